Background: an optimization exercise with open tools, aiming at small area and a short achievable clock period. Do not read the settings as production practice.
The RTL was checked by simulation tests, not by an equivalence proof against the original design.
Runs are listed by start time; runs that overlapped did not see each other's results, and the first one shown may already differ from the original design.
The series may have gaps, and a smaller design here may also do less where the tests do not look.
Power is estimated from default activity; no workload was simulated.

$ cat flow/config.mk
export PLATFORM = sky130hd
export DESIGN_NAME = bru_bht
export DESIGN_NICKNAME = bru_bht
export VERILOG_FILES = /design/flow/design.v
export SDC_FILE = /design/flow/constraint.sdc
export NUM_CORES = 4
export LEC_CHECK = 0
export CAP_MARGIN = 20
export CORE_MARGIN = 2
export CORE_UTILIZATION = 40
export SLEW_MARGIN = 20
$ cat flow/constraint.sdc
create_clock -name core_clock -period 12.0 [get_ports {clk_i}]
set_input_delay 2.4000 -clock core_clock [delete_from_list [all_inputs] [get_ports {clk_i}]]
set_output_delay 2.4000 -clock core_clock [all_outputs]
set_load 0.01 [all_outputs]
$ cat flow/design.v
package bru_pkg;
  localparam logic [2:0] F3_BEQ  = 3'b000;
  localparam logic [2:0] F3_BNE  = 3'b001;
  localparam logic [2:0] F3_BLT  = 3'b100;
  localparam logic [2:0] F3_BGE  = 3'b101;
  localparam logic [2:0] F3_BLTU = 3'b110;
  localparam logic [2:0] F3_BGEU = 3'b111;
  localparam logic [1:0] CNT_SNT = 2'b00;
  localparam logic [1:0] CNT_WNT = 2'b01;
  localparam logic [1:0] CNT_WT  = 2'b10;
  localparam logic [1:0] CNT_ST  = 2'b11;
  typedef enum logic {S_INIT, S_RUN} state_t;
  function automatic logic [1:0] sat_update(input logic [1:0] cnt, input logic taken);
    logic [1:0] res;
    res = cnt;
    if (taken) begin
      if (cnt != CNT_ST) res = cnt + 2'd1;
    end else begin
      if (cnt != CNT_SNT) res = cnt - 2'd1;
    end
    sat_update = res;
  endfunction
endpackage
module bru_cmp #(
  parameter int XLEN = 32
) (
  input  logic [XLEN-1:0] rs1,
  input  logic [XLEN-1:0] rs2,
  output logic            eq,
  output logic            lt,
  output logic            ltu
);
  logic [XLEN:0] sub;
  logic          ovf;
  assign sub = {1'b0, rs1} + {1'b0, ~rs2} + {{XLEN{1'b0}}, 1'b1};
  assign ovf = (rs1[XLEN-1] ^ rs2[XLEN-1]) & (sub[XLEN-1] ^ rs1[XLEN-1]);
  assign eq  = (sub[XLEN-1:0] == '0);
  assign lt  = sub[XLEN-1] ^ ovf;
  assign ltu = ~sub[XLEN];
endmodule
module bru_bht #(
  parameter int XLEN      = 32,
  parameter int BHT_DEPTH = 64,
  parameter int TAG_W     = 8
) (
  input  logic            clk_i,
  input  logic            rst_i,
  input  logic [XLEN-1:0] if_pc_i,
  output logic            if_pred_taken_o,
  output logic [XLEN-1:0] if_pred_target_o,
  input  logic            ex_valid_i,
  input  logic [XLEN-1:0] ex_pc_i,
  input  logic [XLEN-1:0] rs1_data_i,
  input  logic [XLEN-1:0] rs2_data_i,
  input  logic            is_br_i,
  input  logic            is_uncbr_i,
  input  logic [2:0]      funct3_i,
  input  logic [XLEN-1:0] ex_target_i,
  input  logic            ex_pred_taken_i,
  input  logic [XLEN-1:0] ex_pred_target_i,
  output logic            true_br_decision_o,
  output logic            mispredict_o,
  output logic [XLEN-1:0] redirect_pc_o,
  output logic            busy_o
);
  localparam int IDX_W = $clog2(BHT_DEPTH);
  localparam logic [XLEN-1:0] PC_STEP = XLEN'(4);
  localparam logic [IDX_W-1:0] LAST_IDX = IDX_W'(BHT_DEPTH - 1);
  logic [1:0]       cnt_mem   [BHT_DEPTH];
  logic             valid_mem [BHT_DEPTH];
  logic [TAG_W-1:0] tag_mem   [BHT_DEPTH];
  logic [XLEN-1:0]  tgt_mem   [BHT_DEPTH];
  bru_pkg::state_t           state_reg, state_next;
  logic [IDX_W-1:0] ptr_reg, ptr_next;
  logic             eq, lt, ltu, cond, taken;
  logic [IDX_W-1:0] if_idx, ex_idx;
  logic [TAG_W-1:0] if_tag, ex_tag;
  logic             hit, upd_en, init_wr;
  logic [1:0]       cnt_new;
  bru_cmp #(.XLEN(XLEN)) u_cmp (
    .rs1 (rs1_data_i),
    .rs2 (rs2_data_i),
    .eq  (eq),
    .lt  (lt),
    .ltu (ltu)
  );
  always_comb begin
    cond = 1'b0;
    case (funct3_i)
      bru_pkg::F3_BEQ:  cond = eq;
      bru_pkg::F3_BNE:  cond = ~eq;
      bru_pkg::F3_BLT:  cond = lt;
      bru_pkg::F3_BGE:  cond = ~lt;
      bru_pkg::F3_BLTU: cond = ltu;
      bru_pkg::F3_BGEU: cond = ~ltu;
      default: cond = 1'b0;
    endcase
  end
  assign taken              = is_uncbr_i | (is_br_i & cond);
  assign true_br_decision_o = taken;
  assign mispredict_o       = ex_valid_i &
                              ((taken != ex_pred_taken_i) |
                               (taken & (ex_pred_target_i != ex_target_i)));
  assign redirect_pc_o      = taken ? ex_target_i : ex_pc_i + PC_STEP;
  assign busy_o = rst_i | (state_reg == bru_pkg::S_INIT);
  assign if_idx = if_pc_i[IDX_W+1:2];
  assign if_tag = if_pc_i[IDX_W+TAG_W+1:IDX_W+2];
  assign ex_idx = ex_pc_i[IDX_W+1:2];
  assign ex_tag = ex_pc_i[IDX_W+TAG_W+1:IDX_W+2];
  assign hit              = valid_mem[if_idx] & (tag_mem[if_idx] == if_tag);
  assign if_pred_taken_o  = ~busy_o & hit & cnt_mem[if_idx][1];
  assign if_pred_target_o = if_pred_taken_o ? tgt_mem[if_idx] : if_pc_i + PC_STEP;
  always_comb begin
    state_next = state_reg;
    ptr_next   = ptr_reg;
    case (state_reg)
      bru_pkg::S_INIT: begin
        ptr_next = ptr_reg + 1'b1;
        if (ptr_reg == LAST_IDX) state_next = bru_pkg::S_RUN;
      end
      default: ;
    endcase
  end
  always_ff @(posedge clk_i) begin
    if (rst_i) begin
      state_reg <= bru_pkg::S_INIT;
      ptr_reg   <= '0;
    end else begin
      state_reg <= state_next;
      ptr_reg   <= ptr_next;
    end
  end
  assign init_wr = ~rst_i & (state_reg == bru_pkg::S_INIT);
  assign upd_en  = ex_valid_i & ~busy_o & (is_br_i | is_uncbr_i);
  assign cnt_new = is_uncbr_i ? bru_pkg::CNT_ST : bru_pkg::sat_update(cnt_mem[ex_idx], taken);
  always_ff @(posedge clk_i) begin
    if (init_wr) begin
      cnt_mem[ptr_reg]   <= bru_pkg::CNT_WNT;
      valid_mem[ptr_reg] <= 1'b0;
      tag_mem[ptr_reg]   <= '0;
      tgt_mem[ptr_reg]   <= '0;
    end else if (upd_en) begin
      cnt_mem[ex_idx] <= cnt_new;
      if (taken) begin
        valid_mem[ex_idx] <= 1'b1;
        tag_mem[ex_idx]   <= ex_tag;
        tgt_mem[ex_idx]   <= ex_target_i;
      end
    end
  end
endmodule
$ cat flow/run.sh
#!/bin/bash
# synth_recipe.tcl (not shown) runs the flow's synth.tcl, then flattens the netlist and writes it again
# the make line also repeats each setting of config.mk as NAME=value (left out here)
make -C /OpenROAD-flow-scripts/flow DESIGN_CONFIG=/design/flow/config.mk WORK_HOME=/design/flow/orfs CLKGATE_MAP_FILE= SYNTH_SCRIPT=/design/flow/synth_recipe.tcl finish
==> metrics.yaml, run 1 <==
ctsRootBufferMaster: "clkbuf_16"
rrSetupSlack_ns: 7.82
drv_cap: 0
synth_ff_type: "edfxtp_1"
pre_cts_slack_ns: 0.8091
finalClockSkew_ns: 0.03045
grt_use_total_pct: 24.04
ir_worst_vdd_uv: 138.9
swShare_pct: 20.88
final_hold_viol_count: 0
worst_pin_slew_ns: 1.245
cts_buffer_depth: 4
boundaryPins: 269
crit_required_ns: 9.60
drv_slew: 0
final_cell_mix: "2752 x edfxtp_1, 867 x mux4_2, 300 x clkbuf_16"
vias_per_cell: 6.096
die-area_sq_um: 281200
cts.sinks: 2759
syn-instance-count: 5091
clkPwrFrac_pct: 43.0
cp.arrival_ns: 8.99
vias: 57842
regMostFlops: "tgt_mem"
cp-start-kind: "input port"
path_clk_slew_ns: 0.07
r2r-end: "tgt_mem[53][30]$_DFFE_PP_"
drtIter0Drc: 8394
startpoint: "rs2_data_i[8]"
dr.pass1.iters: 7
start_util_pct: 40.14
synth_comb_area_leader: "multiplexers"
post-route-period-util_pct: 94.93
layout_setup_ws_ns: 0.6082
max_freq_mhz: 87.78
rsz0062_at_grt: "false"
grt_max_degree: 134
first_global_vias: 57210
cts_hold_buf: 0
ys_seq_elements: 2759
gp_congestion: 0.8355
synth_edf_count: 2752
synthAdderAreaFrac_pct: 0.4314
synth_warnings: 1
numCtsBuffers: 292
async_reset_ff_share_pct: 0
synth_compound_area_share_pct: 1.925
grt_pass1_wl_um: 463800
hold_ws_ns: 0.6995
wirelength_um: 339200
nets: 5799
fp.dieH_um: 530.3
ctsHtreeMaxLevel: 5
syn2layout_area_growth_pct: 15.82
period_minus_slack_ns: 11.39
antenna_found_initial: 17
drc: 0
syn_area_sq_um: 110800
ys_types: 78
crit_path_end_kind: "primary output"
clock_latency_ns: 0.94
finalSetupTns_ns: 0
core_area_sq_um: 276000
combPwrFrac_pct: 4.6
reg_top3: "tgt_mem (2048), tag_mem (512), cnt_mem (128)"
endpoint: "redirect_pc_o[16]"
largest_reg_flops: 2048
port-buffer-count: 268
crit-reg2reg-launch: "state_reg$_SDFF_PP0_"
wl_per_cell_um: 35.75
fillers: 22799
gr-total-overflow: 0
final_common_cell: "edfxtp_1"
setup-violations-final: 0
synthMuxAreaShare_pct: 18.19
power_frac_seq_pct: 52.4
path_max_fanout: 74
status: "timing/DRC/antenna clean"
path_class: "input port to primary output"
final_antenna_net_count: 0
netSwitchingPower_mw: 4.172
dpl.hpwl_um: 185000
seq_area_frac_synth_pct: 74.71
post_synth_and_or_nand_nor_area_fraction_pct: 2.609
drive_gt1_share_pct: 27.35
hp-class: "flip-flop to flip-flop"
die_w_um: 530.3
p_per_area_nw_per_um2: 155.7
reg2regPathDepth: 6
cts_resized: 0
cts_tree: "done"
syn_avg_cell_area_sq_um: 21.76
synthXorXnorAreaFrac_pct: 0.8696
post-cts-setup-buffers: 0
intPower_mw: 15.81
slew_headroom_pct: 16.73
synth_nets: 5329
power.leakage_nw: 45.62
fp-row-count: 193
## cells in the mapped netlist, drive strengths merged (51+ instances only)
cell	count	area (sq um)
nand2	233	874.6
mux2i	51	510.5
xnor2	65	569.3
mux4	867	19530
nor2	143	536.8
o21ai	82	410.4
a22oi	62	465.5
and3	53	331.6
clkbuf	137	515.5
buf	140	694.4
inv	51	191.4
a21oi	66	337.8
edfxtp	2752	82640
## worst min-delay path by stage
stage                                  startpoint                 endpoint  slack (ns)  depth (start not counted)
after floorplan           ptr_reg[1]$_SDFFE_PP0N_  ptr_reg[1]$_SDFFE_PP0N_        0.57                          3
after global placement    ptr_reg[1]$_SDFFE_PP0N_  ptr_reg[1]$_SDFFE_PP0N_        0.66                          2
after detailed placement  ptr_reg[1]$_SDFFE_PP0N_  ptr_reg[1]$_SDFFE_PP0N_        0.67                          2
after CTS                 ptr_reg[1]$_SDFFE_PP0N_  ptr_reg[1]$_SDFFE_PP0N_        0.68                          2
after global routing      ptr_reg[1]$_SDFFE_PP0N_  ptr_reg[1]$_SDFFE_PP0N_        0.73                          2
final                     ptr_reg[1]$_SDFFE_PP0N_  ptr_reg[1]$_SDFFE_PP0N_        0.70                          2
## final cells by class
| type | instances | area (sq um) | area share [%] |
|---|---|---|---|
| flip-flops and latches | 2759 | 82780 | 64.51 |
| multi-input cells | 2004 | 27190 | 21.19 |
| clock buffers | 361 | 7736 | 6.029 |
| well taps | 3705 | 4636 | 3.613 |
| repair buffers | 453 | 4619 | 3.600 |
| clock inverters | 135 | 1117 | 0.8707 |
| inverters | 51 | 196.4 | 0.1531 |
| diodes | 20 | 50.05 | 0.03900 |
## critical path, stage by stage
cell and delay, ns:
clkdlybuf4s50_1 0.45, inv_1 0.04, ha_1 0.45, and2_1 0.28, nand3_1 0.14, or3_1 0.39
o22a_1 0.23, a211o_1 0.32, a21oi_1 0.13, o21ai_0 0.08, a21oi_1 0.18, o21a_1 0.13
nor2_1 0.05, fa_1 0.48, nand3_1 0.08, a221oi_1 0.26, o2111ai_1 0.19, nor4_1 0.29
nand4_1 0.21, nor4_2 0.46, nor4_4 0.11, inv_4 0.62, nand2_1 0.14, o21ai_0 0.14
clkdlybuf4s50_1 0.60
## cells by family (layout without fill, tap and decap cells)
logic type | Yosys count | count (layout)
XOR/XNOR | 110 | 110
AND/OR/NAND/NOR | 605 | 605
adder cells (fa/ha/maj) | 37 | 37
flip-flops | 2759 | 2759
buffers and inverters | 328 | 1000
AO/OA/AOI/OAI | 324 | 324
multiplexers | 928 | 928
other | 0 | 20
## per-layer routing
layer	GRT usage, %	up-vias	routed length, um
li1	-	22555	-
met1	33.60	31711	134400
met2	37.93	3024	160500
met3	4.164	552	30100
met4	8.969	0	14120
met5	0	-	0
## power groups by stage
stage	clock [mW]	sequential (mW)	combinational, mW
2_1_floorplan	0	10.7	0.527
3_3_place_gp	0	10.7	0.928
3_5_place_dp	0	10.7	0.925
4_1_cts	8.69	10.5	0.928
5_1_grt	9.03	10.5	0.971
6_report	8.58	10.5	0.922
## per-stage QoR
step | cells | power, mW | utilization, % | cell area, sq um
6_report | 9488 | 19.98 | 46.49 | 128300
5_1_grt | 9475 | 20.47 | 46.48 | 128300
4_1_cts | 9467 | 20.09 | 46.43 | 128200
3_5_place_dp | 8971 | 11.60 | 43.22 | 119300
3_3_place_gp | 8971 | 11.61 | 43.23 | 119300
2_1_floorplan | 5091 | 11.20 | - | 110800
==> run 2, diff against run 1 <==
==> flow/design.v (replaced) <==
package bru_pkg;
  localparam logic [2:0] F3_BEQ  = 3'b000;
  localparam logic [2:0] F3_BNE  = 3'b001;
  localparam logic [2:0] F3_BLT  = 3'b100;
  localparam logic [2:0] F3_BGE  = 3'b101;
  localparam logic [2:0] F3_BLTU = 3'b110;
  localparam logic [2:0] F3_BGEU = 3'b111;
  localparam logic [1:0] CNT_SNT = 2'b00;
  localparam logic [1:0] CNT_WNT = 2'b01;
  localparam logic [1:0] CNT_WT  = 2'b10;
  localparam logic [1:0] CNT_ST  = 2'b11;
  typedef enum logic {S_INIT, S_RUN} state_t;
  function automatic logic [1:0] sat_update(input logic [1:0] cnt, input logic taken);
    logic [1:0] res;
    res = cnt;
    if (taken) begin
      if (cnt != CNT_ST) res = cnt + 2'd1;
    end else begin
      if (cnt != CNT_SNT) res = cnt - 2'd1;
    end
    sat_update = res;
  endfunction
endpackage
module bru_cmp #(
  parameter int XLEN = 32
) (
  input  logic [XLEN-1:0] rs1,
  input  logic [XLEN-1:0] rs2,
  output logic            eq,
  output logic            lt,
  output logic            ltu
);
  localparam int N = XLEN - 1;
  localparam int LVL = $clog2(N);
  logic [N-1:0] g [LVL+1];
  logic [N-1:0] e [LVL+1];
  assign g[0] = ~rs1[N-1:0] & rs2[N-1:0];
  assign e[0] = ~(rs1[N-1:0] ^ rs2[N-1:0]);
  for (genvar l = 0; l < LVL; l++) begin : g_lvl
    localparam int W = (N + (1 << l) - 1) >> l;    
    for (genvar j = 0; j < N; j++) begin : g_grp
      if (2*j+1 < W) begin : g_pair
        assign g[l+1][j] = g[l][2*j+1] | (e[l][2*j+1] & g[l][2*j]);
        assign e[l+1][j] = e[l][2*j+1] & e[l][2*j];
      end else if (2*j < W) begin : g_pass
        assign g[l+1][j] = g[l][2*j];
        assign e[l+1][j] = e[l][2*j];
      end else begin : g_zero
        assign g[l+1][j] = 1'b0;
        assign e[l+1][j] = 1'b0;
      end
    end
  end
  logic s_eq;
  assign s_eq = ~(rs1[N] ^ rs2[N]);
  assign eq  = s_eq & e[LVL][0];
  assign ltu = (~rs1[N] & rs2[N]) | (s_eq & g[LVL][0]);
  assign lt  = (rs1[N] & ~rs2[N]) | (s_eq & g[LVL][0]);
endmodule
module bru_bht #(
  parameter int XLEN      = 32,
  parameter int BHT_DEPTH = 64,
  parameter int TAG_W     = 8
) (
  input  logic            clk_i,
  input  logic            rst_i,
  input  logic [XLEN-1:0] if_pc_i,
  output logic            if_pred_taken_o,
  output logic [XLEN-1:0] if_pred_target_o,
  input  logic            ex_valid_i,
  input  logic [XLEN-1:0] ex_pc_i,
  input  logic [XLEN-1:0] rs1_data_i,
  input  logic [XLEN-1:0] rs2_data_i,
  input  logic            is_br_i,
  input  logic            is_uncbr_i,
  input  logic [2:0]      funct3_i,
  input  logic [XLEN-1:0] ex_target_i,
  input  logic            ex_pred_taken_i,
  input  logic [XLEN-1:0] ex_pred_target_i,
  output logic            true_br_decision_o,
  output logic            mispredict_o,
  output logic [XLEN-1:0] redirect_pc_o,
  output logic            busy_o
);
  localparam int IDX_W = $clog2(BHT_DEPTH);
  localparam logic [IDX_W-1:0] LAST_IDX = IDX_W'(BHT_DEPTH - 1);
  logic [1:0]       cnt_mem   [BHT_DEPTH];
  logic [TAG_W-1:0] tag_mem   [BHT_DEPTH];
  logic [XLEN-1:0]  tgt_mem   [BHT_DEPTH];
  logic             init_q;
  logic [IDX_W-1:0] ptr_q;
  logic             eq, lt, ltu, taken;
  logic [IDX_W-1:0] if_idx, ex_idx;
  logic [TAG_W-1:0] if_tag, ex_tag;
  logic             upd_en, tt_en;
  logic [1:0]       cnt_new;
  localparam int IW = XLEN - 2;
  localparam int IL = $clog2(IW);
  function automatic logic [XLEN-1:0] pc_plus4(input logic [XLEN-1:0] pc);
    logic [IW-1:0] p [IL+1];
    logic [XLEN-1:0] r;
    p[0] = pc[XLEN-1:2];
    for (int l = 0; l < IL; l++)
      for (int i = 0; i < IW; i++)
        p[l+1][i] = (i >= (1 << l)) ? (p[l][i] & p[l][i-(1<<l)]) : p[l][i];
    r[1:0] = pc[1:0];
    r[2]   = ~pc[2];
    for (int i = 1; i < IW; i++) r[i+2] = pc[i+2] ^ p[IL][i-1];
    pc_plus4 = r;
  endfunction
  logic [XLEN-1:0] if_pc4, ex_pc4;
  assign if_pc4 = pc_plus4(if_pc_i);
  assign ex_pc4 = pc_plus4(ex_pc_i);
  bru_cmp #(.XLEN(XLEN)) u_cmp (
    .rs1 (rs1_data_i),
    .rs2 (rs2_data_i),
    .eq  (eq),
    .lt  (lt),
    .ltu (ltu)
  );
  logic s_eq, s_ne, s_lt, s_ge, s_ltu, s_geu, tgt_ne;
  assign s_eq  = is_br_i & (funct3_i == bru_pkg::F3_BEQ);
  assign s_ne  = is_br_i & (funct3_i == bru_pkg::F3_BNE);
  assign s_lt  = is_br_i & (funct3_i == bru_pkg::F3_BLT);
  assign s_ge  = is_br_i & (funct3_i == bru_pkg::F3_BGE);
  assign s_ltu = is_br_i & (funct3_i == bru_pkg::F3_BLTU);
  assign s_geu = is_br_i & (funct3_i == bru_pkg::F3_BGEU);
  assign taken = is_uncbr_i | (eq ? s_eq : s_ne) | (lt ? s_lt : s_ge) | (ltu ? s_ltu : s_geu);
  assign tgt_ne             = (ex_pred_target_i != ex_target_i);
  assign true_br_decision_o = taken;
  assign mispredict_o       = ex_valid_i & (taken ? (~ex_pred_taken_i | tgt_ne) : ex_pred_taken_i);
  assign redirect_pc_o      = taken ? ex_target_i : ex_pc4;
  assign busy_o = rst_i | init_q;
  assign if_idx = if_pc_i[IDX_W+1:2];
  assign if_tag = if_pc_i[IDX_W+TAG_W+1:IDX_W+2];
  assign ex_idx = ex_pc_i[IDX_W+1:2];
  assign ex_tag = ex_pc_i[IDX_W+TAG_W+1:IDX_W+2];
  localparam int NG = BHT_DEPTH / 8;
  localparam int RW = XLEN + 1;                    
  logic [7:0]           if_lo, ex_lo;
  logic [NG-1:0]        if_hi, ex_hi;
  logic [BHT_DEPTH-1:0] ex_dec;
  logic [BHT_DEPTH-1:0] match;
  logic [XLEN-1:0]      rd_tgt;
  logic                 rd_hit;
  logic [1:0]           rd_cnt_ex;
  logic [NG*RW-1:0]     if_grp;
  logic [NG*2-1:0]      ex_grp;
  always_comb begin
    for (int j = 0; j < 8; j++) begin
      if_lo[j] = (if_idx[2:0] == 3'(j));
      ex_lo[j] = (ex_idx[2:0] == 3'(j));
    end
    for (int g = 0; g < NG; g++) begin
      if_hi[g] = (if_idx[IDX_W-1:3] == (IDX_W-3)'(g));
      ex_hi[g] = (ex_idx[IDX_W-1:3] == (IDX_W-3)'(g));
    end
    for (int i = 0; i < BHT_DEPTH; i++) begin
      ex_dec[i] = ex_lo[i % 8] & ex_hi[i / 8];
      match[i]  = cnt_mem[i][1] & (tag_mem[i] == if_tag);
    end
  end
  for (genvar g = 0; g < NG; g++) begin : g_grp
    logic [8*RW-1:0] if_d;
    logic [8*2-1:0]  ex_d;
    for (genvar j = 0; j < 8; j++) begin : g_ent
      assign if_d[j*RW +: RW] = {match[8*g+j], tgt_mem[8*g+j]};
      assign ex_d[j*2 +: 2]   = cnt_mem[8*g+j];
    end
    bru_sel8 #(.W(RW)) u_if (.sel(if_lo), .d(if_d), .y(if_grp[g*RW +: RW]));
    bru_sel8 #(.W(2))  u_ex (.sel(ex_lo), .d(ex_d), .y(ex_grp[g*2 +: 2]));
  end
  bru_sel8 #(.W(RW)) u_if_fin (.sel(if_hi), .d(if_grp), .y({rd_hit, rd_tgt}));
  bru_sel8 #(.W(2))  u_ex_fin (.sel(ex_hi), .d(ex_grp), .y(rd_cnt_ex));
  assign if_pred_taken_o  = ~busy_o & rd_hit;
  assign if_pred_target_o = if_pred_taken_o ? rd_tgt : if_pc4;
  always_ff @(posedge clk_i) begin
    if (rst_i) begin
      init_q <= 1'b1;
      ptr_q  <= '0;
    end else if (init_q) begin
      ptr_q  <= ptr_q + 1'b1;
      if (ptr_q == LAST_IDX) init_q <= 1'b0;
    end
  end
  assign upd_en  = ex_valid_i & ~busy_o & (is_br_i | is_uncbr_i);
  assign tt_en   = upd_en & taken;
  assign cnt_new = is_uncbr_i ? bru_pkg::CNT_ST : bru_pkg::sat_update(rd_cnt_ex, taken);
  logic [1:0] cnt_wd;
  assign cnt_wd = rst_i ? bru_pkg::CNT_WNT : cnt_new;
  always_ff @(posedge clk_i) begin
    for (int i = 0; i < BHT_DEPTH; i++) begin
      if (rst_i | (upd_en & ex_dec[i])) cnt_mem[i] <= cnt_wd;
      if (tt_en & ex_dec[i]) begin
        tag_mem[i] <= ex_tag;
        tgt_mem[i] <= ex_target_i;
      end
    end
  end
endmodule
module bru_sel8 #(
  parameter int W = 1
) (
  input  logic [7:0]     sel,
  input  logic [8*W-1:0] d,
  output logic [W-1:0]   y
);
  always_comb begin
    y = '0;
    for (int j = 0; j < 8; j++) y = y | ({W{sel[j]}} & d[j*W +: W]);
  end
endmodule
--- a/flow/config.mk
+++ b/flow/config.mk
@@ -7,5 +7,9 @@
 export LEC_CHECK = 0
 export CAP_MARGIN = 20
 export CORE_MARGIN = 2
-export CORE_UTILIZATION = 40
+export CORE_UTILIZATION = 50
+export CTS_BUF_LIST = sky130_fd_sc_hd__clkbuf_8
+export SETUP_SLACK_MARGIN = 5
 export SLEW_MARGIN = 20
+export SYNTH_HIERARCHICAL = 1
+export SYNTH_MINIMUM_KEEP_SIZE = 0
==> metrics.yaml, run 2 <==
dpl.hpwl_um: 192500  # was 185000 um
drv_cap: 0  # unchanged
reg2regPathDepth: 7  # was 6
cts.sinks: 2695  # was 2759
first_global_vias: 64521  # was 57210
hp-class: "flip-flop to flip-flop"  # unchanged
numCtsBuffers: 444  # was 292
ctsHtreeMaxLevel: 5  # unchanged
p_total_mw: 18.94  # was 19.98 mW
cp.buffers_inverters: 8  # was 4
async_reset_ff_share_pct: 0  # unchanged
crit_path_end_kind: "primary output"  # unchanged
boundaryPins: 269  # unchanged
clock_latency_ns: 1.07  # was 0.94 ns
final_antenna_net_count: 0  # unchanged
path_depth: 16  # was 25
syn-instance-count: 6070  # was 5091
final_common_cell: "edfxtp_1"  # unchanged
rsz0062_at_grt: "true"  # was false
grt_max_degree: 75  # was 134
place_inst: 9007  # was 8971
max_freq_mhz: 127.9  # was 87.78 MHz
synthMuxAreaShare_pct: 0.06066  # was 18.19%
drive_gt1_share_pct: 25.44  # was 27.35%
cts_tree: "done"  # unchanged
startpoint: "if_pc_i[3]"  # was rs2_data_i[8]
nets: 7134  # was 5799
post_synth_and_or_nand_nor_area_fraction_pct: 4.499  # was 2.609%
setup-violations-final: 0  # unchanged
placed_cell_area_sq_um: 112100  # was 119300 sq um
final_util_pct: 59.21  # was 46.49%
drv_slew: 0  # unchanged
cp.arrival_ns: 5.42  # was 8.99 ns
cts_hold_buf: 0  # unchanged
power.leakage_nw: 40.54  # was 45.62 nW
syn_area_sq_um: 107300  # was 110800 sq um
endpoint: "if_pred_target_o[1]"  # was redirect_pc_o[16]
crit_required_ns: 9.60  # about the same
wl_per_cell_um: 38.75  # was 35.75 um
ys_types: 55  # was 78
path_cells: "buf_12, inv_8, ha_4, nor2b_4, buf_6, buf_16, buf_16, buf_4, buf_4, a22oi_2, nand4_1, a22oi_2, nand4_1, nand2_2, nand2_4, buf_6"
stdcell_count: 10041  # was 9488
path_class: "input port to primary output"  # unchanged
syn2layout_area_growth_pct: 18.13  # was 15.82%
vias: 66494  # was 57842
ir_worst_vdd_uv: 128.2  # was 138.9 uV
synth_comb_area_leader: "compound AO/OA/AOI/OAI gates"  # was multiplexers
finalSetupTns_ns: 0  # unchanged
synth_warnings: 17  # was 1
synth_top_area_share_pct: 75.25  # was 74.59%
die-area_sq_um: 218200  # was 281200 sq um
drc: 0  # unchanged
slowest_delay_ns: 0.55  # was 0.62 ns
crit-reg2reg-launch: "init_q$_SDFF_PP1_"  # was state_reg$_SDFF_PP0_
crit_family: "simple AND/OR/NAND/NOR gates"  # unchanged
holdPathStages: 2  # unchanged
synth_ff_type: "edfxtp_1"  # unchanged
fillers: 16116  # was 22799
synth_common_cells: "2688 x edfxtp_1, 990 x a22oi_1, 381 x nand4_1, 372 x xor2_1, 270 x a22oi_2"  # was 2752 x edfxtp_1, 867 x mux4_2, 233 x nand2_1, 143 x nor2_1, 136 x clkbuf_1
synth_edf_count: 2688  # was 2752
antenna_found_initial: 14  # was 17
die_w_um: 467.2  # was 530.3 um
cp_slowest_cell: "a22oi_2"  # was inv_4
synth_nets: 6317  # was 5329
dr.pass1.iters: 6  # was 7
seq_area_frac_synth_pct: 75.38  # was 74.71%
largest_reg_flops: 2048  # unchanged
cts_buffer_depth: 4  # unchanged
final_hold_viol_count: 0  # unchanged
gp_congestion: 0.8500  # was 0.8355
pre_cts_slack_ns: 1.909  # was 0.8091 ns
synth_top_cell_by_area: "edfxtp_1"  # unchanged
design_area_sq_um: 126700  # was 128300 sq um
grt_use_total_pct: 35.27  # was 24.04%
final_cell_mix: "2688 x edfxtp_1, 936 x a22oi_1, 448 x clkbuf_8"  # was 2752 x edfxtp_1, 867 x mux4_2, 300 x clkbuf_16
path_clk_slew_ns: 0.06  # was 0.07 ns
ys_seq_elements: 2695  # was 2759
layout_setup_ws_ns: 4.183  # was 0.6082 ns
ys_top_cells_by_area: "edfxtp_1 75%, a22oi_1 6.9%, a22oi_2 3.1%, xor2_1 3.0%, buf_6 2.7%"  # was edfxtp_1 75%, mux4_2 18%, nand2_1 0.79%, xnor2_1 0.51%, nor2_1 0.48%
wirelength_um: 389100  # was 339200 um
synthXorXnorAreaFrac_pct: 4.899  # was 0.8696%
worst_pin_slew_ns: 1.207  # was 1.245 ns
slew_headroom_pct: 19.32  # was 16.73%
grt_pass1_wl_um: 528400  # was 463800 um
gr-total-overflow: 0  # unchanged
cp-start-kind: "input port"  # unchanged
rrSetupSlack_ns: 7.32  # was 7.82 ns
port-buffer-count: 268  # unchanged
vias_per_cell: 6.622  # was 6.096
regMostFlops: "tgt_mem"  # unchanged
drtIter0Drc: 10052  # was 8394
r2r-end: "tgt_mem[38][8]$_DFFE_PP_"  # was tgt_mem[53][30]$_DFFE_PP_
synthAdderAreaFrac_pct: 0.5471  # was 0.4314%
start_util_pct: 50.13  # was 40.14%
p_per_area_nw_per_um2: 149.5  # was 155.7 nW/um^2
status: "timing/DRC/antenna clean"  # unchanged
post-route-period-util_pct: 65.14  # was 94.93%
synth_compound_area_share_pct: 11.00  # was 1.925%
fp-row-count: 170  # was 193
ctsRootBufferMaster: "clkbuf_8"  # was clkbuf_16
period_minus_slack_ns: 7.817  # was 11.39 ns
reg_top3: "tgt_mem (2048), tag_mem (512), cnt_mem (128)"  # unchanged
fp.dieH_um: 467.2  # was 530.3 um
yosys.cell_count.top_type: "edfxtp_1"  # unchanged
path_max_fanout: 6  # was 74
syn_avg_cell_area_sq_um: 17.67  # was 21.76 sq um
hold_ws_ns: 0.5035  # was 0.6995 ns
core_area_sq_um: 214000  # was 276000 sq um
finalClockSkew_ns: 0.05362  # was 0.03045 ns
-- run 2: cell types whose count changed after synthesis, moves of 96 or more --
cell	before	now
mux4_2	867	0
a22oi_2	0	270
xor2_1	45	372
nand2_1	233	105
xnor2_1	65	228
nor4_1	4	100
buf_6	10	261
clkbuf_1	136	31
nand4_1	48	381
a22oi_1	62	990
-- run 2: report_power, final --
part | switching, mW | leakage [nW] | internal [mW]
Combinational | 0.898 | 11.9 | 0.496
Clock | 3.60 | 4.41 | 3.52
Sequential | 0.0228 | 24.3 | 10.4
-- run 2: cells by family (layout without fill, tap and decap cells) --
logic type	count (synthesis)	after routing
adders and majority gates	47	47
buffers and inverters	454	1576
muxes	6	6
xor gates and xnor gates	600	600
and+or+nand+nor	850	853
AOI/OAI and AO/OA	1418	1419
other	0	7
DFF	2695	2695
-- run 2: what timing repair did --
action | 4_1_cts | 5_1_grt
setup endpoints to repair | 1564 | 67
resized for setup | 1085 | 150
gates cloned | 78 | 1
setup buffers | 158 | 33
pin swaps | 157 | 82
-- run 2: worst register-to-register path, cell delays in order, from the launching register on --
cell     delay (ns)
dfxtp_1        0.39
nor2_1         0.53
inv_1          0.19
nor2_1         0.31
nand3_1        0.78
buf_4          0.54
nor2_4         0.96
buf_4          0.63
-- run 2: area by class of cell --
cell class                 count  area [sq um]  share of cell area, %
antenna                        7         17.52                0.01382
timing repair inverter         1         16.27                0.01284
multi-input combinational   2925         25110                  19.82
inverter                      55         266.5                 0.2103
timing repair buffer         765          9378                  7.401
clock buffer                 448          6166                  4.866
sequential                  2695         80860                  63.81
tap                         2838          3551                  2.802
clock inverter               307          1343                  1.060
-- run 2: per-layer routing --
| metal | GRT usage (%) | routed length (um) | vias up |
|---|---|---|---|
| li1 | - | - | 26439 |
| met1 | 46.66 | 142600 | 34269 |
| met2 | 54.10 | 177400 | 4797 |
| met3 | 8.710 | 44860 | 975 |
| met4 | 18.71 | 24140 | 14 |
| met5 | 0 | 91 | - |
-- run 2: worst min path at each step --
stage                            endpoint  slack [ns]             startpoint
floorplan           ptr_q[5]$_SDFFE_PP0P_        0.46  ptr_q[5]$_SDFFE_PP0P_
finish              ptr_q[5]$_SDFFE_PP0P_        0.50  ptr_q[5]$_SDFFE_PP0P_
global route        ptr_q[5]$_SDFFE_PP0P_        0.53  ptr_q[5]$_SDFFE_PP0P_
global placement    ptr_q[5]$_SDFFE_PP0P_        0.47  ptr_q[5]$_SDFFE_PP0P_
CTS                 ptr_q[5]$_SDFFE_PP0P_        0.51  ptr_q[5]$_SDFFE_PP0P_
detailed placement  ptr_q[5]$_SDFFE_PP0P_        0.50  ptr_q[5]$_SDFFE_PP0P_
==> run 3, diff against run 2 <==
--- a/flow/design.v
+++ b/flow/design.v
@@ -118,31 +118,39 @@
     .lt  (lt),
     .ltu (ltu)
   );
-  logic s_eq, s_ne, s_lt, s_ge, s_ltu, s_geu, tgt_ne;
-  assign s_eq  = is_br_i & (funct3_i == bru_pkg::F3_BEQ);
-  assign s_ne  = is_br_i & (funct3_i == bru_pkg::F3_BNE);
-  assign s_lt  = is_br_i & (funct3_i == bru_pkg::F3_BLT);
-  assign s_ge  = is_br_i & (funct3_i == bru_pkg::F3_BGE);
-  assign s_ltu = is_br_i & (funct3_i == bru_pkg::F3_BLTU);
-  assign s_geu = is_br_i & (funct3_i == bru_pkg::F3_BGEU);
-  assign taken = is_uncbr_i | (eq ? s_eq : s_ne) | (lt ? s_lt : s_ge) | (ltu ? s_ltu : s_geu);
+  localparam int NTK = XLEN / 8;
+  localparam int TK_MIS = NTK;
+  localparam int TK_UPD = NTK + 1;
+  logic [NTK+1:0] tk;
+  logic           tgt_ne;
+  for (genvar c = 0; c < NTK + 2; c++) begin : g_tk
+    bru_taken u_tk (
+      .eq (eq), .lt (lt), .ltu (ltu),
+      .is_br (is_br_i), .is_uncbr (is_uncbr_i), .funct3 (funct3_i),
+      .taken (tk[c])
+    );
+  end
+  assign taken              = tk[TK_UPD];
   assign tgt_ne             = (ex_pred_target_i != ex_target_i);
-  assign true_br_decision_o = taken;
-  assign mispredict_o       = ex_valid_i & (taken ? (~ex_pred_taken_i | tgt_ne) : ex_pred_taken_i);
-  assign redirect_pc_o      = taken ? ex_target_i : ex_pc4;
+  assign true_br_decision_o = tk[TK_MIS];
+  assign mispredict_o       = ex_valid_i & (tk[TK_MIS] ? (~ex_pred_taken_i | tgt_ne) : ex_pred_taken_i);
+  for (genvar k = 0; k < XLEN; k++) begin : g_red
+    assign redirect_pc_o[k] = tk[k / 8] ? ex_target_i[k] : ex_pc4[k];
+  end
   assign busy_o = rst_i | init_q;
   assign if_idx = if_pc_i[IDX_W+1:2];
   assign if_tag = if_pc_i[IDX_W+TAG_W+1:IDX_W+2];
   assign ex_idx = ex_pc_i[IDX_W+1:2];
   assign ex_tag = ex_pc_i[IDX_W+TAG_W+1:IDX_W+2];
   localparam int NG = BHT_DEPTH / 8;
-  localparam int RW = XLEN + 1;                    
+  localparam int NH = XLEN / 8;                    
+  localparam int RW = XLEN + NH;                   
   logic [7:0]           if_lo, ex_lo;
   logic [NG-1:0]        if_hi, ex_hi;
-  logic [BHT_DEPTH-1:0] ex_dec;
+  logic [BHT_DEPTH-1:0] if_dec, ex_dec;
   logic [BHT_DEPTH-1:0] match;
   logic [XLEN-1:0]      rd_tgt;
-  logic                 rd_hit;
+  logic [NH-1:0]        rd_hit, pred;
   logic [1:0]           rd_cnt_ex;
   logic [NG*RW-1:0]     if_grp;
   logic [NG*2-1:0]      ex_grp;
@@ -156,6 +164,7 @@
       ex_hi[g] = (ex_idx[IDX_W-1:3] == (IDX_W-3)'(g));
     end
     for (int i = 0; i < BHT_DEPTH; i++) begin
+      if_dec[i] = if_lo[i % 8] & if_hi[i / 8];
       ex_dec[i] = ex_lo[i % 8] & ex_hi[i / 8];
       match[i]  = cnt_mem[i][1] & (tag_mem[i] == if_tag);
     end
@@ -164,16 +173,19 @@
     logic [8*RW-1:0] if_d;
     logic [8*2-1:0]  ex_d;
     for (genvar j = 0; j < 8; j++) begin : g_ent
-      assign if_d[j*RW +: RW] = {match[8*g+j], tgt_mem[8*g+j]};
+      assign if_d[j*RW +: RW] = {{NH{match[8*g+j]}}, tgt_mem[8*g+j]};
       assign ex_d[j*2 +: 2]   = cnt_mem[8*g+j];
     end
-    bru_sel8 #(.W(RW)) u_if (.sel(if_lo), .d(if_d), .y(if_grp[g*RW +: RW]));
+    bru_sel8 #(.W(RW)) u_if (.sel(if_dec[8*g +: 8]), .d(if_d), .y(if_grp[g*RW +: RW]));
     bru_sel8 #(.W(2))  u_ex (.sel(ex_lo), .d(ex_d), .y(ex_grp[g*2 +: 2]));
   end
-  bru_sel8 #(.W(RW)) u_if_fin (.sel(if_hi), .d(if_grp), .y({rd_hit, rd_tgt}));
+  bru_or8 #(.W(RW)) u_if_fin (.d(if_grp), .y({rd_hit, rd_tgt}));
   bru_sel8 #(.W(2))  u_ex_fin (.sel(ex_hi), .d(ex_grp), .y(rd_cnt_ex));
-  assign if_pred_taken_o  = ~busy_o & rd_hit;
-  assign if_pred_target_o = if_pred_taken_o ? rd_tgt : if_pc4;
+  assign pred            = {NH{~busy_o}} & rd_hit;
+  assign if_pred_taken_o = pred[0];
+  for (genvar k = 0; k < XLEN; k++) begin : g_ptgt
+    assign if_pred_target_o[k] = pred[k / 8] ? rd_tgt[k] : if_pc4[k];
+  end
   always_ff @(posedge clk_i) begin
     if (rst_i) begin
       init_q <= 1'b1;
@@ -210,3 +222,32 @@
     for (int j = 0; j < 8; j++) y = y | ({W{sel[j]}} & d[j*W +: W]);
   end
 endmodule
+module bru_or8 #(
+  parameter int W = 1
+) (
+  input  logic [8*W-1:0] d,
+  output logic [W-1:0]   y
+);
+  always_comb begin
+    y = '0;
+    for (int j = 0; j < 8; j++) y = y | d[j*W +: W];
+  end
+endmodule
+module bru_taken (
+  input  logic       eq,
+  input  logic       lt,
+  input  logic       ltu,
+  input  logic       is_br,
+  input  logic       is_uncbr,
+  input  logic [2:0] funct3,
+  output logic       taken
+);
+  logic s_eq, s_ne, s_lt, s_ge, s_ltu, s_geu;
+  assign s_eq  = is_br & (funct3 == bru_pkg::F3_BEQ);
+  assign s_ne  = is_br & (funct3 == bru_pkg::F3_BNE);
+  assign s_lt  = is_br & (funct3 == bru_pkg::F3_BLT);
+  assign s_ge  = is_br & (funct3 == bru_pkg::F3_BGE);
+  assign s_ltu = is_br & (funct3 == bru_pkg::F3_BLTU);
+  assign s_geu = is_br & (funct3 == bru_pkg::F3_BGEU);
+  assign taken = is_uncbr | (eq ? s_eq : s_ne) | (lt ? s_lt : s_ge) | (ltu ? s_ltu : s_geu);
+endmodule
--- a/flow/config.mk
+++ b/flow/config.mk
@@ -8,7 +8,9 @@
 export CAP_MARGIN = 20
 export CORE_MARGIN = 2
 export CORE_UTILIZATION = 50
-export CTS_BUF_LIST = sky130_fd_sc_hd__clkbuf_8
+export CTS_BUF_LIST = sky130_fd_sc_hd__clkbuf_16
+export CTS_CLUSTER_DIAMETER = 100
+export CTS_CLUSTER_SIZE = 30
 export SETUP_SLACK_MARGIN = 5
 export SLEW_MARGIN = 20
 export SYNTH_HIERARCHICAL = 1
==> metrics.yaml, run 3 <==
status: "timing/DRC/antenna clean"  # unchanged
regMostFlops: "tgt_mem"  # unchanged
path_class: "input port to primary output"  # unchanged
cp.arrival_ns: 5.32  # was 5.42 ns
final_cell_mix: "2688 x edfxtp_1, 1182 x a22oi_1, 377 x nand4_1"  # was 2688 x edfxtp_1, 936 x a22oi_1, 448 x clkbuf_8
numCtsBuffers: 103  # was 444
holdPathStages: 2  # unchanged
syn-instance-count: 6183  # was 6070
crit-reg2reg-launch: "init_q$_SDFF_PP1_"  # unchanged
setup-violations-final: 0  # unchanged
min_from: "ptr_q[5]$_SDFFE_PP0P_"  # unchanged
synth_ff_type: "edfxtp_1"  # unchanged
final_antenna_net_count: 0  # unchanged
synth_nets: 6430  # was 6317
path_clk_slew_ns: 0.12  # was 0.06 ns
drv_cap: 0  # unchanged
finalClockSkew_ns: 0.03284  # was 0.05362 ns
grt_pass1_wl_um: 476400  # was 528400 um
power.leakage_nw: 37.58  # was 40.54 nW
worst_pin_slew_ns: 1.179  # was 1.207 ns
largest_reg_flops: 2048  # unchanged
grt_max_degree: 75  # unchanged
path_cells: "buf_16, buf_16, buf_12, xor2_2, nor4_2, nand3_2, nor4_4, a22oi_2, nand4_1, nor4_4, nand2_4, nand2_4, a21oi_1, clkdlybuf4s15_1"  # was buf_12, inv_8, ha_4, nor2b_4, buf_6, buf_16, buf_16, buf_4, buf_4, a22oi_2, nand4_1, a22oi_2, nand4_1, nand2_2, nand2_4, buf_6
cts_buffer_depth: 3  # was 4
period_minus_slack_ns: 7.720  # was 7.817 ns
drv_slew: 0  # unchanged
crit_family: "simple AND/OR/NAND/NOR gates"  # unchanged
path_max_fanout: 8  # was 6
gp_congestion: 0.9133  # was 0.8500
async_reset_ff_share_pct: 0  # unchanged
die_w_um: 465.1  # was 467.2 um
reg2regPathDepth: 8  # was 7
die-area_sq_um: 216400  # was 218200 sq um
seq_area_frac_synth_pct: 76.05  # was 75.38%
cts_tree: "done"  # unchanged
ys_types: 51  # was 55
synth_edf_count: 2688  # unchanged
clock_latency_ns: 0.83  # was 1.07 ns
final_hold_viol_count: 0  # unchanged
drive_gt1_share_pct: 20.50  # was 25.44%
finalSetupTns_ns: 0  # unchanged
syn_avg_cell_area_sq_um: 17.20  # was 17.67 sq um
wirelength_um: 345000  # was 389100 um
antenna_found_initial: 20  # was 14
rrSetupSlack_ns: 8.08  # was 7.32 ns
synth_common_cells: "2688 x edfxtp_1, 1224 x a22oi_1, 377 x nand4_1, 351 x xor2_1, 260 x xnor2_1"  # was 2688 x edfxtp_1, 990 x a22oi_1, 381 x nand4_1, 372 x xor2_1, 270 x a22oi_2
slew_headroom_pct: 21.05  # was 19.32%
fp.dieH_um: 465.1  # was 467.2 um
grt_use_total_pct: 31.31  # was 35.27%
cp_slowest_cell: "nor4_4"  # was a22oi_2
ys_seq_elements: 2695  # unchanged
cp.buffers_inverters: 4  # was 8
ir_worst_vdd_uv: 176.5  # was 128.2 uV
slowest_delay_ns: 0.39  # was 0.55 ns
vias: 62878  # was 66494
final_util_pct: 57.65  # was 59.21%
fp-row-count: 169  # was 170
dr.pass1.iters: 7  # was 6
reg_top3: "tgt_mem (2048), tag_mem (512), cnt_mem (128)"  # unchanged
max_freq_mhz: 129.5  # was 127.9 MHz
yosys.cell_count.top_type: "edfxtp_1"  # unchanged
p_total_mw: 16.04  # was 18.94 mW
nets: 6967  # was 7134
boundaryPins: 269  # unchanged
synth_top_cell_by_area: "edfxtp_1"  # unchanged
final_common_cell: "edfxtp_1"  # unchanged
crit_required_ns: 9.60  # about the same
p_per_area_nw_per_um2: 131.5  # was 149.5 nW/um^2
hp-class: "flip-flop to flip-flop"  # unchanged
cp-start-kind: "input port"  # unchanged
rsz0062_at_grt: "true"  # unchanged
synth_top_area_share_pct: 75.91  # was 75.25%
wl_per_cell_um: 36.04  # was 38.75 um
vias_per_cell: 6.570  # was 6.622
drtIter0Drc: 10183  # was 10052
startpoint: "if_pc_i[10]"  # was if_pc_i[3]
gr-total-overflow: 0  # unchanged
crit_path_end_kind: "primary output"  # unchanged
dpl.hpwl_um: 204600  # was 192500 um
r2r-end: "tgt_mem[60][5]$_DFFE_PP_"  # was tgt_mem[38][8]$_DFFE_PP_
ctsHtreeMaxLevel: 3  # was 5
first_global_vias: 60529  # was 64521
syn2layout_area_growth_pct: 14.77  # was 18.13%
port-buffer-count: 268  # unchanged
min_to: "ptr_q[5]$_SDFFE_PP0P_"  # unchanged
synth_warnings: 18  # was 17
core_area_sq_um: 211700  # was 214000 sq um
ctsRootBufferMaster: "clkbuf_16"  # was clkbuf_8
syn_area_sq_um: 106300  # was 107300 sq um
start_util_pct: 50.23  # was 50.13%
post-route-period-util_pct: 64.34  # was 65.14%
ys_top_cells_by_area: "edfxtp_1 76%, a22oi_1 8.6%, xor2_1 2.9%, buf_6 2.7%, nand4_1 2.2%"  # was edfxtp_1 75%, a22oi_1 6.9%, a22oi_2 3.1%, xor2_1 3.0%, buf_6 2.7%
drc: 0  # unchanged
cts.sinks: 2695  # unchanged
==> run 3: cell count changes after synthesis, moves of 8 or more <==
cell / previous run / this run
nor2_1: 94 / 176
a22oi_2: 270 / 0
nand2_1: 105 / 132
xnor2_1: 228 / 260
buf_2: 71 / 55
nor4_1: 100 / 166
buf_4: 33 / 4
a22oi_1: 990 / 1224
a21oi_1: 21 / 32
xor2_1: 372 / 351
clkbuf_1: 31 / 39
==> run 3: tightest hold or removal path, delay by kind of cell, from the launching register on <==
| kind | cells | cell delay, ns |
|---|---|---|
| flops | 1 | 0.34 |
| compound gates | 2 | 0.13 |
==> run 3: power by group <==
part	leakage, nW	internal, mW	total (mW)	switching (mW)
logic	11.9	0.402	1.18	0.780
registers	24.2	10.4	10.4	0.0200
clock network	1.45	1.65	4.46	2.81
total	37.6	12.4	16.0	3.61
==> run 3: what timing repair did <==
item                                    4_1_cts  5_1_grt
pin swaps                                   226       85
gates cloned                                 46        3
hold buffers                                  0        0
endpoints found under the setup margin       67       67
setup buffers                               199       45
gates resized for setup                    1221      172
==> run 3: logic make-up after synthesis <==
| logic type | Yosys count | synth area share [%] |
|---|---|---|
| AND/OR/NAND/NOR | 1011 | 5.257 |
| adder cells (fa/ha/maj) | 46 | 0.5413 |
| AO/OA/AOI/OAI | 1387 | 9.590 |
| XOR/XNOR | 611 | 5.033 |
| buffers and inverters | 415 | 3.351 |
| multiplexers | 18 | 0.1812 |
| flip-flops | 2695 | 76.05 |
==> run 3: modules after synthesis (local to each module, per instance), a selection <==
module     copies in the design  area (sq um)  flops+latches  cells
bru_bht                       1         90620           2695   4126
bru_taken                     6         46.29              0      7
==> run 3: through the flow <==
step | cell area (sq um) | hold slack, ns | setup slack, ns | std cells
6_report | 122000 | 0.5143 | 4.280 | 9571
5_1_grt | 122000 | 0.5492 | 4.271 | 9570
4_1_cts | 120900 | 0.5134 | 4.311 | 9519
3_5_place_dp | 111900 | 0.4943 | 1.653 | 9143
3_3_place_gp | 111900 | 0.4669 | 1.671 | 9142
2_1_floorplan | 106600 | 0.4537 | 5.002 | 6183
==> run 3: worst max path at each step <==
stage / end / slack [ns] / depth (start not counted)
after floorplan: if_pred_target_o[29] / 5.00 / 14
after global placement: if_pred_target_o[15] / 1.67 / 13
after detailed placement: if_pred_target_o[29] / 1.65 / 13
after CTS: if_pred_target_o[7] / 4.31 / 14
after global routing: if_pred_target_o[29] / 4.27 / 16
final: if_pred_target_o[17] / 4.28 / 14
==> run 3: routing by layer <==
| metal | track usage, % | vias up | routed length, um |
|---|---|---|---|
| met5 | 0 | - | 16 |
| li1 | - | 25993 | - |
| met2 | 49.87 | 3567 | 163000 |
| met4 | 13.79 | 2 | 18210 |
| met3 | 4.796 | 574 | 32040 |
| met1 | 43.00 | 32742 | 131700 |
==> run 3: layout make-up <==
type                       count  area [sq um]
sequential                  2695         80860
tap                         2821          3530
fill                       15906         89630
clock inverter                25         277.8
antenna                        4         10.01
inverter                      52         222.7
multi-input combinational   3081         26100
timing repair buffer         787          8384
clock buffer                 106          2653
==> run 4, diff against run 3 <==
--- a/flow/design.v
+++ b/flow/design.v
@@ -133,9 +133,15 @@
   assign taken              = tk[TK_UPD];
   assign tgt_ne             = (ex_pred_target_i != ex_target_i);
   assign true_br_decision_o = tk[TK_MIS];
-  assign mispredict_o       = ex_valid_i & (tk[TK_MIS] ? (~ex_pred_taken_i | tgt_ne) : ex_pred_taken_i);
-  for (genvar k = 0; k < XLEN; k++) begin : g_red
-    assign redirect_pc_o[k] = tk[k / 8] ? ex_target_i[k] : ex_pc4[k];
+  bru_mux2 #(.W(1)) u_mis (
+    .s (tk[TK_MIS]),
+    .a (ex_valid_i & (~ex_pred_taken_i | tgt_ne)),
+    .b (ex_valid_i & ex_pred_taken_i),
+    .y (mispredict_o)
+  );
+  for (genvar c = 0; c < NTK; c++) begin : g_red
+    bru_mux2 #(.W(8)) u_mux (
+      .s(tk[c]), .a(ex_target_i[8*c +: 8]), .b(ex_pc4[8*c +: 8]), .y(redirect_pc_o[8*c +: 8]));
   end
   assign busy_o = rst_i | init_q;
   assign if_idx = if_pc_i[IDX_W+1:2];
@@ -166,7 +172,7 @@
     for (int i = 0; i < BHT_DEPTH; i++) begin
       if_dec[i] = if_lo[i % 8] & if_hi[i / 8];
       ex_dec[i] = ex_lo[i % 8] & ex_hi[i / 8];
-      match[i]  = cnt_mem[i][1] & (tag_mem[i] == if_tag);
+      match[i]  = ~busy_o & cnt_mem[i][1] & (tag_mem[i] == if_tag);
     end
   end
   for (genvar g = 0; g < NG; g++) begin : g_grp
@@ -181,10 +187,11 @@
   end
   bru_or8 #(.W(RW)) u_if_fin (.d(if_grp), .y({rd_hit, rd_tgt}));
   bru_sel8 #(.W(2))  u_ex_fin (.sel(ex_hi), .d(ex_grp), .y(rd_cnt_ex));
-  assign pred            = {NH{~busy_o}} & rd_hit;
+  assign pred            = rd_hit;
   assign if_pred_taken_o = pred[0];
-  for (genvar k = 0; k < XLEN; k++) begin : g_ptgt
-    assign if_pred_target_o[k] = pred[k / 8] ? rd_tgt[k] : if_pc4[k];
+  for (genvar c = 0; c < NH; c++) begin : g_ptgt
+    bru_mux2 #(.W(8)) u_mux (
+      .s(pred[c]), .a(rd_tgt[8*c +: 8]), .b(if_pc4[8*c +: 8]), .y(if_pred_target_o[8*c +: 8]));
   end
   always_ff @(posedge clk_i) begin
     if (rst_i) begin
@@ -228,10 +235,62 @@
   input  logic [8*W-1:0] d,
   output logic [W-1:0]   y
 );
-  always_comb begin
-    y = '0;
-    for (int j = 0; j < 8; j++) y = y | d[j*W +: W];
-  end
+  logic [4*W-1:0] n;
+  for (genvar p = 0; p < 4; p++) begin : g_pair
+    bru_nor2 #(.W(W)) u_nor (.a(d[(2*p)*W +: W]), .b(d[(2*p+1)*W +: W]), .y(n[p*W +: W]));
+  end
+  bru_nand4 #(.W(W)) u_nand (.a(n[0 +: W]), .b(n[W +: W]), .c(n[2*W +: W]), .d(n[3*W +: W]), .y(y));
+endmodule
+module bru_nor2 #(
+  parameter int W = 1
+) (
+  input  logic [W-1:0] a,
+  input  logic [W-1:0] b,
+  output logic [W-1:0] y
+);
+  assign y = ~(a | b);
+endmodule
+module bru_nand4 #(
+  parameter int W = 1
+) (
+  input  logic [W-1:0] a,
+  input  logic [W-1:0] b,
+  input  logic [W-1:0] c,
+  input  logic [W-1:0] d,
+  output logic [W-1:0] y
+);
+  assign y = ~(a & b & c & d);
+endmodule
+module bru_mux2 #(
+  parameter int W = 1
+) (
+  input  logic         s,
+  input  logic [W-1:0] a,
+  input  logic [W-1:0] b,
+  output logic [W-1:0] y
+);
+  logic [W-1:0] pa_n, pb_n;
+  bru_nand2 #(.W(W)) u_pa (.a({W{s}}), .b(a), .y(pa_n));
+  bru_orn2  #(.W(W)) u_pb (.a({W{s}}), .b(b), .y(pb_n));
+  bru_nand2 #(.W(W)) u_y  (.a(pa_n), .b(pb_n), .y(y));
+endmodule
+module bru_nand2 #(
+  parameter int W = 1
+) (
+  input  logic [W-1:0] a,
+  input  logic [W-1:0] b,
+  output logic [W-1:0] y
+);
+  assign y = ~(a & b);
+endmodule
+module bru_orn2 #(
+  parameter int W = 1
+) (
+  input  logic [W-1:0] a,
+  input  logic [W-1:0] b,
+  output logic [W-1:0] y
+);
+  assign y = a | ~b;
 endmodule
 module bru_taken (
   input  logic       eq,
@@ -243,11 +302,23 @@
   output logic       taken
 );
   logic s_eq, s_ne, s_lt, s_ge, s_ltu, s_geu;
+  logic t_eq_n, t_lt_n, t_ltu_n;
   assign s_eq  = is_br & (funct3 == bru_pkg::F3_BEQ);
   assign s_ne  = is_br & (funct3 == bru_pkg::F3_BNE);
   assign s_lt  = is_br & (funct3 == bru_pkg::F3_BLT);
   assign s_ge  = is_br & (funct3 == bru_pkg::F3_BGE);
   assign s_ltu = is_br & (funct3 == bru_pkg::F3_BLTU);
   assign s_geu = is_br & (funct3 == bru_pkg::F3_BGEU);
-  assign taken = is_uncbr | (eq ? s_eq : s_ne) | (lt ? s_lt : s_ge) | (ltu ? s_ltu : s_geu);
-endmodule
+  bru_mux2i u_eq  (.s(eq),  .a(s_eq),  .b(s_ne),  .y(t_eq_n));
+  bru_mux2i u_lt  (.s(lt),  .a(s_lt),  .b(s_ge),  .y(t_lt_n));
+  bru_mux2i u_ltu (.s(ltu), .a(s_ltu), .b(s_geu), .y(t_ltu_n));
+  bru_nand4 #(.W(1)) u_or (.a(t_eq_n), .b(t_lt_n), .c(t_ltu_n), .d(~is_uncbr), .y(taken));
+endmodule
+module bru_mux2i (
+  input  logic s,
+  input  logic a,
+  input  logic b,
+  output logic y
+);
+  assign y = ~(s ? a : b);
+endmodule
--- a/flow/config.mk
+++ b/flow/config.mk
@@ -7,10 +7,11 @@
 export LEC_CHECK = 0
 export CAP_MARGIN = 20
 export CORE_MARGIN = 2
-export CORE_UTILIZATION = 50
+export CORE_UTILIZATION = 60
 export CTS_BUF_LIST = sky130_fd_sc_hd__clkbuf_16
-export CTS_CLUSTER_DIAMETER = 100
-export CTS_CLUSTER_SIZE = 30
+export CTS_CLUSTER_DIAMETER = 80
+export CTS_CLUSTER_SIZE = 24
+export PLACE_DENSITY = 0.68
 export SETUP_SLACK_MARGIN = 5
 export SLEW_MARGIN = 20
 export SYNTH_HIERARCHICAL = 1
==> metrics.yaml, run 4 <==
vias_per_cell: 6.959  # was 6.570
async_reset_ff_share_pct: 0  # unchanged
min_from: "ptr_q[5]$_SDFFE_PP0P_"  # unchanged
first_global_vias: 61426  # was 60529
yosys.cell_count.top_type: "edfxtp_1"  # unchanged
path_cells: "buf_12, buf_4, ha_4, nand2_8, nor2_2, buf_8, a22oi_2, nand4_1, nor2_4, nand4_1, nand2_1, nand2_2, buf_6"  # was buf_16, buf_16, buf_12, xor2_2, nor4_2, nand3_2, nor4_4, a22oi_2, nand4_1, nor4_4, nand2_4, nand2_4, a21oi_1, clkdlybuf4s15_1
slowest_delay_ns: 0.41  # was 0.39 ns
crit_path_end_kind: "primary output"  # unchanged
syn_avg_cell_area_sq_um: 16.75  # was 17.20 sq um
drv_cap: 0  # unchanged
cts_hold_buf: 0  # unchanged
ys_seq_elements: 2695  # unchanged
finalSetupTns_ns: 0  # unchanged
cpMostUsedCell: "nand4_1"
hold_ws_ns: 0.4876  # was 0.5143 ns
cts_tree: "done"  # unchanged
placed_cell_area_sq_um: 112100  # was 111900 sq um
r2r-end: "tgt_mem[63][8]$_DFFE_PP_"  # was tgt_mem[60][5]$_DFFE_PP_
syn-instance-count: 6409  # was 6183
gr-total-overflow: 0  # unchanged
cp.arrival_ns: 5.08  # was 5.32 ns
seq_area_frac_synth_pct: 75.31  # was 76.05%
dr.pass1.iters: 9  # was 7
status: "timing/DRC/antenna clean"  # unchanged
wirelength_um: 332400  # was 345000 um
start_util_pct: 60.30  # was 50.23%
clock_latency_ns: 0.84  # was 0.83 ns
final_hold_viol_count: 0  # unchanged
drtIter0Drc: 10443  # was 10183
finalClockSkew_ns: 0.03558  # was 0.03284 ns
ctsRootBufferMaster: "clkbuf_16"  # unchanged
synth_nets: 6656  # was 6430
worst_pin_slew_ns: 1.408  # was 1.179 ns
path_class: "input port to primary output"  # unchanged
vias: 64993  # was 62878
dpl.hpwl_um: 198500  # was 204600 um
reg_top3: "tgt_mem (2048), tag_mem (512), cnt_mem (128)"  # unchanged
cts.sinks: 2695  # unchanged
die-area_sq_um: 182300  # was 216400 sq um
synth_top_area_share_pct: 75.18  # was 75.91%
rsz0062_at_grt: "true"  # unchanged
final_common_cell: "edfxtp_1"  # unchanged
cp_slowest_cell: "nand4_1"  # was nor4_4
ir_worst_vdd_uv: 153.5  # was 176.5 uV
ys_top_cells_by_area: "edfxtp_1 75%, a22oi_1 8.6%, xnor2_1 3.9%, buf_6 2.7%, nand4_1 2.5%"  # was edfxtp_1 76%, a22oi_1 8.6%, xor2_1 2.9%, buf_6 2.7%, nand4_1 2.2%
max_freq_mhz: 133.7  # was 129.5 MHz
path_clk_slew_ns: 0.09  # was 0.12 ns
numCtsBuffers: 136  # was 103
post-route-period-util_pct: 62.31  # was 64.34%
setup-violations-final: 0  # unchanged
min_to: "ptr_q[5]$_SDFFE_PP0P_"  # unchanged
nets: 7171  # was 6967
boundaryPins: 269  # unchanged
hp-class: "flip-flop to flip-flop"  # unchanged
drc: 0  # unchanged
syn_area_sq_um: 107400  # was 106300 sq um
reg2regPathDepth: 7  # was 8
power.leakage_nw: 37.72  # was 37.58 nW
ctsHtreeMaxLevel: 4  # was 3
port-buffer-count: 268  # unchanged
p_per_area_nw_per_um2: 135.7  # was 131.5 nW/um^2
drive_gt1_share_pct: 20.02  # was 20.50%
synth_warnings: 17  # was 18
synth_ff_type: "edfxtp_1"  # unchanged
rrSetupSlack_ns: 8.62  # was 8.08 ns
cts_buffer_depth: 3  # unchanged
crit_required_ns: 9.60  # about the same
regMostFlops: "tgt_mem"  # unchanged
final_antenna_net_count: 0  # unchanged
cp-start-kind: "input port"  # unchanged
fp-row-count: 155  # was 169
core_area_sq_um: 178000  # was 211700 sq um
crit-reg2reg-launch: "init_q$_SDFF_PP1_"  # unchanged
period_minus_slack_ns: 7.478  # was 7.720 ns
gp_congestion: 0.9266  # was 0.9133
design_area_sq_um: 122300  # was 122000 sq um
synth_common_cells: "2688 x edfxtp_1, 1224 x a22oi_1, 474 x xnor2_1, 428 x nand4_1, 297 x nor2_1"  # was 2688 x edfxtp_1, 1224 x a22oi_1, 377 x nand4_1, 351 x xor2_1, 260 x xnor2_1
antenna_found_initial: 22  # was 20
path_max_fanout: 36  # was 8
grt_pass1_wl_um: 459900  # was 476400 um
grt_use_total_pct: 36.14  # was 31.31%
slew_headroom_pct: 5.449  # was 21.05%
drv_slew: 0  # unchanged
synth_top_cell_by_area: "edfxtp_1"  # unchanged
holdPathStages: 2  # unchanged
fp.dieH_um: 427.0  # was 465.1 um
wl_per_cell_um: 35.58  # was 36.04 um
largest_reg_flops: 2048  # unchanged
grt_max_degree: 67  # was 75
syn2layout_area_growth_pct: 13.91  # was 14.77%
synth_edf_count: 2688  # unchanged
final_cell_mix: "2688 x edfxtp_1, 1177 x a22oi_1, 471 x xnor2_1"  # was 2688 x edfxtp_1, 1182 x a22oi_1, 377 x nand4_1
die_w_um: 427.0  # was 465.1 um
ys_types: 54  # was 51
-- run 4: layout make-up --
type	instances	area [sq um]
timing repair buffer	729	7797
inverter	65	260.3
tap	2355	2947
clock buffer	139	3478
clock inverter	39	379.1
fill	11679	55740
antenna	21	52.55
sequential	2695	80860
multi-input combinational	3297	26530
-- run 4: cell families after synthesis --
group	share of synthesized area (%)
flip-flops	75.31
XOR/XNOR	4.911
adder cells (fa/ha/maj)	0.5547
buffers and inverters	3.335
AO/OA/AOI/OAI	9.164
AND/OR/NAND/NOR	6.543
multiplexers	0.1771
-- run 4: power by group --
part / internal (mW) / total (mW) / switching (mW) / leakage [nW]
logic: 0.375 / 1.11 / 0.733 / 11.6
registers: 10.4 / 10.4 / 0.0245 / 24.2
clock network: 2.17 / 5.08 / 2.90 / 1.90
total: 12.9 / 16.6 / 3.66 / 37.7
-- run 4: metrics by stage --
step           utilization (%)  setup WS, ns  instances  total power [mW]
3_3_place_gp             62.97         2.465       8908             11.49
6_report                 68.69         4.522       9340             16.59
4_1_cts                  68.02         4.605       9278             16.52
2_1_floorplan                -         5.010       6409             10.96
3_5_place_dp             62.97         2.376       8908             11.50
5_1_grt                  68.67         4.532       9323             16.92
-- run 4: modules after synthesis, one instance, submodules excluded, a selection --
module | flops+latches | area [sq um] | times used | cells
bru_bht | 2695 | 90180 | 1 | 4061
bru_mux2i | 0 | 10.01 | 18 | 1
bru_taken | 0 | 76.32 | 6 | 7
-- run 4: worst max-delay path by stage --
stage,cells past startpoint,start,end
after global routing,17,if_pc_i[3],if_pred_target_o[10]
after CTS,18,if_pc_i[12],if_pred_target_o[8]
after floorplan,11,rs1_data_i[27],redirect_pc_o[0]
after global placement,13,if_pc_i[2],if_pred_target_o[23]
final,13,if_pc_i[3],if_pred_target_o[28]
after detailed placement,13,if_pc_i[4],if_pred_target_o[23]
-- run 4: what timing repair did --
action,4_1_cts,5_1_grt
setup endpoints to repair,67,67
gates resized for setup,1157,169
cloned,37,7
setup buffers,155,34
hold endpoints to repair,0,0
pin swaps,229,160
-- run 4: worst max-delay path, delay by kind of cell --
kind / cells / cell delay [ns]
fa+ha+maj: 1 / 0.22
buf+inv: 4 / 0.54
compound gates: 1 / 0.21
simple gates: 7 / 1.61
-- run 4: metal layers --
metal  global-route usage, %  share of wire (%)
met5                       0             0.0039
met4                   18.52                5.8
met3                   8.085                 12
met2                   56.09                 47
met1                   48.44                 35
==> run 5, diff against run 4 <==
--- a/flow/design.v
+++ b/flow/design.v
@@ -151,8 +151,9 @@
   localparam int NG = BHT_DEPTH / 8;
   localparam int NH = XLEN / 8;                    
   localparam int RW = XLEN + NH;                   
-  logic [7:0]           if_lo, ex_lo;
-  logic [NG-1:0]        if_hi, ex_hi;
+  logic [7:0]           ex_lo;
+  logic [NG-1:0]        ex_hi;
+  logic [7:0]           if_lo_n, if_hi_n;
   logic [BHT_DEPTH-1:0] if_dec, ex_dec;
   logic [BHT_DEPTH-1:0] match;
   logic [XLEN-1:0]      rd_tgt;
@@ -162,19 +163,21 @@
   logic [NG*2-1:0]      ex_grp;
   always_comb begin
     for (int j = 0; j < 8; j++) begin
-      if_lo[j] = (if_idx[2:0] == 3'(j));
       ex_lo[j] = (ex_idx[2:0] == 3'(j));
     end
     for (int g = 0; g < NG; g++) begin
-      if_hi[g] = (if_idx[IDX_W-1:3] == (IDX_W-3)'(g));
       ex_hi[g] = (ex_idx[IDX_W-1:3] == (IDX_W-3)'(g));
     end
     for (int i = 0; i < BHT_DEPTH; i++) begin
-      if_dec[i] = if_lo[i % 8] & if_hi[i / 8];
       ex_dec[i] = ex_lo[i % 8] & ex_hi[i / 8];
       match[i]  = ~busy_o & cnt_mem[i][1] & (tag_mem[i] == if_tag);
     end
   end
+  bru_pdec3 u_if_lo (.a(if_idx[2:0]), .y_n(if_lo_n));
+  bru_pdec3 u_if_hi (.a(if_idx[5:3]), .y_n(if_hi_n));
+  for (genvar g = 0; g < NG; g++) begin : g_dec
+    bru_nor2 #(.W(8)) u_dec (.a(if_lo_n), .b({8{if_hi_n[g]}}), .y(if_dec[8*g +: 8]));
+  end
   for (genvar g = 0; g < NG; g++) begin : g_grp
     logic [8*RW-1:0] if_d;
     logic [8*2-1:0]  ex_d;
@@ -322,3 +325,11 @@
 );
   assign y = ~(s ? a : b);
 endmodule
+module bru_pdec3 (
+  input  logic [2:0] a,
+  output logic [7:0] y_n
+);
+  always_comb begin
+    for (int j = 0; j < 8; j++) y_n[j] = ~(a == 3'(j));
+  end
+endmodule
==> metrics.yaml, run 5 <==
dr.pass1.iters: 10  # was 9
crit_required_ns: 9.60  # about the same
cp_slowest_cell: "nand4_1"  # unchanged
grt_max_degree: 67  # unchanged
finalClockSkew_ns: 0.02546  # was 0.03558 ns
reg_top3: "tgt_mem (2048), tag_mem (512), cnt_mem (128)"  # unchanged
grt_pass1_wl_um: 441300  # was 459900 um
vias_per_cell: 6.859  # was 6.959
synth_warnings: 18  # was 17
path_max_fanout: 30  # was 36
holdPathStages: 2  # unchanged
numCtsBuffers: 133  # was 136
die-area_sq_um: 182100  # was 182300 sq um
drc: 0  # unchanged
final_common_cell: "edfxtp_1"  # unchanged
slowest_delay_ns: 0.41  # about the same
path_clk_slew_ns: 0.08  # was 0.09 ns
seq_area_frac_synth_pct: 75.42  # was 75.31%
yosys.cell_count.top_type: "edfxtp_1"  # unchanged
boundaryPins: 269  # unchanged
wirelength_um: 316000  # was 332400 um
syn_area_sq_um: 107200  # was 107400 sq um
p_per_area_nw_per_um2: 135.7  # about the same
first_global_vias: 60481  # was 61426
synth_edf_count: 2688  # unchanged
path_cells: "buf_4, nand3b_1, buf_4, buf_12, nor2_4, buf_8, a22oi_1, nand4_1, nor2_1, nand4_1, nand2_1, nand2_2, buf_6"  # was buf_12, buf_4, ha_4, nand2_8, nor2_2, buf_8, a22oi_2, nand4_1, nor2_4, nand4_1, nand2_1, nand2_2, buf_6
drtIter0Drc: 9247  # was 10443
synth_top_area_share_pct: 75.29  # was 75.18%
post-route-period-util_pct: 62.68  # was 62.31%
core_area_sq_um: 178000  # unchanged
drv_slew: 0  # unchanged
port-buffer-count: 268  # unchanged
wl_per_cell_um: 34.08  # was 35.58 um
layout_setup_ws_ns: 4.479  # was 4.522 ns
vias: 63606  # was 64993
synth_nets: 6622  # was 6656
cts_hold_buf: 0  # unchanged
start_util_pct: 60.22  # was 60.30%
ctsHtreeMaxLevel: 4  # unchanged
regMostFlops: "tgt_mem"  # unchanged
largest_reg_flops: 2048  # unchanged
worst_pin_slew_ns: 1.059  # was 1.408 ns
antenna_found_initial: 19  # was 22
cts.sinks: 2695  # unchanged
stdcell_count: 9273  # was 9340
syn_avg_cell_area_sq_um: 16.80  # was 16.75 sq um
clock_latency_ns: 0.84  # about the same
reg2regPathDepth: 9  # was 7
period_minus_slack_ns: 7.521  # was 7.478 ns
die_w_um: 426.7  # was 427.0 um
gp_congestion: 0.9330  # was 0.9266
syn-instance-count: 6380  # was 6409
syn2layout_area_growth_pct: 12.69  # was 13.91%
ys_seq_elements: 2695  # unchanged
placed_cell_area_sq_um: 112000  # was 112100 sq um
grt_use_total_pct: 34.43  # was 36.14%
crit_path_end_kind: "primary output"  # unchanged
slew_headroom_pct: 29.22  # was 5.449%
crit_family: "simple AND/OR/NAND/NOR gates"  # unchanged
power.leakage_nw: 37.20  # was 37.72 nW
ys_types: 53  # was 54
rsz0062_at_grt: "true"  # unchanged
setup-violations-final: 0  # unchanged
cts_buffer_depth: 3  # unchanged
synth_common_cells: "2688 x edfxtp_1, 1224 x a22oi_1, 522 x xnor2_1, 441 x nand4_1, 300 x nor2_1"  # was 2688 x edfxtp_1, 1224 x a22oi_1, 474 x xnor2_1, 428 x nand4_1, 297 x nor2_1
fp-row-count: 155  # unchanged
pre_cts_slack_ns: 2.447  # was 2.376 ns
synth_ff_type: "edfxtp_1"  # unchanged
status: "timing/DRC/antenna clean"  # unchanged
final_hold_viol_count: 0  # unchanged
cp-start-kind: "input port"  # unchanged
ir_worst_vdd_uv: 174.0  # was 153.5 uV
finalSetupTns_ns: 0  # unchanged
synth_top_cell_by_area: "edfxtp_1"  # unchanged
design_area_sq_um: 120800  # was 122300 sq um
ys_top_cells_by_area: "edfxtp_1 75%, a22oi_1 8.6%, xnor2_1 4.3%, buf_6 2.7%, nand4_1 2.6%"  # was edfxtp_1 75%, a22oi_1 8.6%, xnor2_1 3.9%, buf_6 2.7%, nand4_1 2.5%
cts_tree: "done"  # unchanged
p_total_mw: 16.39  # was 16.59 mW
path_class: "input port to primary output"  # unchanged
fp.dieH_um: 426.7  # was 427.0 um
cp.arrival_ns: 5.12  # was 5.08 ns
place_inst: 8884  # was 8908
dpl.hpwl_um: 190100  # was 198500 um
ctsRootBufferMaster: "clkbuf_16"  # unchanged
final_cell_mix: "2688 x edfxtp_1, 1207 x a22oi_1, 514 x xnor2_1"  # was 2688 x edfxtp_1, 1177 x a22oi_1, 471 x xnor2_1
gr-total-overflow: 0  # unchanged
drive_gt1_share_pct: 19.04  # was 20.02%
async_reset_ff_share_pct: 0  # unchanged
hp-class: "flip-flop to flip-flop"  # unchanged
path_depth: 13  # unchanged
final_antenna_net_count: 0  # unchanged
max_freq_mhz: 133.0  # was 133.7 MHz
drv_cap: 0  # unchanged
cp.buffers_inverters: 5  # was 4
nets: 7116  # was 7171
==> run 5: layout make-up <==
cell class	instances	area, sq um
diodes	8	20.02
repair buffers	707	7081
fillers	11793	57210
clock inverters	34	259.0
inverters	56	212.7
multi-input cells	3281	26010
well taps	2355	2947
clock buffers	137	3428
flip-flops and latches	2695	80860
==> run 5: worst min-delay path, cell delays in order, from the launching register on <==
cell and delay (ns):
dfxtp_1 0.32, o21ai_0 0.07, a21oi_1 0.06
==> run 5: through the flow <==
step	util, %	hold slack, ns
6_report	67.86	0.4974
3_5_place_dp	62.90	0.4817
2_1_floorplan	-	0.4537
3_3_place_gp	62.88	0.4652
4_1_cts	67.16	0.4935
5_1_grt	67.85	0.5182
==> run 5: power by group <==
group | internal [mW] | switching [mW]
Combinational | 0.363 | 0.704
Sequential | 10.4 | 0.0232
Clock | 2.09 | 2.83
Total | 12.8 | 3.56
==> run 5: worst paths after layout <==
| check | endpoint | slack (ns) | start |
|---|---|---|---|
| worst min-delay path | ptr_q[5]$_SDFFE_PP0P_ | 0.50 | ptr_q[5]$_SDFFE_PP0P_ |
| worst max-delay path | if_pred_target_o[24] | 4.48 | if_pc_i[5] |
| worst min register to register | ptr_q[5]$_SDFFE_PP0P_ | 0.50 | ptr_q[5]$_SDFFE_PP0P_ |
| worst max register to register | tgt_mem[10][16]$_DFFE_PP_ | 8.09 | init_q$_SDFF_PP1_ |
==> run 5: per-module statistics from Yosys, one instance, submodules excluded, a selection <==
module,flip-flops and latches,copies in the design,cells inside
bru_bht,2695,1,3952
bru_pdec3,0,2,8
bru_taken,0,6,7
bru_mux2i,0,18,1
==> run 5: cell families (layout without fill, tap and decap cells) <==
kind of cell               count (synthesis)  in the layout  share of synthesized area [%]
AOI/OAI and AO/OA                       1317           1317                          9.179
xor gates and xnor gates                 603            603                          4.926
adders and majority gates                 43             43                         0.4972
buffers and inverters                    406            934                          3.282
DFF                                     2695           2695                          75.42
muxes                                     19             19                         0.1774
other                                      0              8                              0
and+or+nand+nor                         1297           1299                          6.520
==> run 5: what timing repair did <==
action                                   CTS  global route
setup buffers                            138            49
resized for setup                       1057           178
pin swaps                                144            98
cloned                                    20             3
endpoints found under the setup margin    67            67
==> run 5: layer usage <==
metal	track usage [%]	wire length, um
met1	46.78	115300
met2	54.19	148000
met3	6.368	34380
met4	16.81	18330
met5	0	0
==> run 6, diff against run 5 <==
--- a/flow/config.mk
+++ b/flow/config.mk
@@ -12,7 +12,7 @@
 export CTS_CLUSTER_DIAMETER = 80
 export CTS_CLUSTER_SIZE = 24
 export PLACE_DENSITY = 0.68
-export SETUP_SLACK_MARGIN = 5
+export SETUP_SLACK_MARGIN = 4.7
 export SLEW_MARGIN = 20
 export SYNTH_HIERARCHICAL = 1
 export SYNTH_MINIMUM_KEEP_SIZE = 0
==> metrics.yaml, run 6 <==
status: "timing/DRC/antenna clean"  # unchanged
fp.dieH_um: 426.7  # unchanged
synth_common_cells: "2688 x edfxtp_1, 1224 x a22oi_1, 522 x xnor2_1, 441 x nand4_1, 300 x nor2_1"  # unchanged
setup-violations-final: 0  # unchanged
grt_pass1_wl_um: 463500  # was 441300 um
ys_top_cells_by_area: "edfxtp_1 75%, a22oi_1 8.6%, xnor2_1 4.3%, buf_6 2.7%, nand4_1 2.6%"  # unchanged
cts_hold_buf: 0  # unchanged
die-area_sq_um: 182100  # unchanged
syn_area_sq_um: 107200  # unchanged
fp-row-count: 155  # unchanged
ys_seq_elements: 2695  # unchanged
p_per_area_nw_per_um2: 135.1  # was 135.7 nW/um^2
largest_reg_flops: 2048  # unchanged
rsz0062_at_grt: "true"  # unchanged
cp.arrival_ns: 5.08  # was 5.12 ns
gp_congestion: 0.9576  # was 0.9330
final_common_cell: "edfxtp_1"  # unchanged
worst_pin_slew_ns: 1.103  # was 1.059 ns
grt_use_total_pct: 36.47  # was 34.43%
seq_area_frac_synth_pct: 75.42  # unchanged
crit_path_end_kind: "primary output"  # unchanged
nets: 7239  # was 7116
wirelength_um: 337500  # was 316000 um
crit_required_ns: 9.60  # about the same
synth_top_area_share_pct: 75.29  # unchanged
design_area_sq_um: 123300  # was 120800 sq um
core_area_sq_um: 178000  # unchanged
max_freq_mhz: 133.7  # was 133.0 MHz
cts_tree: "done"  # unchanged
path_cells: "buf_12, buf_16, nand3b_1, buf_6, buf_4, nor2_4, buf_4, a22oi_1, nand4_1, nor2_4, nand4_1, nand2_1, nand2_1, buf_2"  # was buf_4, nand3b_1, buf_4, buf_12, nor2_4, buf_8, a22oi_1, nand4_1, nor2_1, nand4_1, nand2_1, nand2_2, buf_6
wl_per_cell_um: 35.88  # was 34.08 um
p_total_mw: 16.66  # was 16.39 mW
syn_avg_cell_area_sq_um: 16.80  # unchanged
synth_edf_count: 2688  # unchanged
slowest_delay_ns: 0.50  # was 0.41 ns
clock_latency_ns: 0.85  # was 0.84 ns
drc: 0  # unchanged
drive_gt1_share_pct: 20.83  # was 19.04%
numCtsBuffers: 137  # was 133
vias_per_cell: 6.994  # was 6.859
post-route-period-util_pct: 62.34  # was 62.68%
die_w_um: 426.7  # unchanged
ir_worst_vdd_uv: 141.6  # was 174.0 uV
regMostFlops: "tgt_mem"  # unchanged
first_global_vias: 61903  # was 60481
hp-class: "flip-flop to flip-flop"  # unchanged
period_minus_slack_ns: 7.480  # was 7.521 ns
final_cell_mix: "2688 x edfxtp_1, 1153 x a22oi_1, 513 x xnor2_1"  # was 2688 x edfxtp_1, 1207 x a22oi_1, 514 x xnor2_1
antenna_found_initial: 16  # was 19
final_util_pct: 69.24  # was 67.86%
port-buffer-count: 268  # unchanged
yosys.cell_count.top_type: "edfxtp_1"  # unchanged
synth_warnings: 18  # unchanged
cp_slowest_cell: "nand4_1"  # unchanged
grt_max_degree: 74  # was 67
drtIter0Drc: 10708  # was 9247
start_util_pct: 60.22  # unchanged
cp-start-kind: "input port"  # unchanged
final_antenna_net_count: 0  # unchanged
cp.buffers_inverters: 6  # was 5
synth_nets: 6622  # unchanged
synth_ff_type: "edfxtp_1"  # unchanged
path_max_fanout: 12  # was 30
hold_ws_ns: 0.5351  # was 0.4974 ns
synth_top_cell_by_area: "edfxtp_1"  # unchanged
dpl.hpwl_um: 194500  # was 190100 um
syn2layout_area_growth_pct: 14.97  # was 12.69%
ctsHtreeMaxLevel: 4  # unchanged
dr.pass1.iters: 6  # was 10
reg_top3: "tgt_mem (2048), tag_mem (512), cnt_mem (128)"  # unchanged
finalSetupTns_ns: 0  # unchanged
power.leakage_nw: 38.39  # was 37.20 nW
ys_types: 53  # unchanged
vias: 65792  # was 63606
gr-total-overflow: 0  # unchanged
drv_slew: 0  # unchanged
syn-instance-count: 6380  # unchanged
finalClockSkew_ns: 0.03516  # was 0.02546 ns
path_clk_slew_ns: 0.09  # was 0.08 ns
boundaryPins: 269  # unchanged
path_class: "input port to primary output"  # unchanged
placed_cell_area_sq_um: 111900  # was 112000 sq um
cts.sinks: 2695  # unchanged
final_hold_viol_count: 0  # unchanged
drv_cap: 0  # unchanged
crit_family: "simple AND/OR/NAND/NOR gates"  # unchanged
async_reset_ff_share_pct: 0  # unchanged
cts_buffer_depth: 3  # unchanged
ctsRootBufferMaster: "clkbuf_16"  # unchanged
slew_headroom_pct: 26.46  # was 29.22%
## run 6: path summary, 6_finish.rpt
check,from,to,slack [ns],depth (start not counted)
hold / removal,ptr_q[5]$_SDFFE_PP0P_,ptr_q[5]$_SDFFE_PP0P_,0.54,2
hold reg to reg,ptr_q[5]$_SDFFE_PP0P_,ptr_q[5]$_SDFFE_PP0P_,0.54,2
setup reg to reg,init_q$_SDFF_PP1_,tgt_mem[29][21]$_DFFE_PP_,8.15,9
setup / recovery,if_pc_i[2],if_pred_target_o[5],4.52,14
## run 6: timing repair
action,4_1_cts,5_1_grt
gates resized for setup,977,295
endpoints found under the setup margin,67,67
cloned,41,7
pin swaps,270,210
setup buffers,226,64
## run 6: kinds of logic after synthesis
group / count (synthesis) / share of synthesized area, %
xor gates and xnor gates: 603 / 4.926
DFF: 2695 / 75.42
adders and majority gates: 43 / 0.4972
and+or+nand+nor: 1297 / 6.520
buffers and inverters: 406 / 3.282
AOI/OAI and AO/OA: 1317 / 9.179
muxes: 19 / 0.1774
## run 6: modules after synthesis, one instance, submodules excluded, excerpt
module	cells inside	flops+latches	times used
bru_pdec3	8	0	2
bru_bht	3952	2695	1
bru_taken	7	0	6
bru_mux2i	1	0	18
## run 6: metal layers
metal,share of wire (%),track usage (%),vias up
li1,-,-,26753
met3,13,8.928,851
met1,35,48.24,33437
met4,6.7,20.26,8
met2,46,56.00,4743
met5,0.017,0,-
## run 6: stage by stage
stage                     worst slack (ns)  cells
after CTS                            4.635   9332
after global placement               2.478   8875
after floorplan                      4.772   6380
after global routing                 4.563   9404
after detailed placement             2.287   8875
final                                4.520   9407
## run 6: power by group
part | switching [mW] | leakage (nW) | internal (mW)
Clock | 2.93 | 1.99 | 2.23
Combinational | 0.725 | 12.2 | 0.367
Sequential | 0.0251 | 24.2 | 10.4
Total | 3.68 | 38.4 | 13.0
## run 6: final cells by class
type	instances	area, sq um
sequential	2695	80860
fill	11436	54770
multi-input combinational	3288	26300
timing repair buffer	819	8940
clock buffer	138	3453
tap	2355	2947
clock inverter	52	553.0
inverter	56	210.2
antenna	4	10.01
## run 6: worst register-to-register path: cells and delay by family, from the launching register on
kind	cells	cell delay, ns
and+or+nand+nor	4	1.36
DFF	1	0.51
buffers and inverters	5	1.54
==> run 7, diff against run 6 <==
--- a/flow/config.mk
+++ b/flow/config.mk
@@ -7,12 +7,12 @@
 export LEC_CHECK = 0
 export CAP_MARGIN = 20
 export CORE_MARGIN = 2
-export CORE_UTILIZATION = 60
+export CORE_UTILIZATION = 55
 export CTS_BUF_LIST = sky130_fd_sc_hd__clkbuf_16
 export CTS_CLUSTER_DIAMETER = 80
 export CTS_CLUSTER_SIZE = 24
-export PLACE_DENSITY = 0.68
-export SETUP_SLACK_MARGIN = 4.7
+export PLACE_DENSITY = 0.64
+export SETUP_SLACK_MARGIN = 5
 export SLEW_MARGIN = 20
 export SYNTH_HIERARCHICAL = 1
 export SYNTH_MINIMUM_KEEP_SIZE = 0
==> metrics.yaml, run 7 <==
boundaryPins: 269  # unchanged
cts_buffer_depth: 3  # unchanged
final_hold_viol_count: 0  # unchanged
grt_pass1_wl_um: 454300  # was 463500 um
synth_edf_count: 2688  # unchanged
synth_ff_type: "edfxtp_1"  # unchanged
cp-start-kind: "input port"  # unchanged
syn_avg_cell_area_sq_um: 16.80  # unchanged
synth_common_cells: "2688 x edfxtp_1, 1224 x a22oi_1, 522 x xnor2_1, 441 x nand4_1, 300 x nor2_1"  # unchanged
min_to: "ptr_q[5]$_SDFFE_PP0P_"  # unchanged
crit_required_ns: 9.60  # about the same
drv_slew: 0  # unchanged
gr-total-overflow: 0  # unchanged
synth_top_area_share_pct: 75.29  # unchanged
antenna_found_initial: 18  # was 16
synth_warnings: 18  # unchanged
fp.dieH_um: 445.5  # was 426.7 um
path_cells: "buf_12, nand3b_1, buf_6, clkbuf_16, buf_4, nor2_4, buf_12, buf_6, a22oi_1, nand4_1, nor2_4, nand4_1, nand2_2, nand2_1, buf_2"  # was buf_12, buf_16, nand3b_1, buf_6, buf_4, nor2_4, buf_4, a22oi_1, nand4_1, nor2_4, nand4_1, nand2_1, nand2_1, buf_2
min_from: "ptr_q[5]$_SDFFE_PP0P_"  # unchanged
seq_area_frac_synth_pct: 75.42  # unchanged
path_clk_slew_ns: 0.09  # about the same
design_area_sq_um: 122700  # was 123300 sq um
placed_cell_area_sq_um: 112400  # was 111900 sq um
crit_path_end_kind: "primary output"  # unchanged
rsz0062_at_grt: "true"  # unchanged
dpl.hpwl_um: 194000  # was 194500 um
start_util_pct: 55.15  # was 60.22%
drive_gt1_share_pct: 20.46  # was 20.83%
holdPathStages: 2  # unchanged
p_per_area_nw_per_um2: 135.1  # about the same
clock_latency_ns: 0.84  # was 0.85 ns
die_w_um: 445.5  # was 426.7 um
port-buffer-count: 268  # unchanged
p_total_mw: 16.58  # was 16.66 mW
ir_worst_vdd_uv: 158.1  # was 141.6 uV
clkPwrFrac_pct: 30.6  # was 31.0%
reg2regPathDepth: 7  # was 9
path_max_fanout: 14  # was 12
regMostFlops: "tgt_mem"  # unchanged
cp.arrival_ns: 5.11  # was 5.08 ns
combPwrFrac_pct: 6.6  # about the same
worst_pin_slew_ns: 1.102  # was 1.103 ns
drtIter0Drc: 8706  # was 10708
slowest_delay_ns: 0.50  # about the same
setup-violations-final: 0  # unchanged
synth_top_cell_by_area: "edfxtp_1"  # unchanged
yosys.cell_count.top_type: "edfxtp_1"  # unchanged
dr.pass1.iters: 7  # was 6
reg_top3: "tgt_mem (2048), tag_mem (512), cnt_mem (128)"  # unchanged
grt_max_degree: 72  # was 74
cts_tree: "done"  # unchanged
first_global_vias: 61178  # was 61903
power.leakage_nw: 37.96  # was 38.39 nW
syn_area_sq_um: 107200  # unchanged
final_cell_mix: "2688 x edfxtp_1, 1196 x a22oi_1, 520 x xnor2_1"  # was 2688 x edfxtp_1, 1153 x a22oi_1, 513 x xnor2_1
ctsHtreeMaxLevel: 4  # unchanged
max_freq_mhz: 133.2  # was 133.7 MHz
post-route-period-util_pct: 62.55  # was 62.34%
status: "timing/DRC/antenna clean"  # unchanged
hp-class: "flip-flop to flip-flop"  # unchanged
ys_types: 53  # unchanged
ys_top_cells_by_area: "edfxtp_1 75%, a22oi_1 8.6%, xnor2_1 4.3%, buf_6 2.7%, nand4_1 2.6%"  # unchanged
fp-row-count: 162  # was 155
netSwitchingPower_mw: 3.691  # was 3.684 mW
rrSetupSlack_ns: 8.69  # was 8.15 ns
final_util_pct: 63.10  # was 69.24%
swShare_pct: 22.27  # was 22.11%
final_antenna_net_count: 0  # unchanged
syn-instance-count: 6380  # unchanged
syn2layout_area_growth_pct: 14.41  # was 14.97%
ys_seq_elements: 2695  # unchanged
cp_slowest_cell: "nand4_1"  # unchanged
largest_reg_flops: 2048  # unchanged
intPower_mw: 12.88  # was 12.97 mW
synth_nets: 6622  # unchanged
r2r-end: "tgt_mem[0][11]$_DFFE_PP_"  # was tgt_mem[29][21]$_DFFE_PP_
drv_cap: 0  # unchanged
async_reset_ff_share_pct: 0  # unchanged
vias: 63925  # was 65792
vias_per_cell: 6.662  # was 6.994
crit-reg2reg-launch: "init_q$_SDFF_PP1_"  # unchanged
power_frac_seq_pct: 62.8  # was 62.5%
stdcell_count: 9595  # was 9407
place_inst: 9093  # was 8875
drc: 0  # unchanged
finalClockSkew_ns: 0.02796  # was 0.03516 ns
ctsRootBufferMaster: "clkbuf_16"  # unchanged
period_minus_slack_ns: 7.506  # was 7.480 ns
gp_congestion: 0.9110  # was 0.9576
wl_per_cell_um: 33.98  # was 35.88 um
wirelength_um: 326100  # was 337500 um
slew_headroom_pct: 26.32  # was 26.46%
final_common_cell: "edfxtp_1"  # unchanged
die-area_sq_um: 198500  # was 182100 sq um
numCtsBuffers: 135  # was 137
path_class: "input port to primary output"  # unchanged
core_area_sq_um: 194400  # was 178000 sq um
cts.sinks: 2695  # unchanged
nets: 7248  # was 7239
finalSetupTns_ns: 0  # unchanged
grt_use_total_pct: 32.38  # was 36.47%
run 7: logic make-up after synthesis:
| family | after synthesis | synth area share (%) |
|---|---|---|
| flip-flops | 2695 | 75.42 |
| AO/OA/AOI/OAI | 1317 | 9.179 |
| AND/OR/NAND/NOR | 1297 | 6.520 |
| XOR/XNOR | 603 | 4.926 |
| buffers and inverters | 406 | 3.282 |
| adder cells (fa/ha/maj) | 43 | 0.4972 |
| multiplexers | 19 | 0.1774 |
run 7: metrics by stage:
step	hold WS (ns)	setup WS, ns
4_1_cts	0.4900	4.601
5_1_grt	0.5435	4.515
2_1_floorplan	0.4537	5.010
6_report	0.4921	4.494
3_5_place_dp	0.4779	2.162
3_3_place_gp	0.4630	2.264
run 7: layout make-up:
type	instances	area, sq um
Tap cell	2542	3181
Clock inverter	43	431.7
Multi-Input combinational cell	3302	26280
Timing Repair Buffer	816	8279
Fill cell	13742	71720
Antenna cell	5	12.51
Inverter	56	215.2
Clock buffer	136	3403
Sequential cell	2695	80860
run 7: worst max path at each step:
stage | start | slack (ns) | cells past startpoint | endpoint
after floorplan | rs1_data_i[27] | 5.01 | 11 | redirect_pc_o[0]
after global placement | if_pc_i[2] | 2.26 | 11 | if_pred_target_o[15]
after detailed placement | if_pc_i[2] | 2.16 | 11 | if_pred_target_o[11]
final | if_pc_i[7] | 4.49 | 15 | if_pred_target_o[31]
after CTS | if_pc_i[11] | 4.60 | 18 | if_pred_target_o[27]
after global routing | if_pc_i[11] | 4.51 | 19 | if_pred_target_o[13]
run 7: critical path, delay by kind of cell:
| kind | cells | cell delay, ns |
|---|---|---|
| and+or+nand+nor | 7 | 1.53 |
| buffers and inverters | 7 | 0.97 |
| AOI/OAI and AO/OA | 1 | 0.15 |
run 7: Yosys stat by module (local to each module, per instance), a selection:
module | flops+latches | times used | cell area, sq um
bru_pdec3 | 0 | 2 | 60.06
bru_mux2i | 0 | 18 | 10.01
bru_bht | 2695 | 1 | 89670
bru_taken | 0 | 6 | 76.32
run 7: power groups by stage:
stage	combinational (mW)	clock, mW	sequential [mW]
after detailed placement	0.878	0	10.6
after CTS	1.03	5.11	10.4
after global placement	0.863	0	10.6
after global routing	1.14	5.41	10.4
after floorplan	0.354	0	10.6
final	1.10	5.08	10.4
run 7: layer usage:
layer	global-route usage (%)	part of all wire, %	up-vias
met1	44.25	37	33072
met4	14.01	4.6	6
met2	51.64	48	3539
met3	5.582	10	513
li1	-	-	26795
met5	0	0.015	-
run 7: what timing repair did:
action / 4_1_cts / 5_1_grt
setup buffers: 204 / 68
resized for setup: 1070 / 208
gates cloned: 42 / 4
setup endpoints to repair: 67 / 67
hold buffers: 0 / 0
pin swaps: 197 / 118
==> run 8, diff against run 7 <==
--- a/flow/config.mk
+++ b/flow/config.mk
@@ -7,11 +7,11 @@
 export LEC_CHECK = 0
 export CAP_MARGIN = 20
 export CORE_MARGIN = 2
-export CORE_UTILIZATION = 55
+export CORE_UTILIZATION = 60
 export CTS_BUF_LIST = sky130_fd_sc_hd__clkbuf_16
-export CTS_CLUSTER_DIAMETER = 80
-export CTS_CLUSTER_SIZE = 24
-export PLACE_DENSITY = 0.64
+export CTS_CLUSTER_DIAMETER = 90
+export CTS_CLUSTER_SIZE = 28
+export PLACE_DENSITY = 0.68
 export SETUP_SLACK_MARGIN = 5
 export SLEW_MARGIN = 20
 export SYNTH_HIERARCHICAL = 1
==> metrics.yaml, run 8 <==
status: "timing/DRC/antenna clean"  # unchanged
wirelength_um: 316300  # was 326100 um
cts_buffer_depth: 3  # unchanged
crit_path_end_kind: "primary output"  # unchanged
drv_cap: 0  # unchanged
synthMuxAreaShare_pct: 0.1774  # unchanged
final_antenna_net_count: 0  # unchanged
drive_gt1_share_pct: 19.30  # was 20.46%
drc: 0  # unchanged
final_cell_mix: "2688 x edfxtp_1, 1206 x a22oi_1, 511 x xnor2_1"  # was 2688 x edfxtp_1, 1196 x a22oi_1, 520 x xnor2_1
dr.pass1.iters: 7  # unchanged
vias: 63491  # was 63925
combPwrFrac_pct: 6.7  # was 6.6%
ctsRootBufferMaster: "clkbuf_16"  # unchanged
ys_top_cells_by_area: "edfxtp_1 75%, a22oi_1 8.6%, xnor2_1 4.3%, buf_6 2.7%, nand4_1 2.6%"  # unchanged
clock_latency_ns: 0.80  # was 0.84 ns
ir_worst_vdd_uv: 124.5  # was 158.1 uV
period_minus_slack_ns: 7.587  # was 7.506 ns
layout_setup_ws_ns: 4.414  # was 4.494 ns
async_reset_ff_share_pct: 0  # unchanged
regMostFlops: "tgt_mem"  # unchanged
fp-row-count: 155  # was 162
synth_warnings: 18  # unchanged
hp-class: "flip-flop to flip-flop"  # unchanged
syn_area_sq_um: 107200  # unchanged
p_per_area_nw_per_um2: 132.9  # was 135.1 nW/um^2
cp.arrival_ns: 5.19  # was 5.11 ns
ys_seq_elements: 2695  # unchanged
syn-instance-count: 6380  # unchanged
start_util_pct: 60.22  # was 55.15%
synth_compound_area_share_pct: 9.179  # unchanged
seq_area_frac_synth_pct: 75.42  # unchanged
syn_avg_cell_area_sq_um: 16.80  # unchanged
setup-violations-final: 0  # unchanged
synth_common_cells: "2688 x edfxtp_1, 1224 x a22oi_1, 522 x xnor2_1, 441 x nand4_1, 300 x nor2_1"  # unchanged
pre_cts_slack_ns: 2.447  # was 2.162 ns
hold_ws_ns: 0.5026  # was 0.4921 ns
synth_top_cell_by_area: "edfxtp_1"  # unchanged
syn2layout_area_growth_pct: 12.71  # was 14.41%
ys_types: 53  # unchanged
grt_pass1_wl_um: 438400  # was 454300 um
holdPathStages: 2  # unchanged
synth_edf_count: 2688  # unchanged
vias_per_cell: 6.841  # was 6.662
drtIter0Drc: 9398  # was 8706
nets: 7132  # was 7248
cts.sinks: 2695  # unchanged
synth_nets: 6622  # unchanged
drv_slew: 0  # unchanged
path_clk_slew_ns: 0.12  # was 0.09 ns
port-buffer-count: 268  # unchanged
grt_max_degree: 67  # was 72
gr-total-overflow: 0  # unchanged
power_frac_seq_pct: 64.8  # was 62.8%
rsz0062_at_grt: "true"  # unchanged
swShare_pct: 21.85  # was 22.27%
first_global_vias: 60470  # was 61178
max_freq_mhz: 131.8  # was 133.2 MHz
clkPwrFrac_pct: 28.5  # was 30.6%
wl_per_cell_um: 34.08  # was 33.98 um
gp_congestion: 0.9330  # was 0.9110
largest_reg_flops: 2048  # unchanged
power.leakage_nw: 37.26  # was 37.96 nW
final_hold_viol_count: 0  # unchanged
reg2regPathDepth: 9  # was 7
antenna_found_initial: 14  # was 18
finalClockSkew_ns: 0.03191  # was 0.02796 ns
grt_use_total_pct: 34.03  # was 32.38%
reg_top3: "tgt_mem (2048), tag_mem (512), cnt_mem (128)"  # unchanged
numCtsBuffers: 109  # was 135
boundaryPins: 269  # unchanged
post-route-period-util_pct: 63.22  # was 62.55%
final_common_cell: "edfxtp_1"  # unchanged
core_area_sq_um: 178000  # was 194400 sq um
synthXorXnorAreaFrac_pct: 4.926  # unchanged
dpl.hpwl_um: 190100  # was 194000 um
cts_tree: "done"  # unchanged
synth_ff_type: "edfxtp_1"  # unchanged
ctsHtreeMaxLevel: 3  # was 4
intPower_mw: 12.55  # was 12.88 mW
crit_required_ns: 9.60  # about the same
finalSetupTns_ns: 0  # unchanged
p_total_mw: 16.06  # was 16.58 mW
fp.dieH_um: 426.7  # was 445.5 um
path_max_fanout: 6  # was 14
slew_headroom_pct: 31.47  # was 26.32%
path_class: "input port to primary output"  # unchanged
cp-start-kind: "input port"  # unchanged
yosys.cell_count.top_type: "edfxtp_1"  # unchanged
post_synth_and_or_nand_nor_area_fraction_pct: 6.520  # unchanged
die-area_sq_um: 182100  # was 198500 sq um
synth_comb_area_leader: "compound AO/OA/AOI/OAI gates"  # unchanged
worst_pin_slew_ns: 1.025  # was 1.102 ns
synth_top_area_share_pct: 75.29  # unchanged
netSwitchingPower_mw: 3.511  # was 3.691 mW
synthAdderAreaFrac_pct: 0.4972  # unchanged
die_w_um: 426.7  # was 445.5 um
## run 8: cell families after synthesis
group                      count (synthesis)
xor gates and xnor gates                 603
DFF                                     2695
muxes                                     19
AOI/OAI and AO/OA                       1317
buffers and inverters                    406
adders and majority gates                 43
and+or+nand+nor                         1297
## run 8: modules after synthesis (local to each module, per instance), a selection
| module | copies in the design | flip-flops and latches | cells |
|---|---|---|---|
| bru_bht | 1 | 2695 | 3952 |
| bru_taken | 6 | 0 | 7 |
| bru_pdec3 | 2 | 0 | 8 |
| bru_mux2i | 18 | 0 | 1 |
## run 8: stage by stage
stage / utilization [%] / area [sq um] / instances
global route: 67.87 / 120800 / 9280
detailed placement: 62.90 / 112000 / 8884
floorplan: - / 107200 / 6380
global placement: 62.88 / 112000 / 8884
CTS: 66.76 / 118800 / 9176
finish: 67.88 / 120800 / 9281
## run 8: repair_timing
action                      CTS  global route
pin swaps                   132           115
gates cloned                 16            11
gates resized for setup    1057           192
setup buffers               131            92
hold buffers                  0             0
setup endpoints to repair    67            67
## run 8: area by class of cell
type / count / area [sq um]
Antenna cell: 2 / 5.005
Clock buffer: 112 / 2803
Clock inverter: 33 / 365.4
Fill cell: 11783 / 57190
Inverter: 56 / 212.7
Multi-Input combinational cell: 3281 / 26090
Sequential cell: 2695 / 80860
Tap cell: 2355 / 2947
Timing Repair Buffer: 747 / 7564
## run 8: worst paths after layout
path,from,endpoint,slack [ns]
max,if_pc_i[8],if_pred_target_o[16],4.41
max reg2reg,init_q$_SDFF_PP1_,tgt_mem[10][16]$_DFFE_PP_,8.09
min,ptr_q[5]$_SDFFE_PP0P_,ptr_q[5]$_SDFFE_PP0P_,0.50
min reg2reg,ptr_q[5]$_SDFFE_PP0P_,ptr_q[5]$_SDFFE_PP0P_,0.50
## run 8: power groups by stage
stage | Sequential [mW] | Clock [mW] | Combinational, mW
after floorplan | 10.6 | 0 | 0.354
final | 10.4 | 4.58 | 1.08
after CTS | 10.4 | 4.58 | 0.984
after detailed placement | 10.6 | 0 | 0.868
after global placement | 10.6 | 0 | 0.854
after global routing | 10.4 | 4.88 | 1.12
## run 8: layer usage
layer	global-route usage, %	vias to the layer above	part of all wire [%]
met1	45.97	32476	36
met5	0	-	0.016
met2	53.61	3931	47
met3	6.467	627	11
li1	-	26451	-
met4	16.83	6	5.5
## run 8: worst max-delay path, stage by stage
cell and delay, ns:
buf_16 0.15, xor2_2 0.16, nor4_2 0.29, nand4_1 0.38
nor4_4 0.31, buf_4 0.17, buf_6 0.09, buf_6 0.08
a22oi_2 0.04, nand4_1 0.19, nor2_4 0.10, nand4_1 0.10
buf_6 0.17, buf_12 0.15, buf_4 0.13, nand2_1 0.07
nand2_2 0.07, buf_6 0.10

-- port drivers added, routing unchanged --
No port has a modelled driver above. Below, the same layouts with a new extraction and two added sets of constraints.
Step 1, drivers: a clkbuf_16 drives clk_i and a buf_2 each remaining input, both assumed.
Step 2, shift: input delay + t, output delay - t, t = (earliest + latest rising clock arrival at the registers) / 2. This alone moves slack from input paths to output paths.
Three values: ideal ports, drivers, drivers and shift; two values: the first two.
| run | shift t [ns] | slack for setup (ns) | worst setup path after step 2 | pins driven straight from the clock port |
|---|---|---|---|---|
| run 1 | 1.019 | 0.608 / 0.582 / 0.582 | input to output | 1 |
| run 2 | 1.160 | 4.183 / 4.062 / 4.062 | input to output | 1 |
| run 3 | 0.911 | 4.280 / 4.035 / 4.035 | input to output | 1 |
| run 4 | 0.916 | 4.522 / 4.347 / 4.347 | input to output | 1 |
| run 5 | 0.922 | 4.479 / 4.232 / 4.232 | input to output | 1 |
| run 6 | 0.928 | 4.520 / 4.356 / 4.356 | input to output | 1 |
| run 7 | 0.919 | 4.494 / 4.336 / 4.336 | input to output | 1 |
| run 8 | 0.889 | 4.413 / 4.047 / 4.047 | input to output | 1 |
After both steps setup and hold are still met in every run listed. For run 8, which loses most, drivers alone change the setup slack by -0.366 ns; drivers and shift together by -0.366 ns.
